Source: an optimization exercise on an open RTL-to-GDS flow (aim: small area and a short achievable clock period). Production flows keep margins and buffers that such runs may drop.
At most, simulation tests tie the RTL to the original design; equivalence was not proved.
Order is by start time. A run may have started before the one above it ended, and the first run may already hold edits.
Not every run is shown, and edits may drop behaviour that the tests do not exercise.
Function not checked in runs 2, 3 and 5 to 8: the RTL went through the layout flow alone.

==> design.v <==
package sdr_pkg;
   localparam int SAMPLE_W   = 8;
   localparam int FIFO_DEPTH = 512;
   localparam int STAT_W     = 16;
   typedef logic [SAMPLE_W-1:0] sample_t;
endpackage
module fifo_ram #(
   parameter int DEPTH = 512,
   parameter int WIDTH = 8
) (
   input  logic                     clk,
   input  logic                     rst_n,
   input  logic                     i_we,
   input  logic [$clog2(DEPTH)-1:0] i_waddr,
   input  logic [WIDTH-1:0]         i_wdata,
   input  logic                     i_re,
   input  logic [$clog2(DEPTH)-1:0] i_raddr,
   output logic [WIDTH-1:0]         o_rdata
);
   logic [WIDTH-1:0] r_mem [DEPTH];
   always_ff @(posedge clk)
      if (i_we) r_mem[i_waddr] <= i_wdata;
   always_ff @(posedge clk or negedge rst_n)
      if (!rst_n) o_rdata <= '0;
      else if (i_re) o_rdata <= r_mem[i_raddr];
endmodule
module sample_fifo #(
   parameter int DEPTH       = sdr_pkg::FIFO_DEPTH,
   parameter int WIDTH       = sdr_pkg::SAMPLE_W,
   parameter int AFULL_LEVEL = DEPTH - 64
) (
   input  logic                   clk,
   input  logic                   rst_n,
   input  logic [WIDTH-1:0]       wr_data,
   input  logic                   wr_en,
   output logic                   full,
   output logic                   almost_full,
   input  logic                   read,
   output logic [WIDTH-1:0]       sample,
   output logic                   empty,
   output logic [$clog2(DEPTH):0] level,
   input  logic                   i_stats_clr,
   output logic [sdr_pkg::STAT_W-1:0]      o_overflow_cnt,
   output logic [sdr_pkg::STAT_W-1:0]      o_underflow_cnt
);
   localparam int AW = $clog2(DEPTH);
   logic [AW-1:0] r_wr_ptr, r_rd_ptr;
   logic [AW:0]   r_level, w_level_nxt;
   logic          r_empty, r_full, r_afull;
   logic          w_wr, w_rd;
   assign w_wr        = wr_en & ~r_full;
   assign w_rd        = read & ~r_empty;
   assign w_level_nxt = r_level + (AW+1)'(w_wr) - (AW+1)'(w_rd);
   assign level       = r_level;
   assign empty       = r_empty;
   assign full        = r_full;
   assign almost_full = r_afull;
   always_ff @(posedge clk or negedge rst_n)
      if (!rst_n) begin
         r_wr_ptr <= '0;
         r_rd_ptr <= '0;
         r_level  <= '0;
         r_empty  <= 1'b1;
         r_full   <= 1'b0;
         r_afull  <= 1'b0;
      end else begin
         if (w_wr) r_wr_ptr <= r_wr_ptr + 1'b1;
         if (w_rd) r_rd_ptr <= r_rd_ptr + 1'b1;
         r_level <= w_level_nxt;
         r_empty <= w_level_nxt == '0;
         r_full  <= w_level_nxt == (AW+1)'(DEPTH);
         r_afull <= w_level_nxt >= (AW+1)'(AFULL_LEVEL);
      end
   fifo_ram #(.DEPTH(DEPTH), .WIDTH(WIDTH)) u_ram (
      .clk     (clk),
      .rst_n   (rst_n),
      .i_we    (w_wr),
      .i_waddr (r_wr_ptr),
      .i_wdata (wr_data),
      .i_re    (w_rd),
      .i_raddr (r_rd_ptr),
      .o_rdata (sample)
   );
   logic [sdr_pkg::STAT_W-1:0] r_ovf_cnt, r_udf_cnt;
   always_ff @(posedge clk or negedge rst_n)
      if (!rst_n) begin
         r_ovf_cnt <= '0;
         r_udf_cnt <= '0;
      end else if (i_stats_clr) begin
         r_ovf_cnt <= '0;
         r_udf_cnt <= '0;
      end else begin
         if (wr_en & r_full & ~&r_ovf_cnt) r_ovf_cnt <= r_ovf_cnt + 1'b1;
         if (read & r_empty & ~&r_udf_cnt) r_udf_cnt <= r_udf_cnt + 1'b1;
      end
   assign o_overflow_cnt  = r_ovf_cnt;
   assign o_underflow_cnt = r_udf_cnt;
endmodule
==> run.sh <==
#!/bin/bash
# synth_recipe.tcl (not shown) runs the flow's synth.tcl, then flattens the netlist and writes it again
# the make line also repeats each setting of config.mk as NAME=value (left out here)
make -C /OpenROAD-flow-scripts/flow DESIGN_CONFIG=/design/flow/config.mk WORK_HOME=/design/flow/orfs CLKGATE_MAP_FILE= SYNTH_SCRIPT=/design/flow/synth_recipe.tcl finish
==> config.mk <==
export PLATFORM = sky130hd
export DESIGN_NAME = sample_fifo
export DESIGN_NICKNAME = sample_fifo
export VERILOG_FILES = /design/flow/design.v
export SDC_FILE = /design/flow/constraint.sdc
export NUM_CORES = 4
export LEC_CHECK = 0
export CAP_MARGIN = 20
export CORE_MARGIN = 2
export CORE_UTILIZATION = 45
export SLEW_MARGIN = 20
export SYNTH_MEMORY_MAX_BITS = 8192
==> constraint.sdc <==
create_clock -name core_clock -period 4.8 [get_ports {clk}]
set_input_delay 0.9600 -clock core_clock [delete_from_list [all_inputs] [get_ports {clk}]]
set_output_delay 0.9600 -clock core_clock [all_outputs]
set_load 0.01 [all_outputs]
==> results.py, run 1 <==
metrics = {
    "run_status": {
        "status": "no timing/DRC/antenna violations",
    },
    "min_path": {
        "holdPathStages": 2,
        "hp-start": "i_stats_clr",
        "hold_path.class": "in2reg",
        "min_to": "r_udf_cnt[6]",
    },
    "clocking": {
        "cts_buffers": 418,
        "cts_hold_buf": 1,
        "cts_tree": "done",
        "cts_setup_buffers": 0,
        "root_buffer": "clkbuf_16",
        "htreeDepth": 5,
        "path_clk_slew_ns": 0.06,
        "cts_num_sinks": 4167,
        "cts_resized": 0,
        "insertion_delay_ns": 0.99,
        "clockBufferDepth": 4,
    },
    "place": {
        "place.port_buffers": 65,
        "gp_congestion": 0.898,
        "place_hpwl_mm": 291,
    },
    "timing": {
        "period_share": 0.963,
        "fin_skew_ns": 0.0754,
        "final-setup-viol-count": 0,
        "worst_pin_slew_ns": 1.19,
        "relSlewSlack": 0.188,
        "period_minus_slack_ns": 4.62,
        "slew_violations": 0,
        "fmax_mhz": 216,
        "hold_viol": 0,
        "fin_setup_tns_ns": 0,
        "rsz0062_at_grt": "no",
    },
    "critical_path": {
        "cp_slowest_cell": "dfrtp_4",
        "crit_chain": "buf_12 > buf_12 > mux4_2 > and2_0 > a2111oi_0 > a2111oi_0 > nand4_1 > nand3b_1 > nor3_1 > o41ai_1",
        "end_kind": "flop",
        "r2r_end": "u_ram.o_rdata[1]",
        "path_class": "reg2reg",
        "worstSetupPathDepth": 10,
        "start_kind": "flop",
        "r2r_cells": 10,
        "crit_path_max_fanout": 30,
        "r2r_start": "r_rd_ptr[0]",
        "reg2reg_slack_ns": 0.18,
        "cp.arrival_ns": 5.44,
        "worst-path-buf-inv": 2,
        "crit_family": "compound AO/OA/AOI/OAI gates",
        "critPathMaxStageDelay_ns": 1.00,
        "worst_ep_required_time_ns": 5.62,
    },
    "yosys": {
        "muxShareOfSynthArea": 0.156,
        "synthXorXnorAreaFrac": 0.00285,
        "netlist_instances": 7722,
        "synth_comb_area_leader": "multiplexers",
        "seq_area_frac_synth": 0.766,
        "synth_top_area_cell": "edfxtp_1",
        "netlist.area_leader.share": 0.755,
        "synth-seq-cells": 4167,
        "yosys.area_share.adder": 0.00143,
        "synth-edff-count": 4096,
        "syn-num-nets": 7753,
        "avgSynthCellArea_um2": 21.1,
        "synth_area_leaders": "edfxtp_1 76%, mux4_2 13%, mux2i_1 1.9%",
        "synth_compound_area_frac": 0.0267,
        "synthFlopType": "edfxtp_1",
        "synth_area_mm2": 0.163,
        "synth-warning-count": 2,
        "synth-simple-area-share": 0.0272,
        "ys_async_sr_fraction": 0.0170,
        "yosysUniqueCellTypes": 83,
    },
    "floorplanning": {
        "die_area_mm2": 0.367,
        "core-area_mm2": 0.360,
        "io_pins": 66,
        "start_util": 0.453,
        "fp.dieH_um": 606,
        "rows": 220,
        "die_w_um": 606,
    },
    "finish": {
        "final_common_cell": "edfxtp_1",
        "layout-drive-gt1-share": 0.238,
        "layout_common_cells": "4096 x edfxtp_1, 956 x mux4_2, 621 x nor2_1",
        "fin_nets": 8179,
        "area_growth_pct": 13.2,
        "fillers": 28100,
    },
    "detailed_routing": {
        "ant_nets": 0,
        "remaining_drc_errors": 0,
        "wl_mm": 468,
        "drtPass1Iterations": 8,
        "wl_per_cell_um": 35.3,
        "via_per_inst": 6.26,
        "drtIter0Drc": 11400,
        "vias": 83100,
    },
    "grt": {
        "grtUsageTotal": 0.253,
        "grt_max_degree": 145,
        "antenna_found_initial": 21,
        "grt_pass1_vias": 82300,
        "grt_remaining_overflow": 0,
        "grt_pass1_wl_mm": 651,
    },
    "job": {
        "maxCapViolCount": 0,
    },
}
-- layout make-up --
class | instances | area, µm² | share of cell area
sequential | 4167 | 125000 | 0.677
antenna | 17 | 42.5 | 0.000231
inverter | 25 | 106 | 0.000577
multi-input combinational | 3055 | 35200 | 0.191
clock buffer | 515 | 11000 | 0.0596
timing repair buffer | 481 | 5110 | 0.0277
tap | 4773 | 5970 | 0.0324
clock inverter | 241 | 2190 | 0.0119
-- logic make-up after synthesis --
group / after synthesis
fa+ha+maj: 18
xor+xnor: 53
compound gates: 618
simple gates: 1059
mux: 1307
buf+inv: 500
flops: 4167
-- synthesized netlist by cell type (all sizes together) (27+ instances only) --
library cell,number
buf,275
o22ai,57
o221ai,43
clkbuf,197
edfxtp,4096
dfrtp,70
mux4,980
a22oi,88
nand3,67
nand2,216
a211oi,31
xor2,27
nor2,627
a21oi,116
o21ai,78
nor3,33
a221oi,65
mux2i,317
-- metrics by stage --
step	cell area [µm²]	std cells	worst slack, ns	hold WS (ns)	util
after CTS	184000	13300	0.288	0.456	0.512
after floorplan	163000	7722	0.907	0.492	-
after detailed placement	171000	12500	0.156	0.561	0.476
final	184000	13300	0.178	0.472	0.512
after global routing	184000	13300	0.0954	0.483	0.512
after global placement	171000	12500	0.0231	0.534	0.476
-- per-layer routing --
| layer | part of all wire | track usage |
|---|---|---|
| met1 | 0.39 | 0.351 |
| met2 | 0.48 | 0.401 |
| met3 | 0.10 | 0.0569 |
| met4 | 0.036 | 0.0800 |
| met5 | 0.000079 | 0 |
-- worst max-delay path by stage --
stage	from	end	slack [ns]
floorplan	read	r_full	0.91
global placement	wr_en	r_empty	0.02
detailed placement	wr_en	r_full	0.16
CTS	r_rd_ptr[0]	u_ram.o_rdata[1]	0.29
global route	r_rd_ptr[0]	u_ram.o_rdata[1]	0.1
finish	r_rd_ptr[0]	u_ram.o_rdata[1]	0.18
-- state kept, by name, summed over array words and instances, names as in the netlist --
register / count
r_afull: 1
r_empty: 1
r_full: 1
r_level: 10
r_ovf_cnt: 16
r_rd_ptr: 9
r_udf_cnt: 16
r_wr_ptr: 9
u_ram.o_rdata: 8
u_ram.r_mem: 4096
-- worst register-to-register path, cell delays in order (launching register included) --
cell and delay (ns):
dfrtp_4 1.00, buf_12 0.33, buf_12 0.32, mux4_2 0.53
and2_0 0.20, a2111oi_0 0.90, a2111oi_0 0.29, nand4_1 0.17
nand3b_1 0.09, nor3_1 0.49, o41ai_1 0.15
Power of run 1 is not shown: the default activity estimate is doubtful for this run.
==> run 2: changes to the inputs <==
--- a/design.v
+++ b/design.v
@@ -11,3 +11,2 @@
    input  logic                     clk,
-   input  logic                     rst_n,
    input  logic                     i_we,
@@ -15,3 +14,2 @@
    input  logic [WIDTH-1:0]         i_wdata,
-   input  logic                     i_re,
    input  logic [$clog2(DEPTH)-1:0] i_raddr,
@@ -19,8 +17,14 @@
 );
-   logic [WIDTH-1:0] r_mem [DEPTH];
-   always_ff @(posedge clk)
-      if (i_we) r_mem[i_waddr] <= i_wdata;
-   always_ff @(posedge clk or negedge rst_n)
-      if (!rst_n) o_rdata <= '0;
-      else if (i_re) o_rdata <= r_mem[i_raddr];
+   logic [WIDTH-1:0] w_word [DEPTH];
+   for (genvar i = 0; i < DEPTH; i++) begin : g_word
+      logic [WIDTH-1:0] r_q;
+      always_ff @(posedge clk)
+         if (i_we && i_waddr == i) r_q <= i_wdata;
+      assign w_word[i] = r_q;
+   end
+   always_comb begin
+      o_rdata = '0;
+      for (int i = 0; i < DEPTH; i++)
+         o_rdata = o_rdata | (w_word[i] & {WIDTH{i_raddr == i}});
+   end
 endmodule
@@ -50,2 +54,3 @@
    logic          w_wr, w_rd;
+   logic [WIDTH-1:0] w_rdata, r_sample;
    assign w_wr        = wr_en & ~r_full;
@@ -57,2 +62,3 @@
    assign almost_full = r_afull;
+   assign sample      = r_sample;
    always_ff @(posedge clk or negedge rst_n)
@@ -65,2 +71,3 @@
          r_afull  <= 1'b0;
+         r_sample <= '0;
       end else begin
@@ -68,2 +75,3 @@
          if (w_rd) r_rd_ptr <= r_rd_ptr + 1'b1;
+         if (w_rd) r_sample <= w_rdata;
          r_level <= w_level_nxt;
@@ -75,9 +83,7 @@
       .clk     (clk),
-      .rst_n   (rst_n),
-      .i_we    (w_wr),
+      .i_we    (~r_full),
       .i_waddr (r_wr_ptr),
       .i_wdata (wr_data),
-      .i_re    (w_rd),
       .i_raddr (r_rd_ptr),
-      .o_rdata (sample)
+      .o_rdata (w_rdata)
    );
==> results.py, run 2 <==
metrics = {
    "run_status": {
        "status": "stopped before the end",
        "stop_stage": "global routing (5_1_grt)",
        "error_line": "[ERROR GRT-0116] Global routing finished with congestion. Check the congestion regions in the DRC Viewer.",
    },
    "floorplanning": {
        "io_pins": 66,
        "rows": 217,
        "fp.dieH_um": 597,
        "die_w_um": 597,
        "start_util": 0.453,
    },
    "yosys": {
        "netlist_instances": 9534,
        "muxShareOfSynthArea": 0.00209,
        "seq_area_frac_synth": 0.788,
        "synthXorXnorAreaFrac": 0.00260,
        "synth-warning-count": 3,
        "yosys.area_share.adder": 0.00202,
        "ys_async_sr_fraction": 0.0170,
        "syn-num-nets": 9572,
        "synth.most_common_cell": "edfxtp_1",
        "synth_area_leaders": "edfxtp_1 78%, a22oi_1 5.9%, nor2_1 2.4%",
        "yosysUniqueCellTypes": 89,
        "synth-edff-count": 4096,
        "synth-simple-area-share": 0.0763,
        "synth_compound_area_frac": 0.114,
        "synth_common_cells": "4096 x edfxtp_1, 1251 x a22oi_1, 1000 x nor2_1",
        "synth_area_mm2": 0.158,
        "synth_comb_area_leader": "compound AO/OA/AOI/OAI gates",
        "netlist.area_leader.share": 0.777,
        "synth-seq-cells": 4167,
        "avgSynthCellArea_um2": 16.6,
        "synthFlopType": "edfxtp_1",
        "synth_top_area_cell": "edfxtp_1",
    },
    "grt": {
        "grt_max_degree": 121,
        "grt_pass1_vias": 163000,
        "grt_pass1_wl_mm": 2090,
        "grt_remaining_overflow": 7744,
        "grtUsageTotal": 0.902,
    },
    "place": {
        "post-place-cells": 16600,
        "gp_congestion": 1.49,
        "place_hpwl_mm": 1080,
        "placed_cell_area_mm2": 0.189,
        "place.port_buffers": 65,
    },
    "clocking": {
        "htreeDepth": 5,
        "clockBufferDepth": 4,
        "cts_buffers": 439,
        "root_buffer": "clkbuf_16",
        "cts_num_sinks": 4167,
        "cts_hold_buf": 0,
    },
}
-- run 2: cells by family after synthesis --
group	Yosys count
AND/OR/NAND/NOR	2422
buffers and inverters	522
multiplexers	31
adder cells (fa/ha/maj)	25
AO/OA/AOI/OAI	2320
XOR/XNOR	47
flip-flops	4167
-- run 2: worst max-delay path by stage --
stage / end / depth (start not counted) / start
floorplan: r_empty / 17 / read
CTS: r_sample[3] / 13 / r_rd_ptr[0]
global placement: r_sample[3] / 12 / r_rd_ptr[8]
detailed placement: r_sample[3] / 12 / r_rd_ptr[8]
-- run 2: metrics by stage --
stage,worst slack (ns),util
after detailed placement,-0.770,0.542
after global placement,-0.796,0.541
after floorplan,0.729,-
after CTS,-0.0583,0.582
-- run 2: timing repair --
action                     in CTS
pin swaps                       6
setup buffers                  16
setup endpoints to repair       6
gates resized for setup        10
-- run 2: metal layers --
metal,overflow,track usage
met1,636,0.908
met2,4353,0.977
met3,588,0.850
met4,2088,0.850
met5,79,0.720
==> run 3: changes to the inputs <==
--- a/design.v
+++ b/design.v
@@ -8,12 +8,16 @@
    parameter int DEPTH = 512,
-   parameter int WIDTH = 8
+   parameter int WIDTH = 8,
+   parameter int NB    = 4
 ) (
-   input  logic                     clk,
-   input  logic                     i_we,
-   input  logic [$clog2(DEPTH)-1:0] i_waddr,
-   input  logic [WIDTH-1:0]         i_wdata,
-   input  logic [$clog2(DEPTH)-1:0] i_raddr,
-   output logic [WIDTH-1:0]         o_rdata
+   input  logic                                   clk,
+   input  logic                                   i_we,
+   input  logic [$clog2(DEPTH)-1:0]               i_waddr,
+   input  logic [WIDTH-1:0]                       i_wdata,
+   input  logic [NB-1:0][$clog2(DEPTH/NB)-1:0]    i_baddr,
+   output logic [NB-1:0][WIDTH-1:0]               o_pre
 );
-   logic [WIDTH-1:0] w_word [DEPTH];
+   localparam int AW = $clog2(DEPTH);
+   localparam int BW = $clog2(NB);
+   localparam int RW = AW - BW;
+   logic [WIDTH-1:0] w_word [NB][DEPTH/NB];
    for (genvar i = 0; i < DEPTH; i++) begin : g_word
@@ -21,9 +25,12 @@
       always_ff @(posedge clk)
-         if (i_we && i_waddr == i) r_q <= i_wdata;
-      assign w_word[i] = r_q;
+         if (i_we && i_waddr == AW'(i)) r_q <= i_wdata;
+      assign w_word[i % NB][i / NB] = r_q;
    end
-   always_comb begin
-      o_rdata = '0;
-      for (int i = 0; i < DEPTH; i++)
-         o_rdata = o_rdata | (w_word[i] & {WIDTH{i_raddr == i}});
+   for (genvar b = 0; b < NB; b++) begin : g_bank
+      logic [WIDTH-1:0] r_pre;
+      logic             w_hit;
+      assign w_hit = i_we && i_waddr == {i_baddr[b], BW'(b)};
+      always_ff @(posedge clk)
+         r_pre <= w_hit ? i_wdata : w_word[b][i_baddr[b]];
+      assign o_pre[b] = r_pre;
    end
@@ -50,3 +57,9 @@
    localparam int AW = $clog2(DEPTH);
-   logic [AW-1:0] r_wr_ptr, r_rd_ptr;
+   localparam int NB = 4;                  
+   localparam int BW = $clog2(NB);
+   localparam int RW = AW - BW;
+   logic [AW-1:0]            r_wr_ptr;
+   logic [BW-1:0]            r_rd_bank;    
+   logic [NB-1:0][RW-1:0]    r_bank_addr;  
+   logic [NB-1:0][WIDTH-1:0] w_pre;
    logic [AW:0]   r_level, w_level_nxt;
@@ -54,3 +67,3 @@
    logic          w_wr, w_rd;
-   logic [WIDTH-1:0] w_rdata, r_sample;
+   logic [WIDTH-1:0] r_sample;
    assign w_wr        = wr_en & ~r_full;
@@ -65,13 +78,17 @@
       if (!rst_n) begin
-         r_wr_ptr <= '0;
-         r_rd_ptr <= '0;
-         r_level  <= '0;
-         r_empty  <= 1'b1;
-         r_full   <= 1'b0;
-         r_afull  <= 1'b0;
-         r_sample <= '0;
+         r_wr_ptr    <= '0;
+         r_rd_bank   <= '0;
+         r_bank_addr <= '0;
+         r_level     <= '0;
+         r_empty     <= 1'b1;
+         r_full      <= 1'b0;
+         r_afull     <= 1'b0;
+         r_sample    <= '0;
       end else begin
          if (w_wr) r_wr_ptr <= r_wr_ptr + 1'b1;
-         if (w_rd) r_rd_ptr <= r_rd_ptr + 1'b1;
-         if (w_rd) r_sample <= w_rdata;
+         if (w_rd) begin
+            r_rd_bank <= r_rd_bank + 1'b1;
+            r_bank_addr[r_rd_bank] <= r_bank_addr[r_rd_bank] + 1'b1;
+            r_sample <= w_pre[r_rd_bank];
+         end
          r_level <= w_level_nxt;
@@ -81,3 +98,3 @@
       end
-   fifo_ram #(.DEPTH(DEPTH), .WIDTH(WIDTH)) u_ram (
+   fifo_ram #(.DEPTH(DEPTH), .WIDTH(WIDTH), .NB(NB)) u_ram (
       .clk     (clk),
@@ -86,4 +103,4 @@
       .i_wdata (wr_data),
-      .i_raddr (r_rd_ptr),
-      .o_rdata (w_rdata)
+      .i_baddr (r_bank_addr),
+      .o_pre   (w_pre)
    );
--- a/config.mk
+++ b/config.mk
@@ -7,2 +7,3 @@
 export LEC_CHECK = 0
+export ABC_CLOCK_PERIOD_IN_PS = 2500
 export CAP_MARGIN = 20
@@ -10,2 +11,3 @@
 export CORE_UTILIZATION = 45
+export SETUP_SLACK_MARGIN = 2.2
 export SLEW_MARGIN = 20
==> results.py, run 3 <==
metrics = {
    "yosys": {
        "seq_area_frac_synth": 0.785,
        "synth_area_mm2": 0.160,
        "synth_compound_area_frac": 0.120,
        "syn-num-nets": 9755,
        "synth_area_leaders": "edfxtp_1 77%, a22oi_1 4.8%, nor2_1 2.1%",
        "synth-edff-count": 4096,
        "synth-seq-cells": 4220,
        "yosysUniqueCellTypes": 84,
        "synth-warning-count": 3,
        "muxShareOfSynthArea": 0.00497,
        "avgSynthCellArea_um2": 16.5,
        "synth_common_cells": "4096 x edfxtp_1, 1025 x a22oi_1, 898 x nor2_1",
        "yosys.area_share.adder": 0.00192,
        "synthXorXnorAreaFrac": 0.00421,
        "synth_comb_area_leader": "compound AO/OA/AOI/OAI gates",
        "netlist_instances": 9718,
        "ys_async_sr_fraction": 0.0218,
        "synth-simple-area-share": 0.0641,
        "synthFlopType": "edfxtp_1",
        "netlist.area_leader.share": 0.767,
        "synth_top_area_cell": "edfxtp_1",
        "synth.most_common_cell": "edfxtp_1",
    },
    "min_path": {
        "hold_path.class": "in2reg",
        "holdPathStages": 1,
        "hp-start": "wr_data[5]",
        "min_to": "u_ram.g_word[92].r_q[5]",
    },
    "timing": {
        "fin_setup_tns_ns": 0,
        "rsz0062_at_grt": "yes",
        "relSlewSlack": 0.0648,
        "period_share": 0.763,
        "hold_viol": 0,
        "slew_violations": 0,
        "fmax_mhz": 273,
        "worst_pin_slew_ns": 1.39,
        "period_minus_slack_ns": 3.66,
        "final-setup-viol-count": 0,
        "fin_skew_ns": 0.0691,
    },
    "detailed_routing": {
        "wl_per_cell_um": 52.0,
        "remaining_drc_errors": 0,
        "wl_mm": 877,
        "via_per_inst": 7.32,
        "drtPass1Iterations": 10,
        "vias": 124000,
        "drtIter0Drc": 26700,
        "ant_nets": 0,
    },
    "floorplanning": {
        "rows": 219,
        "die_w_um": 601,
        "core-area_mm2": 0.355,
        "die_area_mm2": 0.361,
        "start_util": 0.451,
        "io_pins": 66,
        "fp.dieH_um": 601,
    },
    "finish": {
        "fillers": 27500,
        "utilization": 0.580,
        "layout-drive-gt1-share": 0.326,
        "layout_common_cells": "4096 x edfxtp_1, 1588 x buf_4, 925 x a22oi_1",
        "largest_register": "u_ram.g_word.r_q",
        "area_growth_pct": 28.6,
        "reg_top3": "u_ram.g_word.r_q: 4096 flops, u_ram.g_bank.r_pre: 32 flops, r_bank_addr: 28 flops",
        "fin_nets": 11700,
        "final_common_cell": "edfxtp_1",
        "largest_reg_flops": 4096,
    },
    "critical_path": {
        "r2r_cells": 12,
        "cp_slowest_cell": "a222oi_1",
        "r2r_start": "r_bank_addr[2]",
        "end_kind": "flop",
        "crit_chain": "buf_4 > buf_4 > buf_16 > nor4bb_4 > buf_4 > buf_8 > a222oi_1 > o22ai_1 > nor4_1 > nand3_1 > nor4_2 > a31oi_1",
        "crit_family": "compound AO/OA/AOI/OAI gates",
        "crit_top_cell": "buf_4",
        "crit_path_max_fanout": 11,
        "r2r_end": "u_ram.g_bank[0].r_pre[5]",
        "reg2reg_slack_ns": 1.14,
        "path_class": "reg2reg",
        "critPathMaxStageDelay_ns": 1.10,
        "start_kind": "flop",
        "cp.arrival_ns": 4.57,
        "worst-path-buf-inv": 5,
        "worstSetupStartpoint": "r_bank_addr[2]",
        "worst_ep_required_time_ns": 5.71,
    },
    "grt": {
        "grt.met3_usage": 0.167,
        "busiest_layer": "met2",
        "met1_usage": 0.607,
        "grt_pass1_wl_mm": 1110,
        "grt_remaining_overflow": 0,
        "grt_pass1_vias": 111000,
        "antenna_found_initial": 56,
        "grtUsageTotal": 0.468,
        "met2_usage": 0.659,
        "grt_max_degree": 116,
    },
    "job": {
        "maxCapViolCount": 0,
    },
    "place": {
        "gp_congestion": 1.05,
        "place.port_buffers": 65,
        "place_hpwl_mm": 560,
    },
    "run_status": {
        "status": "no timing/DRC/antenna violations",
    },
    "clocking": {
        "path_clk_slew_ns": 0.06,
        "root_buffer": "clkbuf_16",
        "cts_tree": "done",
        "clockBufferDepth": 4,
        "cts_num_sinks": 4220,
        "cts_buffers": 443,
        "insertion_delay_ns": 1.08,
        "htreeDepth": 5,
    },
}
run 3: cell count changes after synthesis, sizes merged, moves of 112 or more:
cell and change:
a21oi +113, a22oi -227, clkbuf +175, nand2 -136
nor3 -112, o22ai +158
run 3: cell families after synthesis:
family | Yosys count
flops | 4220
compound gates | 2544
simple gates | 2061
buf+inv | 733
xor+xnor | 77
mux | 59
fa+ha+maj | 24
run 3: area by class of cell:
type,count,area (µm²),share of cell area
Clock inverter,260,2450,0.0119
Tap cell,4751,5940,0.0288
Timing Repair Buffer,2234,22000,0.107
Clock buffer,564,11800,0.0570
Inverter,37,145,0.000704
Antenna cell,33,82.6,0.000400
Multi-Input combinational cell,4772,37800,0.183
Sequential cell,4220,126000,0.611
run 3: how the worst max path moves through the flow:
stage                                          end  slack [ns]  depth (start not counted)
after floorplan                             r_full        1.03                         14
after global placement                     r_empty        0.10                         14
after detailed placement                    r_full        0.27                         14
after CTS                                   r_full        1.39                         13
after global routing                        r_full        1.28                         13
final                     u_ram.g_bank[0].r_pre[5]        1.14                         12
run 3: routing by layer:
layer / routed length (µm) / share of wire
met1: 300000 / 0.34
met2: 361000 / 0.41
met3: 139000 / 0.16
met4: 76600 / 0.087
met5: 445 / 0.00051
run 3: metrics by stage:
stage | cells | hold slack [ns] | cell area (µm²) | setup WS, ns
2_1_floorplan | 9718 | 0.551 | 160000 | 1.03
3_3_place_gp | 15200 | 0.547 | 176000 | 0.102
3_5_place_dp | 15200 | 0.564 | 176000 | 0.271
4_1_cts | 16600 | 0.477 | 202000 | 1.39
5_1_grt | 16800 | 0.442 | 206000 | 1.28
6_report | 16900 | 0.410 | 206000 | 1.14
run 3: worst register-to-register path: cells and delay by family (launching register included):
kind            cells  cell delay [ns]
compound gates      3             1.36
buf+inv             5             0.78
flops               1             0.47
simple gates        4             0.95
run 3: timing repair:
item,CTS,global route
endpoints found under the hold margin,32,0
gates cloned,29,12
setup buffers,572,218
hold buffers,1,0
pin swaps,289,225
setup endpoints to repair,3965,689
resized for setup,1527,443
Power of run 3 is not shown: the default activity estimate is doubtful for this run.
==> run 4: changes to the inputs <==
==> design.v: back to that of run 1 <==
==> results.py, run 4 <==
metrics = {
    "clocking": {
        "root_buffer": "clkbuf_16",
        "insertion_delay_ns": 0.99,
        "cts_buffers": 424,
        "cts_hold_buf": 0,
        "cts_tree": "done",
        "clockBufferDepth": 4,
        "cts_num_sinks": 4167,
        "path_clk_slew_ns": 0.06,
        "htreeDepth": 5,
    },
    "grt": {
        "antenna_found_initial": 23,
        "met2_usage": 0.415,
        "grtUsageTotal": 0.265,
        "grt.met3_usage": 0.0551,
        "grt_max_degree": 181,
        "met1_usage": 0.367,
        "grt_pass1_wl_mm": 679,
        "busiest_layer": "met2",
        "grt_pass1_vias": 85600,
        "grt_remaining_overflow": 0,
    },
    "yosys": {
        "synth-edff-count": 4096,
        "synth-seq-cells": 4167,
        "syn-num-nets": 7753,
        "synth_area_mm2": 0.163,
        "synth_common_cells": "4096 x edfxtp_1, 956 x mux4_2, 627 x nor2_1",
        "netlist.area_leader.share": 0.755,
        "synth_top_area_cell": "edfxtp_1",
        "ys_async_sr_fraction": 0.0170,
        "synthFlopType": "edfxtp_1",
        "netlist_instances": 7722,
        "synth_area_leaders": "edfxtp_1 76%, mux4_2 13%, mux2i_1 1.9%",
        "synth.most_common_cell": "edfxtp_1",
        "synth-warning-count": 2,
        "avgSynthCellArea_um2": 21.1,
        "seq_area_frac_synth": 0.766,
        "yosysUniqueCellTypes": 83,
    },
    "detailed_routing": {
        "vias": 86600,
        "wl_per_cell_um": 35.8,
        "remaining_drc_errors": 0,
        "drtIter0Drc": 11700,
        "via_per_inst": 6.26,
        "drtPass1Iterations": 6,
        "wl_mm": 495,
        "ant_nets": 0,
    },
    "timing": {
        "slew_violations": 0,
        "rsz0062_at_grt": "yes",
        "fin_skew_ns": 0.0767,
        "fmax_mhz": 268,
        "hold_viol": 0,
        "relSlewSlack": 0.170,
        "fin_setup_tns_ns": 0,
        "final-setup-viol-count": 0,
        "period_share": 0.776,
        "worst_pin_slew_ns": 1.24,
        "period_minus_slack_ns": 3.72,
    },
    "finish": {
        "final_common_cell": "edfxtp_1",
        "largest_reg_flops": 4096,
        "layout-drive-gt1-share": 0.360,
        "reg_top3": "u_ram.r_mem: 4096 flops, r_ovf_cnt: 16 flops, r_udf_cnt: 16 flops",
        "fillers": 26700,
        "layout_common_cells": "4096 x edfxtp_1, 965 x mux4_2, 544 x buf_4",
        "stdcell_count": 13800,
        "area_growth_pct": 20.8,
        "utilization": 0.547,
        "fin_nets": 8732,
        "largest_register": "u_ram.r_mem",
    },
    "floorplanning": {
        "die_area_mm2": 0.367,
        "die_w_um": 606,
        "fp.dieH_um": 606,
        "rows": 220,
        "start_util": 0.453,
        "io_pins": 66,
        "core-area_mm2": 0.360,
    },
    "critical_path": {
        "worst-path-buf-inv": 6,
        "crit_family": "compound AO/OA/AOI/OAI gates",
        "crit_path_max_fanout": 11,
        "reg2reg_slack_ns": 1.08,
        "end_kind": "flop",
        "cp_slowest_cell": "mux4_2",
        "start_kind": "flop",
        "r2r_end": "u_ram.o_rdata[5]",
        "critPathMaxStageDelay_ns": 0.54,
        "cp.arrival_ns": 4.59,
        "r2r_start": "r_rd_ptr[0]",
        "r2r_cells": 12,
        "worstSetupPathDepth": 12,
        "path_class": "reg2reg",
        "crit_top_cell": "buf_16",
        "crit_chain": "buf_16 > buf_16 > buf_16 > buf_16 > buf_4 > buf_4 > mux4_2 > mux2i_1 > o311ai_1 > a211oi_1 > o2111ai_2 > a31o_2",
        "worst_ep_required_time_ns": 5.67,
    },
    "run_status": {
        "status": "no timing/DRC/antenna violations",
    },
    "place": {
        "place.port_buffers": 65,
        "gp_congestion": 0.883,
        "post-place-cells": 12600,
        "place_hpwl_mm": 296,
    },
    "min_path": {
        "hold_path.class": "in2async",
    },
    "job": {
        "maxCapViolCount": 0,
    },
}
## run 4: cell types whose count changed in the layout (fill, tap and decap cells not counted), moves of 146 or more
cell,change
nand3_1,-165
a22oi_1,-847
a22o_1,-157
a32oi_1,-263
mux4_2,+950
buf_4,-1044
buf_6,-146
mux2i_1,+284
nor2_4,+291
o22ai_1,-171
nor2_1,-460
## run 4: worst max path at each step
stage,startpoint,end,slack (ns)
final,r_rd_ptr[0],u_ram.o_rdata[5],1.08
after global routing,r_rd_ptr[0],u_ram.o_rdata[5],1.11
after CTS,r_rd_ptr[0],u_ram.o_rdata[6],1.19
after detailed placement,wr_en,r_empty,0.39
after global placement,wr_en,r_full,0.31
after floorplan,read,r_full,1.36
## run 4: worst reg2reg max path: cells and delay by family (launching register included)
kind            cells  cell delay (ns)
flops               1             0.46
compound gates      4             1.25
buf+inv             6             1.15
mux                 2             0.75
## run 4: cell families after synthesis
family	share of synthesized area
AO/OA/AOI/OAI	0.0267
adder cells (fa/ha/maj)	0.00143
XOR/XNOR	0.00285
buffers and inverters	0.0197
multiplexers	0.156
AND/OR/NAND/NOR	0.0272
flip-flops	0.766
## run 4: repair_timing
item,in CTS,in global routing
setup buffers,276,153
setup endpoints to repair,3887,2107
pin swaps,107,145
gates resized for setup,781,245
gates cloned,32,14
## run 4: layout make-up
cell class / instances / area [µm²] / share of cell area
flip-flops and latches: 4167 / 125000 / 0.634
multi-input cells: 3057 / 39400 / 0.200
repair inverters: 1 / 8.76 / 0.0000445
clock buffers: 528 / 11200 / 0.0570
clock inverters: 253 / 2360 / 0.0120
diodes: 7 / 17.5 / 0.0000890
well taps: 4773 / 5970 / 0.0304
repair buffers: 1025 / 12800 / 0.0651
inverters: 25 / 125 / 0.000636
## run 4: stage by stage
stage / worst slack, ns / hold slack (ns) / cell area, µm²
finish: 1.08 / 0.0965 / 197000
global route: 1.11 / 0.123 / 197000
CTS: 1.19 / 0.0629 / 193000
detailed placement: 0.394 / 0.541 / 173000
global placement: 0.307 / 0.539 / 173000
floorplan: 1.36 / 0.491 / 165000
## run 4: routing by layer
| metal | part of all wire | vias up |
|---|---|---|
| met1 | 0.38 | 46600 |
| met4 | 0.043 | 24 |
| met5 | 0.00053 | - |
| met3 | 0.10 | 867 |
| li1 | - | 34300 |
| met2 | 0.47 | 4879 |
Power of run 4 is not shown: the default activity estimate is doubtful for this run.
==> run 5: changes to the inputs <==
--- a/design.v
+++ b/design.v
@@ -8,19 +8,41 @@
    parameter int DEPTH = 512,
-   parameter int WIDTH = 8
+   parameter int WIDTH = 8,
+   parameter int NB    = 4
 ) (
-   input  logic                     clk,
-   input  logic                     rst_n,
-   input  logic                     i_we,
-   input  logic [$clog2(DEPTH)-1:0] i_waddr,
-   input  logic [WIDTH-1:0]         i_wdata,
-   input  logic                     i_re,
-   input  logic [$clog2(DEPTH)-1:0] i_raddr,
-   output logic [WIDTH-1:0]         o_rdata
+   input  logic                                   clk,
+   input  logic                                   i_we,
+   input  logic [$clog2(DEPTH)-1:0]               i_waddr,
+   input  logic [WIDTH-1:0]                       i_wdata,
+   input  logic [NB-1:0][$clog2(DEPTH/NB)-1:0]    i_baddr,
+   output logic [NB-1:0][WIDTH-1:0]               o_pre
 );
-   logic [WIDTH-1:0] r_mem [DEPTH];
-   always_ff @(posedge clk)
-      if (i_we) r_mem[i_waddr] <= i_wdata;
-   always_ff @(posedge clk or negedge rst_n)
-      if (!rst_n) o_rdata <= '0;
-      else if (i_re) o_rdata <= r_mem[i_raddr];
+   localparam int AW = $clog2(DEPTH);
+   localparam int BW = $clog2(NB);
+   localparam int RW = AW - BW;
+   logic [WIDTH-1:0] w_word [NB][DEPTH/NB];
+   for (genvar i = 0; i < DEPTH; i++) begin : g_word
+      logic [WIDTH-1:0] r_q;
+      always_ff @(posedge clk)
+         if (i_we && i_waddr == AW'(i)) r_q <= i_wdata;
+      assign w_word[i % NB][i / NB] = r_q;
+   end
+   for (genvar b = 0; b < NB; b++) begin : g_bank
+      logic [WIDTH-1:0] w_node [2*(DEPTH/NB)-1];
+      logic [WIDTH-1:0] r_pre;
+      logic             w_hit;
+      for (genvar k = 0; k < DEPTH/NB; k++) begin : g_leaf
+         assign w_node[k] = w_word[b][k];
+      end
+      for (genvar l = 0; l < RW; l++) begin : g_lvl
+         localparam int IN  = 2*(DEPTH/NB) - (2*(DEPTH/NB) >> l);
+         localparam int OUT = 2*(DEPTH/NB) - ((DEPTH/NB) >> l);
+         for (genvar j = 0; j < ((DEPTH/NB) >> (l+1)); j++) begin : g_mux
+            assign w_node[OUT+j] = i_baddr[b][l] ? w_node[IN+2*j+1] : w_node[IN+2*j];
+         end
+      end
+      assign w_hit = i_we && i_waddr == {i_baddr[b], BW'(b)};
+      always_ff @(posedge clk)
+         r_pre <= w_hit ? i_wdata : w_node[2*(DEPTH/NB)-2];
+      assign o_pre[b] = r_pre;
+   end
 endmodule
@@ -46,9 +68,20 @@
    localparam int AW = $clog2(DEPTH);
-   logic [AW-1:0] r_wr_ptr, r_rd_ptr;
-   logic [AW:0]   r_level, w_level_nxt;
+   localparam int NB = 8;                  
+   localparam int BW = $clog2(NB);
+   localparam int RW = AW - BW;
+   logic [AW-1:0]            r_wr_ptr;
+   logic [BW-1:0]            r_rd_bank;    
+   logic [NB-1:0][RW-1:0]    r_bank_addr;  
+   logic [NB-1:0][WIDTH-1:0] w_pre;
+   logic [AW:0]   r_level, w_level_nxt, w_level_inc, w_level_dec;
    logic          r_empty, r_full, r_afull;
-   logic          w_wr, w_rd;
+   logic          w_wr, w_rd, w_up, w_dn;
+   logic [WIDTH-1:0] r_sample;
    assign w_wr        = wr_en & ~r_full;
    assign w_rd        = read & ~r_empty;
-   assign w_level_nxt = r_level + (AW+1)'(w_wr) - (AW+1)'(w_rd);
+   assign w_up        = w_wr & ~w_rd;
+   assign w_dn        = w_rd & ~w_wr;
+   assign w_level_inc = r_level + 1'b1;
+   assign w_level_dec = r_level - 1'b1;
+   assign w_level_nxt = w_up ? w_level_inc : (w_dn ? w_level_dec : r_level);
    assign level       = r_level;
@@ -57,27 +90,33 @@
    assign almost_full = r_afull;
+   assign sample      = r_sample;
    always_ff @(posedge clk or negedge rst_n)
       if (!rst_n) begin
-         r_wr_ptr <= '0;
-         r_rd_ptr <= '0;
-         r_level  <= '0;
-         r_empty  <= 1'b1;
-         r_full   <= 1'b0;
-         r_afull  <= 1'b0;
+         r_wr_ptr    <= '0;
+         r_rd_bank   <= '0;
+         r_bank_addr <= '0;
+         r_level     <= '0;
+         r_empty     <= 1'b1;
+         r_full      <= 1'b0;
+         r_afull     <= 1'b0;
+         r_sample    <= '0;
       end else begin
          if (w_wr) r_wr_ptr <= r_wr_ptr + 1'b1;
-         if (w_rd) r_rd_ptr <= r_rd_ptr + 1'b1;
+         if (w_rd) begin
+            r_rd_bank <= r_rd_bank + 1'b1;
+            r_bank_addr[r_rd_bank] <= r_bank_addr[r_rd_bank] + 1'b1;
+            r_sample <= w_pre[r_rd_bank];
+         end
          r_level <= w_level_nxt;
-         r_empty <= w_level_nxt == '0;
-         r_full  <= w_level_nxt == (AW+1)'(DEPTH);
-         r_afull <= w_level_nxt >= (AW+1)'(AFULL_LEVEL);
+         r_empty <= w_up ? 1'b0 : (w_dn ? r_level == (AW+1)'(1) : r_empty);
+         r_full  <= w_up ? r_level == (AW+1)'(DEPTH-1) : (w_dn ? 1'b0 : r_full);
+         r_afull <= w_up ? r_level >= (AW+1)'(AFULL_LEVEL-1) :
+                    (w_dn ? r_level >= (AW+1)'(AFULL_LEVEL+1) : r_afull);
       end
-   fifo_ram #(.DEPTH(DEPTH), .WIDTH(WIDTH)) u_ram (
+   fifo_ram #(.DEPTH(DEPTH), .WIDTH(WIDTH), .NB(NB)) u_ram (
       .clk     (clk),
-      .rst_n   (rst_n),
-      .i_we    (w_wr),
+      .i_we    (~r_full),
       .i_waddr (r_wr_ptr),
       .i_wdata (wr_data),
-      .i_re    (w_rd),
-      .i_raddr (r_rd_ptr),
-      .o_rdata (sample)
+      .i_baddr (r_bank_addr),
+      .o_pre   (w_pre)
    );
--- a/config.mk
+++ b/config.mk
@@ -10,4 +10,6 @@
 export CORE_MARGIN = 2
-export CORE_UTILIZATION = 45
-export SETUP_SLACK_MARGIN = 2.2
+export CORE_UTILIZATION = 55
+export CTS_CLUSTER_DIAMETER = 100
+export CTS_CLUSTER_SIZE = 30
+export SETUP_SLACK_MARGIN = 2.0
 export SLEW_MARGIN = 20
==> results.py, run 5 <==
metrics = {
    "timing": {
        "fin_skew_ns": 0.0579,
        "rsz0062_at_grt": "yes",
        "period_share": 0.617,
        "final-setup-viol-count": 0,
        "hold_viol": 0,
        "fmax_mhz": 338,
        "slew_violations": 0,
        "period_minus_slack_ns": 2.96,
        "fin_setup_tns_ns": 0,
        "relSlewSlack": 0.112,
        "worst_pin_slew_ns": 1.33,
    },
    "critical_path": {
        "crit_chain": "buf_6 > buf_12 > buf_8 > buf_16 > mux4_2 > mux4_2 > mux4_2 > mux2_4",
        "worst_ep_required_time_ns": 5.63,
        "crit_path_max_fanout": 7,
        "cp_slowest_cell": "mux4_2",
        "start_kind": "flop",
        "path_class": "reg2reg",
        "crit_top_cell": "mux4_2",
        "cp.arrival_ns": 3.79,
        "critPathMaxStageDelay_ns": 0.55,
        "end_kind": "flop",
    },
    "finish": {
        "largest_reg_flops": 4096,
        "layout_common_cells": "4096 x edfxtp_1, 1316 x mux4_2, 311 x nor2_4",
        "largest_register": "u_ram.g_word.r_q",
        "area_growth_pct": 11.2,
        "fin_nets": 7825,
        "reg_top3": "u_ram.g_word.r_q: 4096 flops, u_ram.g_bank.r_pre: 64 flops, r_bank_addr: 48 flops",
        "final_common_cell": "edfxtp_1",
        "layout-drive-gt1-share": 0.345,
        "fillers": 20800,
    },
    "clocking": {
        "htreeDepth": 4,
        "cts_num_sinks": 4273,
        "cts_tree": "done",
        "path_clk_slew_ns": 0.11,
        "cts_hold_buf": 0,
        "insertion_delay_ns": 0.93,
        "root_buffer": "clkbuf_16",
        "cts_buffers": 167,
        "clockBufferDepth": 4,
    },
    "yosys": {
        "netlist_instances": 7580,
        "synth-edff-count": 4096,
        "synth.most_common_cell": "edfxtp_1",
        "yosysUniqueCellTypes": 65,
        "synth_area_mm2": 0.167,
        "synth-seq-cells": 4273,
        "netlist.area_leader.share": 0.737,
        "seq_area_frac_synth": 0.762,
        "ys_async_sr_fraction": 0.0264,
        "syn-num-nets": 7614,
        "synthFlopType": "edfxtp_1",
        "avgSynthCellArea_um2": 22.0,
        "synth_area_leaders": "edfxtp_1 74%, mux4_2 18%, dfrtp_1 1.7%",
        "synth-warning-count": 11,
        "synth_top_area_cell": "edfxtp_1",
        "synth_common_cells": "4096 x edfxtp_1, 1316 x mux4_2, 653 x nor2_1",
    },
    "place": {
        "place_hpwl_mm": 251,
        "place.port_buffers": 65,
        "gp_congestion": 0.889,
    },
    "floorplanning": {
        "core-area_mm2": 0.302,
        "die_w_um": 555,
        "die_area_mm2": 0.308,
        "rows": 202,
        "fp.dieH_um": 555,
        "io_pins": 66,
        "start_util": 0.552,
    },
    "detailed_routing": {
        "drtIter0Drc": 9685,
        "ant_nets": 0,
        "vias": 78300,
        "wl_per_cell_um": 35.3,
        "via_per_inst": 6.59,
        "wl_mm": 420,
        "remaining_drc_errors": 0,
        "drtPass1Iterations": 5,
    },
    "grt": {
        "antenna_found_initial": 14,
        "grt_remaining_overflow": 0,
        "grtUsageTotal": 0.274,
        "grt_pass1_wl_mm": 596,
        "grt_max_degree": 150,
        "grt_pass1_vias": 77800,
    },
    "min_path": {
        "hold_path.class": "in2async",
    },
    "run_status": {
        "status": "no timing/DRC/antenna violations",
    },
    "job": {
        "maxCapViolCount": 0,
    },
}
## run 5: changes by cell type in the layout (fill, tap and decap cells not counted), moves of 70 or more
| cell | before | now |
|---|---|---|
| nor2_4 | 420 | 311 |
| clkinv_2 | 71 | 1 |
| buf_4 | 544 | 293 |
| nor2_2 | 56 | 144 |
| mux4_2 | 965 | 1316 |
| clkbuf_16 | 445 | 179 |
| a22oi_1 | 78 | 2 |
| buf_12 | 222 | 70 |
| a21oi_1 | 101 | 8 |
| clkinv_1 | 102 | 1 |
| nand2_1 | 186 | 72 |
| mux2i_1 | 313 | 37 |
## run 5: critical path: cells and delay by family (launching register included)
kind | cells | cell delay [ns]
buffers and inverters | 4 | 0.55
muxes | 4 | 1.83
DFF | 1 | 0.46
## run 5: final timing paths
path                       depth (start not counted)      startpoint  slack (ns)                       end
max in group asynchronous                          2           rst_n        3.80              r_udf_cnt[7]
hold reg to reg                                    1      r_level[7]        0.56                r_level[7]
setup / recovery                                   8  r_bank_addr[6]        1.84  u_ram.g_bank[1].r_pre[0]
setup reg to reg                                   8  r_bank_addr[6]        1.84  u_ram.g_bank[1].r_pre[0]
min in group core_clock                            1      wr_data[5]        0.45  u_ram.g_word[291].r_q[5]
hold / removal                                     1           rst_n        0.04                    r_full
## run 5: final cells by class
type / instances / area, µm² / area share
clock buffers: 262 / 4690 / 0.0253
flip-flops and latches: 4273 / 127000 / 0.686
repair buffers: 539 / 6580 / 0.0355
diodes: 7 / 17.5 / 0.0000944
multi-input cells: 2793 / 41700 / 0.225
inverters: 17 / 76.3 / 0.000411
well taps: 3978 / 4980 / 0.0268
clock inverters: 17 / 211 / 0.00114
## run 5: what timing repair did
| action | 4_1_cts | 5_1_grt |
|---|---|---|
| setup buffers | 160 | 42 |
| setup endpoints to repair | 4166 | 2295 |
| cloned | 35 | 6 |
| pin swaps | 52 | 39 |
| gates resized for setup | 1000 | 231 |
## run 5: layer usage
| layer | vias to the layer above | wire (µm) | GRT usage | part of all wire |
|---|---|---|---|---|
| li1 | 31900 | - | - | - |
| met1 | 43100 | 178000 | 0.417 | 0.42 |
| met2 | 2945 | 201000 | 0.430 | 0.48 |
| met3 | 404 | 29100 | 0.0333 | 0.069 |
| met4 | 4 | 12100 | 0.0666 | 0.029 |
| met5 | - | 30 | 0 | 0.000071 |
## run 5: stage by stage
step / hold slack (ns) / utilization / cells / setup WS [ns] / instance area [µm²]
after floorplan: 0.485 / - / 7580 / 1.77 / 167000
after global placement: 0.509 / 0.573 / 11400 / 0.934 / 173000
after detailed placement: 0.506 / 0.573 / 11400 / 0.838 / 173000
after CTS: 0.0651 / 0.609 / 11800 / 1.76 / 184000
after global routing: 0.124 / 0.614 / 11900 / 1.76 / 186000
final: 0.0363 / 0.614 / 11900 / 1.84 / 186000
## run 5: cells by family (layout without fill, tap and decap cells)
| logic type | after synthesis | after routing | synth area share |
|---|---|---|---|
| flip-flops | 4273 | 4273 | 0.762 |
| multiplexers | 1391 | 1391 | 0.182 |
| AND/OR/NAND/NOR | 1092 | 1092 | 0.0290 |
| buffers and inverters | 514 | 835 | 0.0124 |
| AO/OA/AOI/OAI | 183 | 183 | 0.00751 |
| XOR/XNOR | 106 | 106 | 0.00556 |
| adder cells (fa/ha/maj) | 21 | 21 | 0.00162 |
| other | 0 | 7 | 0 |
Power of run 5 is not shown: the default activity estimate is doubtful for this run.
==> run 6: changes to the inputs <==
--- a/design.v
+++ b/design.v
@@ -9,3 +9,3 @@
    parameter int WIDTH = 8,
-   parameter int NB    = 4
+   parameter int NB    = 16
 ) (
@@ -14,2 +14,4 @@
    input  logic [$clog2(DEPTH)-1:0]               i_waddr,
+   input  logic [NB-1:0]                          i_wlo,
+   input  logic [DEPTH/NB-1:0]                    i_whi_n,
    input  logic [WIDTH-1:0]                       i_wdata,
@@ -21,3 +23,6 @@
    localparam int RW = AW - BW;
-   logic [WIDTH-1:0] w_word [NB][DEPTH/NB];
+   localparam int NW = DEPTH / NB;         
+   logic [WIDTH-1:0] w_word [NB][NW];
+   logic [NB-1:0]    w_wlo_n;
+   assign w_wlo_n = ~(i_wlo & {NB{i_we}});
    for (genvar i = 0; i < DEPTH; i++) begin : g_word
@@ -25,3 +30,3 @@
       always_ff @(posedge clk)
-         if (i_we && i_waddr == AW'(i)) r_q <= i_wdata;
+         if (~(w_wlo_n[i % NB] | i_whi_n[i / NB])) r_q <= i_wdata;
       assign w_word[i % NB][i / NB] = r_q;
@@ -29,6 +34,6 @@
    for (genvar b = 0; b < NB; b++) begin : g_bank
-      logic [WIDTH-1:0] w_node [2*(DEPTH/NB)-1];
+      logic [WIDTH-1:0] w_node [2*NW-1];
       logic [WIDTH-1:0] r_pre;
       logic             w_hit;
-      for (genvar k = 0; k < DEPTH/NB; k++) begin : g_leaf
+      for (genvar k = 0; k < NW; k++) begin : g_leaf
          assign w_node[k] = w_word[b][k];
@@ -36,5 +41,5 @@
       for (genvar l = 0; l < RW; l++) begin : g_lvl
-         localparam int IN  = 2*(DEPTH/NB) - (2*(DEPTH/NB) >> l);
-         localparam int OUT = 2*(DEPTH/NB) - ((DEPTH/NB) >> l);
-         for (genvar j = 0; j < ((DEPTH/NB) >> (l+1)); j++) begin : g_mux
+         localparam int IN  = 2*NW - (2*NW >> l);
+         localparam int OUT = 2*NW - (NW >> l);
+         for (genvar j = 0; j < (NW >> (l+1)); j++) begin : g_mux
             assign w_node[OUT+j] = i_baddr[b][l] ? w_node[IN+2*j+1] : w_node[IN+2*j];
@@ -44,3 +49,3 @@
       always_ff @(posedge clk)
-         r_pre <= w_hit ? i_wdata : w_node[2*(DEPTH/NB)-2];
+         r_pre <= w_hit ? i_wdata : w_node[2*NW-2];
       assign o_pre[b] = r_pre;
@@ -68,6 +73,26 @@
    localparam int AW = $clog2(DEPTH);
-   localparam int NB = 8;                  
+   localparam int LW = AW + 1;
+   localparam int NB = 16;                 
    localparam int BW = $clog2(NB);
    localparam int RW = AW - BW;
+   localparam int NW = DEPTH / NB;
+   function automatic logic [LW-1:0] f_inc(input logic [LW-1:0] x);
+      logic c;
+      c = 1'b1;
+      for (int k = 0; k < LW; k++) begin
+         f_inc[k] = x[k] ^ c;
+         c        = c & x[k];
+      end
+   endfunction
+   function automatic logic [LW-1:0] f_dec(input logic [LW-1:0] x);
+      logic c;
+      c = 1'b1;
+      for (int k = 0; k < LW; k++) begin
+         f_dec[k] = x[k] ^ c;
+         c        = c & ~x[k];
+      end
+   endfunction
    logic [AW-1:0]            r_wr_ptr;
+   logic [NB-1:0]            r_wlo;        
+   logic [NW-1:0]            r_whi_n;      
    logic [BW-1:0]            r_rd_bank;    
@@ -75,13 +100,13 @@
    logic [NB-1:0][WIDTH-1:0] w_pre;
-   logic [AW:0]   r_level, w_level_nxt, w_level_inc, w_level_dec;
+   logic [LW-1:0] r_level, r_level_p1, r_level_m1;
    logic          r_empty, r_full, r_afull;
-   logic          w_wr, w_rd, w_up, w_dn;
+   logic          r_can_wr, r_can_rd;      
+   logic          w_wr, w_rd, w_up, w_dn, w_empty_nxt, w_full_nxt;
    logic [WIDTH-1:0] r_sample;
-   assign w_wr        = wr_en & ~r_full;
-   assign w_rd        = read & ~r_empty;
+   assign w_wr        = wr_en & r_can_wr;
+   assign w_rd        = read & r_can_rd;
    assign w_up        = w_wr & ~w_rd;
    assign w_dn        = w_rd & ~w_wr;
-   assign w_level_inc = r_level + 1'b1;
-   assign w_level_dec = r_level - 1'b1;
-   assign w_level_nxt = w_up ? w_level_inc : (w_dn ? w_level_dec : r_level);
+   assign w_empty_nxt = w_up ? 1'b0 : (w_dn ? r_level == LW'(1) : ~r_can_rd);
+   assign w_full_nxt  = w_up ? r_level == LW'(DEPTH-1) : (w_dn ? 1'b0 : ~r_can_wr);
    assign level       = r_level;
@@ -94,7 +119,12 @@
          r_wr_ptr    <= '0;
+         r_wlo       <= NB'(1);
+         r_whi_n     <= ~NW'(1);
          r_rd_bank   <= '0;
-         r_bank_addr <= '0;
          r_level     <= '0;
+         r_level_p1  <= LW'(1);
+         r_level_m1  <= '1;
          r_empty     <= 1'b1;
          r_full      <= 1'b0;
+         r_can_wr    <= 1'b1;
+         r_can_rd    <= 1'b0;
          r_afull     <= 1'b0;
@@ -102,18 +132,38 @@
       end else begin
-         if (w_wr) r_wr_ptr <= r_wr_ptr + 1'b1;
+         if (w_wr) begin
+            r_wr_ptr <= r_wr_ptr + 1'b1;
+            r_wlo    <= {r_wlo[NB-2:0], r_wlo[NB-1]};
+            if (r_wlo[NB-1]) r_whi_n <= {r_whi_n[NW-2:0], r_whi_n[NW-1]};
+         end
          if (w_rd) begin
             r_rd_bank <= r_rd_bank + 1'b1;
-            r_bank_addr[r_rd_bank] <= r_bank_addr[r_rd_bank] + 1'b1;
-            r_sample <= w_pre[r_rd_bank];
+            r_sample  <= w_pre[r_rd_bank];
          end
-         r_level <= w_level_nxt;
-         r_empty <= w_up ? 1'b0 : (w_dn ? r_level == (AW+1)'(1) : r_empty);
-         r_full  <= w_up ? r_level == (AW+1)'(DEPTH-1) : (w_dn ? 1'b0 : r_full);
-         r_afull <= w_up ? r_level >= (AW+1)'(AFULL_LEVEL-1) :
-                    (w_dn ? r_level >= (AW+1)'(AFULL_LEVEL+1) : r_afull);
+         if (w_up) begin
+            r_level    <= r_level_p1;
+            r_level_p1 <= f_inc(r_level_p1);
+            r_level_m1 <= r_level;
+         end else if (w_dn) begin
+            r_level    <= r_level_m1;
+            r_level_p1 <= r_level;
+            r_level_m1 <= f_dec(r_level_m1);
+         end
+         r_empty  <= w_empty_nxt;
+         r_full   <= w_full_nxt;
+         r_can_rd <= ~w_empty_nxt;
+         r_can_wr <= ~w_full_nxt;
+         r_afull  <= w_up ? r_level >= LW'(AFULL_LEVEL-1) :
+                     (w_dn ? r_level >= LW'(AFULL_LEVEL+1) : r_afull);
       end
+   for (genvar b = 0; b < NB; b++) begin : g_baddr
+      always_ff @(posedge clk or negedge rst_n)
+         if (!rst_n) r_bank_addr[b] <= '0;
+         else if (w_rd && r_rd_bank == BW'(b)) r_bank_addr[b] <= r_bank_addr[b] + 1'b1;
+   end
    fifo_ram #(.DEPTH(DEPTH), .WIDTH(WIDTH), .NB(NB)) u_ram (
       .clk     (clk),
-      .i_we    (~r_full),
+      .i_we    (r_can_wr),
       .i_waddr (r_wr_ptr),
+      .i_wlo   (r_wlo),
+      .i_whi_n (r_whi_n),
       .i_wdata (wr_data),
@@ -131,4 +181,4 @@
       end else begin
-         if (wr_en & r_full & ~&r_ovf_cnt) r_ovf_cnt <= r_ovf_cnt + 1'b1;
-         if (read & r_empty & ~&r_udf_cnt) r_udf_cnt <= r_udf_cnt + 1'b1;
+         if (wr_en & ~r_can_wr & ~&r_ovf_cnt) r_ovf_cnt <= r_ovf_cnt + 1'b1;
+         if (read & ~r_can_rd & ~&r_udf_cnt) r_udf_cnt <= r_udf_cnt + 1'b1;
       end
==> results.py, run 6 <==
metrics = {
    "run_status": {
        "status": "no timing/DRC/antenna violations",
    },
    "clocking": {
        "root_buffer": "clkbuf_16",
        "htreeDepth": 4,
        "clockBufferDepth": 4,
        "path_clk_slew_ns": 0.11,
        "cts_num_sinks": 4440,
        "cts_buffers": 171,
        "cts_tree": "done",
        "insertion_delay_ns": 0.93,
    },
    "yosys": {
        "netlist.area_leader.share": 0.695,
        "avgSynthCellArea_um2": 18.2,
        "synth_area_leaders": "edfxtp_1 70%, mux4_2 8.5%, mux2i_1 4.2%",
        "synth_common_cells": "4096 x edfxtp_1, 740 x mux2i_1, 693 x nor2_1",
        "synth-seq-cells": 4440,
        "syn-num-nets": 9781,
        "seq_area_frac_synth": 0.740,
        "ys_async_sr_fraction": 0.0486,
        "synth_top_area_cell": "edfxtp_1",
        "netlist_instances": 9724,
        "synth-edff-count": 4096,
        "synth.most_common_cell": "edfxtp_1",
        "synthFlopType": "edfxtp_1",
        "synth-warning-count": 19,
        "yosysUniqueCellTypes": 75,
        "synth_area_mm2": 0.177,
    },
    "critical_path": {
        "crit_path_max_fanout": 32,
        "path_class": "reg2reg",
        "reg2reg_slack_ns": 1.97,
        "end_kind": "flop",
        "worst_ep_required_time_ns": 5.33,
        "start_kind": "flop",
        "r2r_cells": 5,
        "cp.arrival_ns": 3.36,
    },
    "job": {
        "maxCapViolCount": 0,
    },
    "timing": {
        "fmax_mhz": 353,
        "hold_viol": 0,
        "period_minus_slack_ns": 2.83,
        "final-setup-viol-count": 0,
        "period_share": 0.590,
        "rsz0062_at_grt": "yes",
        "relSlewSlack": 0.125,
        "fin_setup_tns_ns": 0,
        "slew_violations": 0,
        "worst_pin_slew_ns": 1.31,
        "fin_skew_ns": 0.0512,
    },
    "finish": {
        "largest_register": "u_ram.g_word.r_q",
        "fin_nets": 9699,
        "layout-drive-gt1-share": 0.170,
        "reg_top3": "u_ram.g_word.r_q: 4096 flops, u_ram.g_bank.r_pre: 128 flops, r_bank_addr: 80 flops",
        "final_common_cell": "edfxtp_1",
        "largest_reg_flops": 4096,
        "layout_common_cells": "4096 x edfxtp_1, 740 x mux2i_1, 677 x nor2_1",
        "utilization": 0.590,
        "design_area_mm2": 0.189,
        "area_growth_pct": 6.85,
    },
    "detailed_routing": {
        "via_per_inst": 6.57,
        "vias": 92500,
        "drtIter0Drc": 11800,
        "remaining_drc_errors": 0,
        "wl_per_cell_um": 34.5,
        "drtPass1Iterations": 6,
        "wl_mm": 485,
        "ant_nets": 0,
    },
    "floorplanning": {
        "start_util": 0.552,
        "die_w_um": 571,
        "die_area_mm2": 0.326,
        "rows": 208,
        "io_pins": 66,
        "fp.dieH_um": 571,
        "core-area_mm2": 0.321,
    },
    "min_path": {
        "hold_path.class": "in2reg",
        "holdPathStages": 1,
    },
    "grt": {
        "antenna_found_initial": 51,
        "grt_pass1_vias": 89500,
        "grt_pass1_wl_mm": 679,
        "grtUsageTotal": 0.295,
        "grt_remaining_overflow": 0,
        "grt_max_degree": 168,
    },
    "place": {
        "gp_congestion": 0.901,
        "place_hpwl_mm": 297,
        "placed_cell_area_mm2": 0.182,
        "place.port_buffers": 65,
    },
}
[run 6: worst paths after layout]
check                              start                       end
max in group asynchronous          rst_n            r_bank_addr[1]
hold / removal                wr_data[5]  u_ram.g_word[379].r_q[5]
setup / recovery                r_can_wr   u_ram.g_word[79].r_q[0]
min in group asynchronous          rst_n             r_ovf_cnt[11]
setup reg to reg                r_can_wr   u_ram.g_word[79].r_q[0]
hold reg to reg            r_level_m1[9]             r_level_m1[9]
[run 6: layer usage]
| layer | track usage | part of all wire | vias to the layer above |
|---|---|---|---|
| met4 | 0.0950 | 0.035 | 12 |
| met5 | 0 | 0.00018 | - |
| li1 | - | - | 38600 |
| met1 | 0.426 | 0.41 | 49100 |
| met2 | 0.466 | 0.47 | 4099 |
| met3 | 0.0439 | 0.083 | 619 |
[run 6: repair_timing]
| item | 4_1_cts | 5_1_grt |
|---|---|---|
| setup buffers | 62 | 29 |
| pin swaps | 0 | 3 |
| endpoints found under the hold margin | 31 | 0 |
| setup endpoints to repair | 509 | 109 |
| hold buffers | 1 | 0 |
| gates resized for setup | 158 | 67 |
| gates cloned | 0 | 1 |
[run 6: critical path: stages, from the launching register on]
cell	delay [ns]
dfstp_4	0.72
buf_12	0.14
buf_4	0.26
nand2_1	0.13
buf_4	0.28
nor2_1	0.79
[run 6: final cells by class]
| class | instances | area (µm²) |
|---|---|---|
| diodes | 22 | 55.1 |
| clock inverters | 12 | 129 |
| multi-input cells | 4514 | 42800 |
| clock buffers | 281 | 4830 |
| repair buffers | 407 | 4170 |
| fillers | 23600 | 132000 |
| well taps | 4305 | 5390 |
| flip-flops and latches | 4440 | 131000 |
| inverters | 108 | 413 |
[run 6: logic make-up (layout without fill, tap and decap cells)]
| logic type | Yosys count | count (layout) | share of synthesized area |
|---|---|---|---|
| other cells | 0 | 22 | 0 |
| buf+inv | 770 | 808 | 0.0202 |
| compound gates | 1213 | 1213 | 0.0491 |
| fa+ha+maj | 44 | 44 | 0.00311 |
| flops | 4440 | 4440 | 0.740 |
| xor+xnor | 169 | 169 | 0.00837 |
| mux | 1618 | 1618 | 0.141 |
| simple gates | 1470 | 1470 | 0.0380 |
[run 6: stage by stage]
stage               setup slack, ns  hold WS, ns  std cells
floorplan                      2.14        0.445       9724
global placement              0.853        0.469      13700
detailed placement            0.745        0.479      13700
CTS                            1.96        0.320      14000
global route                   1.91        0.355      14100
finish                         1.97        0.394      14100
Power of run 6 is not shown: the default activity estimate is doubtful for this run.
==> run 7: changes to the inputs <==
--- a/design.v
+++ b/design.v
@@ -13,2 +13,3 @@
    input  logic                                   i_we,
+   input  logic                                   i_push,
    input  logic [$clog2(DEPTH)-1:0]               i_waddr,
@@ -28,5 +29,8 @@
    for (genvar i = 0; i < DEPTH; i++) begin : g_word
+      logic             w_sel, w_hold;
       logic [WIDTH-1:0] r_q;
+      assign w_sel  = ~(w_wlo_n[i % NB] | i_whi_n[i / NB]);
+      assign w_hold = ~(w_sel & i_push);
       always_ff @(posedge clk)
-         if (~(w_wlo_n[i % NB] | i_whi_n[i / NB])) r_q <= i_wdata;
+         r_q <= (r_q & {WIDTH{w_hold}}) | (i_wdata & {WIDTH{w_sel}});
       assign w_word[i % NB][i / NB] = r_q;
@@ -165,2 +169,3 @@
       .i_we    (r_can_wr),
+      .i_push  (wr_en),
       .i_waddr (r_wr_ptr),
==> results.py, run 7 <==
metrics = {
    "run_status": {
        "status": "no timing/DRC/antenna violations",
    },
    "detailed_routing": {
        "ant_nets": 0,
        "wl_per_cell_um": 32.0,
        "via_per_inst": 7.11,
        "drtIter0Drc": 13400,
        "remaining_drc_errors": 0,
        "drtPass1Iterations": 6,
        "wl_mm": 555,
        "vias": 123000,
    },
    "clocking": {
        "root_buffer": "clkbuf_16",
        "cts_num_sinks": 4440,
        "htreeDepth": 4,
        "clockBufferDepth": 4,
        "cts_tree": "done",
        "insertion_delay_ns": 0.94,
        "cts_buffers": 171,
        "path_clk_slew_ns": 0.11,
    },
    "floorplanning": {
        "io_pins": 66,
        "fp.dieH_um": 561,
        "rows": 204,
        "core-area_mm2": 0.309,
        "die_area_mm2": 0.315,
        "die_w_um": 561,
        "start_util": 0.552,
    },
    "finish": {
        "area_growth_pct": 6.37,
        "layout-drive-gt1-share": 0.156,
        "final_common_cell": "dfxtp_1",
        "largest_register": "u_ram.g_word.r_q",
        "reg_top3": "u_ram.g_word.r_q: 4096 flops, u_ram.g_bank.r_pre: 128 flops, r_bank_addr: 80 flops",
        "fin_nets": 13200,
        "layout_common_cells": "4224 x dfxtp_1, 4105 x a22o_1, 1016 x mux4_2",
        "fillers": 24500,
        "largest_reg_flops": 4096,
    },
    "timing": {
        "rsz0062_at_grt": "yes",
        "hold_viol": 0,
        "fin_skew_ns": 0.0335,
        "worst_pin_slew_ns": 1.23,
        "slew_violations": 0,
        "relSlewSlack": 0.178,
        "fin_setup_tns_ns": 0,
        "fmax_mhz": 354,
        "final-setup-viol-count": 0,
        "period_minus_slack_ns": 2.82,
        "period_share": 0.588,
    },
    "min_path": {
        "hold_path.class": "in2async",
    },
    "yosys": {
        "netlist_instances": 13700,
        "synth_common_cells": "4224 x dfxtp_1, 4105 x a22o_1, 1016 x mux4_2",
        "synthFlopType": "dfxtp_1",
        "synth-edff-count": 0,
        "seq_area_frac_synth": 0.527,
        "netlist.area_leader.share": 0.496,
        "synth_area_leaders": "dfxtp_1 50%, a22o_1 21%, mux4_2 13%",
        "yosysUniqueCellTypes": 59,
        "ys_async_sr_fraction": 0.0486,
        "synth.most_common_cell": "dfxtp_1",
        "synth-seq-cells": 4440,
        "synth_area_mm2": 0.171,
        "synth_top_area_cell": "dfxtp_1",
        "syn-num-nets": 13700,
        "avgSynthCellArea_um2": 12.5,
        "synth-warning-count": 19,
    },
    "critical_path": {
        "crit_chain": "buf_4 > nor2_1 > nand2_1 > a22o_1",
        "start_kind": "flop",
        "r2r_start": "r_whi_n[10]",
        "cp_slowest_cell": "dfrtp_2",
        "crit_path_max_fanout": 12,
        "cp.arrival_ns": 3.64,
        "reg2reg_slack_ns": 1.98,
        "worst_ep_required_time_ns": 5.62,
        "critPathMaxStageDelay_ns": 0.87,
        "path_class": "reg2reg",
        "worstSetupStartpoint": "r_whi_n[10]",
        "end_kind": "flop",
    },
    "place": {
        "gp_congestion": 0.919,
        "place_hpwl_mm": 350,
        "place.port_buffers": 65,
    },
    "grt": {
        "grt_pass1_wl_mm": 820,
        "grt_remaining_overflow": 0,
        "antenna_found_initial": 38,
        "grt_max_degree": 125,
        "grtUsageTotal": 0.341,
        "grt_pass1_vias": 119000,
    },
    "job": {
        "maxCapViolCount": 0,
    },
}
[run 7: cell count changes after synthesis, sizes merged, moves of 364 or more]
| cell | delta |
|---|---|
| dfxtp | +4096 |
| nand2 | +522 |
| clkbuf | +490 |
| o22ai | +364 |
| edfxtp | -4096 |
| mux2i | -659 |
| a22o | +3987 |
[run 7: logic make-up after synthesis]
kind of cell,after synthesis,synth area share
compound gates,4811,0.237
flops,4440,0.527
simple gates,1807,0.0460
mux,1281,0.151
buf+inv,1099,0.0259
xor+xnor,181,0.00929
fa+ha+maj,44,0.00323
[run 7: path summary, 6_finish.rpt]
path | endpoint | cells after the start
worst max-delay path | u_ram.g_word[161].r_q[0] | 4
worst min-delay path | r_ovf_cnt[9] | 1
worst max register to register | u_ram.g_word[161].r_q[0] | 4
worst min register to register | u_ram.g_word[235].r_q[4] | 1
max in group asynchronous | r_bank_addr[50] | 2
min in group core_clock | u_ram.g_word[235].r_q[4] | 1
[run 7: metrics by stage]
stage	utilization	hold slack [ns]	cells	setup slack [ns]	instance area, µm²
2_1_floorplan	-	0.435	13700	2.14	171000
3_3_place_gp	0.566	0.450	17000	1.05	175000
3_5_place_dp	0.566	0.447	17000	1.07	175000
4_1_cts	0.586	0.0683	17300	1.88	181000
5_1_grt	0.588	0.102	17300	1.94	181000
6_report	0.588	0.0510	17400	1.98	182000
[run 7: layout make-up]
class	instances	area [µm²]	share of cell area
clock buffers	226	4700	0.0259
multi-input cells	8124	77200	0.425
well taps	4120	5150	0.0284
clock inverters	11	125	0.000689
inverters	38	144	0.000793
flip-flops and latches	4440	90200	0.497
repair buffers	372	3970	0.0218
diodes	21	52.6	0.000290
[run 7: timing repair]
item,4_1_cts,5_1_grt
endpoints found under the hold margin,0,0
resized for setup,256,103
pin swaps,4,6
hold buffers,0,0
setup buffers,55,18
setup endpoints to repair,2713,1935
[run 7: critical path, delay by kind of cell, from the launching register on]
family	cells	cell delay (ns)
AOI/OAI and AO/OA	1	0.30
buffers and inverters	1	0.51
DFF	1	0.87
and+or+nand+nor	2	0.98
[run 7: routing by layer]
metal	share of wire	vias up	GRT usage	routed length [µm]
met3	0.091	869	0.0646	50300
met5	0.00017	-	0	92
met2	0.44	6192	0.505	242000
li1	-	52900	-	-
met1	0.43	63300	0.492	238000
met4	0.043	14	0.139	24000
Power of run 7 is not shown: the default activity estimate is doubtful for this run.
==> run 8: changes to the inputs <==
==> flow/run.sh (new file) <==
#!/bin/bash
# Layout flow: the standard ORFS flow (standard.sh, unchanged synthesis and
# layout steps), with the port buffers that placement inserts on every input
# and output made plain buffers (sky130_fd_sc_hd__buf_4) instead of the delay
# buffer buffer_ports picks by default. Each make run's full output goes to
# its own log file in this folder.
set -euo pipefail
bash standard.sh "BUFFER_PORTS_ARGS=-buffer_cell sky130_fd_sc_hd__buf_4" finish > flow_standard.log 2>&1
==> standard.sh (new file) <==
#!/bin/bash
# synth_recipe.tcl (not shown) runs the flow's synth.tcl, then flattens the netlist and writes it again
# the make line also repeats each setting of config.mk as NAME=value (left out here)
make -C /OpenROAD-flow-scripts/flow DESIGN_CONFIG=/design/flow/config.mk WORK_HOME=/design/flow/orfs CLKGATE_MAP_FILE= SYNTH_SCRIPT=/design/flow/synth_recipe.tcl "${@:-finish}"
--- a/config.mk
+++ b/config.mk
@@ -11,5 +11,5 @@
 export CORE_UTILIZATION = 55
-export CTS_CLUSTER_DIAMETER = 100
+export CTS_CLUSTER_DIAMETER = 80
 export CTS_CLUSTER_SIZE = 30
-export SETUP_SLACK_MARGIN = 2.0
+export SETUP_SLACK_MARGIN = 2.3
 export SLEW_MARGIN = 20
removed: run.sh
==> results.py, run 8 <==
metrics = {
    "run_status": {
        "status": "no timing/DRC/antenna violations",
    },
    "yosys": {
        "synth-edff-count": 0,
        "seq_area_frac_synth": 0.527,
        "netlist_instances": 13700,
        "netlist.area_leader.share": 0.496,
        "syn-num-nets": 13700,
        "synth_common_cells": "4224 x dfxtp_1, 4105 x a22o_1, 1016 x mux4_2",
        "avgSynthCellArea_um2": 12.5,
        "ys_async_sr_fraction": 0.0486,
        "synth_top_area_cell": "dfxtp_1",
        "synth.most_common_cell": "dfxtp_1",
        "yosysUniqueCellTypes": 59,
        "synthFlopType": "dfxtp_1",
        "synth-seq-cells": 4440,
        "synth_area_mm2": 0.171,
        "synth_area_leaders": "dfxtp_1 50%, a22o_1 21%, mux4_2 13%",
        "synth-warning-count": 19,
    },
    "grt": {
        "antenna_found_initial": 19,
        "grt_max_degree": 146,
        "grt_remaining_overflow": 0,
        "grt_pass1_vias": 120000,
        "grt_pass1_wl_mm": 828,
        "grtUsageTotal": 0.345,
    },
    "place": {
        "place.port_buffers": 65,
        "gp_congestion": 0.933,
        "place_ws_ns": 0.942,
        "place_hpwl_mm": 352,
    },
    "floorplanning": {
        "rows": 204,
        "die_area_mm2": 0.315,
        "fp.dieH_um": 561,
        "io_pins": 66,
        "core-area_mm2": 0.309,
        "die_w_um": 561,
        "start_util": 0.552,
    },
    "timing": {
        "fin_setup_tns_ns": 0,
        "period_share": 0.561,
        "fmax_mhz": 372,
        "hold_viol": 0,
        "rsz0062_at_grt": "yes",
        "final-setup-viol-count": 0,
        "period_minus_slack_ns": 2.69,
        "relSlewSlack": 0.0866,
        "worst_pin_slew_ns": 1.37,
        "fin_skew_ns": 0.0563,
        "slew_violations": 0,
        "worst_slack_ns": 2.11,
    },
    "detailed_routing": {
        "vias": 124000,
        "via_per_inst": 7.04,
        "wl_per_cell_um": 31.8,
        "wl_mm": 560,
        "drtPass1Iterations": 6,
        "ant_nets": 0,
        "remaining_drc_errors": 0,
        "drtIter0Drc": 14800,
    },
    "clocking": {
        "cts_num_sinks": 4440,
        "cts_hold_buf": 0,
        "cts_tree": "done",
        "insertion_delay_ns": 0.96,
        "path_clk_slew_ns": 0.11,
        "htreeDepth": 4,
        "cts_buffers": 193,
        "root_buffer": "clkbuf_16",
        "clockBufferDepth": 4,
    },
    "critical_path": {
        "path_class": "reg2reg",
        "crit_path_max_fanout": 32,
        "cp.arrival_ns": 3.53,
        "start_kind": "flop",
        "end_kind": "flop",
        "worstSetupStartpoint": "r_can_wr",
        "r2r_cells": 7,
        "crit_chain": "buf_12 > buf_12 > nand2_1 > buf_4 > nor2_2 > nand2_1 > a22o_1",
        "r2r_start": "r_can_wr",
        "worst-path-buf-inv": 3,
        "reg2reg_slack_ns": 2.11,
        "critPathMaxStageDelay_ns": 0.65,
        "worst_ep_required_time_ns": 5.64,
        "crit_family": "simple AND/OR/NAND/NOR gates",
        "r2r_end": "u_ram.g_word[3].r_q[2]",
        "cp_slowest_cell": "dfstp_4",
    },
    "finish": {
        "largest_reg_flops": 4096,
        "fin_nets": 13400,
        "largest_register": "u_ram.g_word.r_q",
        "reg_top3": "u_ram.g_word.r_q: 4096 flops, u_ram.g_bank.r_pre: 128 flops, r_bank_addr: 80 flops",
        "area_growth_pct": 10.3,
        "layout-drive-gt1-share": 0.210,
        "final_common_cell": "dfxtp_1",
        "layout_common_cells": "4224 x dfxtp_1, 4105 x a22o_1, 1016 x mux4_2",
        "utilization": 0.610,
    },
    "job": {
        "maxCapViolCount": 0,
    },
    "min_path": {
        "hold_path.class": "in2async",
    },
}
-- run 8: cell counts after synthesis --
Identical to the previous run, type by type.
-- run 8: how the worst max path moves through the flow --
| stage | depth (start not counted) | end |
|---|---|---|
| floorplan | 7 | r_level_p1[9] |
| CTS | 7 | u_ram.g_word[26].r_q[1] |
| detailed placement | 4 | u_ram.g_word[333].r_q[5] |
| finish | 7 | u_ram.g_word[3].r_q[2] |
| global route | 7 | u_ram.g_word[227].r_q[6] |
| global placement | 4 | u_ram.g_word[216].r_q[4] |
-- run 8: logic make-up (layout without fill, tap and decap cells) --
kind of cell	count (synthesis)	after routing	share of synthesized area
adders and majority gates	44	44	0.00323
muxes	1281	1281	0.151
AOI/OAI and AO/OA	4811	4811	0.237
xor gates and xnor gates	181	181	0.00929
other	0	6	0
buffers and inverters	1099	958	0.0259
DFF	4440	4440	0.527
and+or+nand+nor	1807	1807	0.0460
-- run 8: area by class of cell --
cell class	count	area, µm²
inverters	38	150
fillers	23900	121000
well taps	4120	5150
clock inverters	96	1170
multi-input cells	8124	80000
clock buffers	233	5180
repair buffers	591	6350
diodes	6	15.0
flip-flops and latches	4440	90200
-- run 8: metal layers --
layer  up-vias  wire length [µm]  part of all wire  track usage
met5         -                29          0.000052            0
met4         4             22200             0.040        0.126
met3       796             51700             0.092       0.0749
met2      5883            245000              0.44        0.513
met1     64000            242000              0.43        0.496
li1      53500                 -                 -            -
-- run 8: through the flow --
stage / hold slack (ns) / instances / area (µm²)
floorplan: 0.435 / 13700 / 171000
global placement: 0.450 / 17000 / 175000
finish: 0.00607 / 17600 / 188000
global route: 0.0603 / 17600 / 188000
detailed placement: 0.449 / 17000 / 175000
CTS: 0.0317 / 17500 / 186000
-- run 8: timing repair --
item,4_1_cts,5_1_grt
pin swaps,13,40
gates cloned,2,4
setup endpoints to repair,4387,2852
setup buffers,138,122
gates resized for setup,846,331
-- run 8: worst reg2reg max path: stages (launching register included) --
cell and delay (ns):
dfstp_4 0.65, buf_12 0.13, buf_12 0.14, nand2_1 0.07
buf_4 0.30, nor2_2 0.63, nand2_1 0.35, a22o_1 0.31
Power of run 8 is not shown: the default activity estimate is doubtful for this run.
==> run 9: changes to the inputs <==
--- a/design.v
+++ b/design.v
@@ -124,3 +124,3 @@
          r_wlo       <= NB'(1);
-         r_whi_n     <= ~NW'(1);
+         r_whi_n     <= {{(NW-1){1'b1}}, 1'b0};
          r_rd_bank   <= '0;
==> results.py, run 9 <==
metrics = {
    "clocking": {
        "root_buffer": "clkbuf_16",
        "cts_tree": "done",
        "insertion_delay_ns": 0.96,
        "path_clk_slew_ns": 0.12,
        "clockBufferDepth": 4,
        "htreeDepth": 4,
        "cts_buffers": 194,
        "cts_hold_buf": 0,
        "cts_num_sinks": 4440,
    },
    "place": {
        "place_ws_ns": 1.05,
        "post-place-cells": 17000,
        "gp_congestion": 0.924,
        "place_hpwl_mm": 349,
        "place.port_buffers": 65,
    },
    "yosys": {
        "synth-warning-count": 19,
        "synth_area_leaders": "dfxtp_1 50%, a22o_1 21%, mux4_2 13%",
        "synth-seq-cells": 4440,
        "yosysUniqueCellTypes": 59,
        "netlist_instances": 13700,
        "avgSynthCellArea_um2": 12.5,
        "synth_common_cells": "4224 x dfxtp_1, 4105 x a22o_1, 1016 x mux4_2",
        "netlist.area_leader.share": 0.495,
        "syn-num-nets": 13700,
        "synth.most_common_cell": "dfxtp_1",
        "seq_area_frac_synth": 0.527,
        "synth-edff-count": 0,
        "synth_area_mm2": 0.171,
        "synthFlopType": "dfxtp_1",
        "ys_async_sr_fraction": 0.0486,
        "synth_top_area_cell": "dfxtp_1",
    },
    "critical_path": {
        "crit_path_max_fanout": 32,
        "end_kind": "flop",
        "cp.arrival_ns": 3.47,
        "crit_top_cell": "nand2_1",
        "crit_family": "simple AND/OR/NAND/NOR gates",
        "crit_chain": "buf_6 > nand2_1 > buf_4 > nor2_2 > nand2_1 > a22o_1",
        "cp_slowest_cell": "dfstp_4",
        "r2r_start": "r_can_wr",
        "endpoint": "u_ram.g_word[82].r_q[7]",
        "r2r_cells": 6,
        "start_kind": "flop",
        "reg2reg_slack_ns": 2.16,
        "worst_ep_required_time_ns": 5.62,
        "worst-path-buf-inv": 2,
        "critPathMaxStageDelay_ns": 0.66,
        "r2r_end": "u_ram.g_word[82].r_q[7]",
        "worstSetupStartpoint": "r_can_wr",
        "path_class": "reg2reg",
        "worstSetupPathDepth": 6,
    },
    "finish": {
        "fin_nets": 13500,
        "final_common_cell": "dfxtp_1",
        "area_growth_pct": 10.0,
        "stdcell_count": 17700,
        "reg_top3": "u_ram.g_word.r_q: 4096 flops, u_ram.g_bank.r_pre: 128 flops, r_bank_addr: 80 flops",
        "layout_common_cells": "4224 x dfxtp_1, 4105 x a22o_1, 1016 x mux4_2",
        "fillers": 24000,
        "largest_register": "u_ram.g_word.r_q",
        "layout-drive-gt1-share": 0.208,
        "utilization": 0.608,
        "largest_reg_flops": 4096,
    },
    "detailed_routing": {
        "via_per_inst": 7.07,
        "wl_per_cell_um": 31.8,
        "drtPass1Iterations": 5,
        "wl_mm": 562,
        "wl_met2_mm": 245,
        "vias": 125000,
        "ant_nets": 0,
        "wl_met1_mm": 241,
        "drtIter0Drc": 14500,
        "remaining_drc_errors": 0,
        "route.top_layer_used": "met5",
        "met3_length_mm": 51.5,
    },
    "timing": {
        "period_share": 0.551,
        "fin_skew_ns": 0.0479,
        "final-setup-viol-count": 0,
        "worst_pin_slew_ns": 1.37,
        "hold_viol": 0,
        "fin_setup_tns_ns": 0,
        "period_minus_slack_ns": 2.64,
        "worst_slack_ns": 2.16,
        "fmax_mhz": 378,
        "relSlewSlack": 0.0894,
        "rsz0062_at_grt": "yes",
        "slew_violations": 0,
    },
    "floorplanning": {
        "start_util": 0.553,
        "io_pins": 66,
        "die_area_mm2": 0.315,
        "die_w_um": 561,
        "rows": 204,
        "core-area_mm2": 0.309,
        "fp.dieH_um": 561,
    },
    "grt": {
        "grtUsageTotal": 0.345,
        "grt_pass1_vias": 119000,
        "grt_remaining_overflow": 0,
        "grt_max_degree": 130,
        "grt_pass1_wl_mm": 828,
        "antenna_found_initial": 24,
    },
    "run_status": {
        "status": "no timing/DRC/antenna violations",
    },
    "min_path": {
        "hold_path.class": "in2async",
    },
    "job": {
        "maxCapViolCount": 0,
    },
}
run 9: changes by cell type after synthesis, sizes merged:
cell,previous run,this run
dfstp,15,45
dfrtp,201,171
run 9: cell families after synthesis:
logic type	Yosys count	synth area share
fa+ha+maj	44	0.00323
buf+inv	1099	0.0259
simple gates	1807	0.0459
flops	4440	0.527
mux	1281	0.151
compound gates	4811	0.237
xor+xnor	181	0.00929
run 9: layout make-up:
type | instances | area (µm²) | area share
Tap cell | 4120 | 5150 | 0.0274
Clock buffer | 233 | 5210 | 0.0277
Sequential cell | 4440 | 90300 | 0.481
Inverter | 38 | 145 | 0.000773
Antenna cell | 14 | 35.0 | 0.000187
Timing Repair Buffer | 623 | 6390 | 0.0340
Clock inverter | 94 | 1180 | 0.00630
Multi-Input combinational cell | 8125 | 79400 | 0.423
run 9: how the worst min path moves through the flow:
stage	from	endpoint	slack [ns]	depth (start not counted)
3_3_place_gp	u_ram.g_word[25].r_q[7]	u_ram.g_word[25].r_q[7]	0.45	1
3_5_place_dp	u_ram.g_word[9].r_q[7]	u_ram.g_word[9].r_q[7]	0.45	1
6_report	rst_n	r_ovf_cnt[13]	0.01	1
2_1_floorplan	u_ram.g_word[12].r_q[7]	u_ram.g_word[12].r_q[7]	0.43	1
5_1_grt	rst_n	r_udf_cnt[8]	0.09	1
4_1_cts	rst_n	r_udf_cnt[7]	0.02	1
run 9: routing by layer:
layer  vias up  GRT usage
met1     64300      0.496
met3       918     0.0688
li1      53700          -
met2      6179      0.507
met4        10      0.144
met5         -          0
run 9: metrics by stage:
step | hold WS (ns) | area [µm²]
finish | 0.0137 | 188000
global route | 0.0938 | 188000
CTS | 0.0216 | 185000
detailed placement | 0.449 | 175000
global placement | 0.450 | 175000
floorplan | 0.435 | 171000
run 9: timing repair:
action                                   CTS  global route
endpoints found under the setup margin  4374          3027
gates resized for setup                  631           368
setup buffers                            117           213
pin swaps                                 14            69
gates cloned                               1             1
Power of run 9 is not shown: the default activity estimate is doubtful for this run.
==> run 10: changes to the inputs <==
--- a/design.v
+++ b/design.v
@@ -16,3 +16,3 @@
    input  logic [NB-1:0]                          i_wlo,
-   input  logic [DEPTH/NB-1:0]                    i_whi_n,
+   input  logic [DEPTH/NB-1:0]                    i_whi,
    input  logic [WIDTH-1:0]                       i_wdata,
@@ -26,4 +26,4 @@
    logic [WIDTH-1:0] w_word [NB][NW];
-   logic [NB-1:0]    w_wlo_n;
-   assign w_wlo_n = ~(i_wlo & {NB{i_we}});
+   logic [NB-1:0]    w_wlo_push;           
+   assign w_wlo_push = i_wlo & {NB{i_push}};
    for (genvar i = 0; i < DEPTH; i++) begin : g_word
@@ -31,4 +31,4 @@
       logic [WIDTH-1:0] r_q;
-      assign w_sel  = ~(w_wlo_n[i % NB] | i_whi_n[i / NB]);
-      assign w_hold = ~(w_sel & i_push);
+      assign w_sel  = i_wlo[i % NB] & i_whi[i / NB];
+      assign w_hold = ~(w_wlo_push[i % NB] & i_whi[i / NB]);
       always_ff @(posedge clk)
@@ -99,4 +99,6 @@
    logic [AW-1:0]            r_wr_ptr;
-   logic [NB-1:0]            r_wlo;        
-   logic [NW-1:0]            r_whi_n;      
+   localparam logic [NB-1:0] WLO0 = NB'(1);
+   localparam logic [NW-1:0] WHI0 = NW'(1);
+   logic [NB-1:0]            r_wlo_x, w_wlo, w_wlo_nxt;
+   logic [NW-1:0]            r_whi_x, w_whi;
    logic [BW-1:0]            r_rd_bank;    
@@ -106,6 +108,6 @@
    logic          r_empty, r_full, r_afull;
-   logic          r_can_wr, r_can_rd;      
+   logic          r_full_i, r_can_rd;      
    logic          w_wr, w_rd, w_up, w_dn, w_empty_nxt, w_full_nxt;
    logic [WIDTH-1:0] r_sample;
-   assign w_wr        = wr_en & r_can_wr;
+   assign w_wr        = wr_en & ~r_full_i;
    assign w_rd        = read & r_can_rd;
@@ -114,3 +116,6 @@
    assign w_empty_nxt = w_up ? 1'b0 : (w_dn ? r_level == LW'(1) : ~r_can_rd);
-   assign w_full_nxt  = w_up ? r_level == LW'(DEPTH-1) : (w_dn ? 1'b0 : ~r_can_wr);
+   assign w_full_nxt  = w_up ? r_level == LW'(DEPTH-1) : (w_dn ? 1'b0 : r_full_i);
+   assign w_wlo       = r_wlo_x ^ WLO0;
+   assign w_whi       = r_whi_x ^ WHI0;
+   assign w_wlo_nxt   = NB'(1) << (w_wr ? r_wr_ptr[BW-1:0] + 1'b1 : r_wr_ptr[BW-1:0]);
    assign level       = r_level;
@@ -123,4 +128,4 @@
          r_wr_ptr    <= '0;
-         r_wlo       <= NB'(1);
-         r_whi_n     <= {{(NW-1){1'b1}}, 1'b0};
+         r_wlo_x     <= '0;
+         r_whi_x     <= '0;
          r_rd_bank   <= '0;
@@ -131,3 +136,3 @@
          r_full      <= 1'b0;
-         r_can_wr    <= 1'b1;
+         r_full_i    <= 1'b0;
          r_can_rd    <= 1'b0;
@@ -138,4 +143,3 @@
             r_wr_ptr <= r_wr_ptr + 1'b1;
-            r_wlo    <= {r_wlo[NB-2:0], r_wlo[NB-1]};
-            if (r_wlo[NB-1]) r_whi_n <= {r_whi_n[NW-2:0], r_whi_n[NW-1]};
+            if (&r_wr_ptr[BW-1:0]) r_whi_x <= {w_whi[NW-2:0], w_whi[NW-1]} ^ WHI0;
          end
@@ -157,3 +161,4 @@
          r_can_rd <= ~w_empty_nxt;
-         r_can_wr <= ~w_full_nxt;
+         r_full_i <= w_up ? r_level_p1 == LW'(DEPTH) : (w_dn ? 1'b0 : r_full_i);
+         r_wlo_x  <= (w_wlo_nxt & {NB{~w_full_nxt}}) ^ WLO0;
          r_afull  <= w_up ? r_level >= LW'(AFULL_LEVEL-1) :
@@ -168,7 +173,7 @@
       .clk     (clk),
-      .i_we    (r_can_wr),
+      .i_we    (~r_full_i),
       .i_push  (wr_en),
       .i_waddr (r_wr_ptr),
-      .i_wlo   (r_wlo),
-      .i_whi_n (r_whi_n),
+      .i_wlo   (w_wlo),
+      .i_whi   (w_whi),
       .i_wdata (wr_data),
@@ -186,3 +191,3 @@
       end else begin
-         if (wr_en & ~r_can_wr & ~&r_ovf_cnt) r_ovf_cnt <= r_ovf_cnt + 1'b1;
+         if (wr_en & r_full_i & ~&r_ovf_cnt) r_ovf_cnt <= r_ovf_cnt + 1'b1;
          if (read & ~r_can_rd & ~&r_udf_cnt) r_udf_cnt <= r_udf_cnt + 1'b1;
--- a/config.mk
+++ b/config.mk
@@ -10,6 +10,6 @@
 export CORE_MARGIN = 2
-export CORE_UTILIZATION = 55
+export CORE_UTILIZATION = 65
 export CTS_CLUSTER_DIAMETER = 80
 export CTS_CLUSTER_SIZE = 30
-export SETUP_SLACK_MARGIN = 2.3
+export SETUP_SLACK_MARGIN = 2.4
 export SLEW_MARGIN = 20
==> results.py, run 10 <==
metrics = {
    "detailed_routing": {
        "vias": 129000,
        "wl_per_cell_um": 32.2,
        "remaining_drc_errors": 0,
        "via_per_inst": 7.50,
        "wl_mm": 553,
        "drtIter0Drc": 16600,
        "drtPass1Iterations": 6,
        "ant_nets": 1,
    },
    "yosys": {
        "synth_common_cells": "4224 x dfxtp_1, 4101 x a22o_1, 1129 x clkbuf_1",
        "synth_comb_area_leader": "compound AO/OA/AOI/OAI gates",
        "synth_area_leaders": "dfxtp_1 49%, a22o_1 21%, mux4_2 13%",
        "ys_async_sr_fraction": 0.0486,
        "seq_area_frac_synth": 0.516,
        "synth-warning-count": 19,
        "synthFlopType": "dfxtp_1",
        "synth.most_common_cell": "dfxtp_1",
        "synth-seq-cells": 4440,
        "avgSynthCellArea_um2": 12.4,
        "yosysUniqueCellTypes": 74,
        "synth_compound_area_frac": 0.233,
        "synthXorXnorAreaFrac": 0.00894,
        "synth_area_mm2": 0.174,
        "syn-num-nets": 14200,
        "yosys.area_share.adder": 0.00323,
        "muxShareOfSynthArea": 0.146,
        "netlist_instances": 14100,
        "synth-simple-area-share": 0.0531,
        "synth-edff-count": 0,
        "synth_top_area_cell": "dfxtp_1",
        "netlist.area_leader.share": 0.485,
    },
    "grt": {
        "grtUsageTotal": 0.392,
        "grt_pass1_vias": 121000,
        "grt_pass1_wl_mm": 815,
        "grt_max_degree": 146,
        "antenna_found_initial": 81,
        "grt_remaining_overflow": 0,
    },
    "timing": {
        "period_share": 0.532,
        "fmax_mhz": 392,
        "rsz0062_at_grt": "yes",
        "fin_setup_tns_ns": 0,
        "hold_viol": 0,
        "slew_violations": 0,
        "period_minus_slack_ns": 2.55,
        "final-setup-viol-count": 0,
        "fin_skew_ns": 0.0368,
        "relSlewSlack": 0.276,
        "worst_pin_slew_ns": 1.09,
    },
    "floorplanning": {
        "core-area_mm2": 0.267,
        "die_w_um": 522,
        "rows": 190,
        "start_util": 0.652,
        "io_pins": 66,
        "fp.dieH_um": 522,
        "die_area_mm2": 0.272,
    },
    "clocking": {
        "path_clk_slew_ns": 0.11,
        "htreeDepth": 4,
        "cts_tree": "done",
        "root_buffer": "clkbuf_16",
        "cts_num_sinks": 4440,
        "clockBufferDepth": 4,
        "insertion_delay_ns": 0.96,
        "cts_buffers": 182,
    },
    "finish": {
        "reg_top3": "u_ram.g_word.r_q: 4096 flops, u_ram.g_bank.r_pre: 128 flops, r_bank_addr: 80 flops",
        "area_growth_pct": 6.57,
        "regArea_mm2": 0.0903,
        "fillers": 18700,
        "largest_register": "u_ram.g_word.r_q",
        "layout_common_cells": "4224 x dfxtp_1, 4101 x a22o_1, 995 x mux4_2",
        "largest_reg_flops": 4096,
        "layout-drive-gt1-share": 0.165,
        "multi_input_area_mm2": 0.0780,
        "fin_nets": 13400,
        "final_common_cell": "dfxtp_1",
    },
    "critical_path": {
        "crit_family": "flip-flops",
        "worst-path-buf-inv": 1,
        "critPathMaxStageDelay_ns": 0.50,
        "crit_path_max_fanout": 2,
        "start_kind": "flop",
        "end_kind": "primary output",
        "cp.arrival_ns": 1.59,
        "path_class": "reg2out",
        "crit_chain": "buf_6",
        "worst_ep_required_time_ns": 3.84,
        "cp_slowest_cell": "dfrtp_2",
    },
    "min_path": {
        "hold_path.class": "in2reg",
    },
    "job": {
        "maxCapViolCount": 0,
    },
    "place": {
        "place.port_buffers": 65,
        "place_hpwl_mm": 343,
        "gp_congestion": 0.949,
    },
    "run_status": {
        "so_faults": "antenna rules",
        "status": "complete, but fails checks",
    },
}
run 10: cell count changes after synthesis, moves of 34 or more:
cell,change
nor2_1,-553
and2_1,+489
clkbuf_1,+340
mux2_2,-116
mux2i_1,+91
buf_6,+52
buf_4,+50
mux4_2,-34
run 10: what timing repair did:
action | CTS | global route
endpoints found under the setup margin | 1891 | 616
gates resized for setup | 271 | 110
endpoints found under the hold margin | 14 | 0
setup buffers | 177 | 96
hold buffers | 1 | 0
gates cloned | 1 | 2
pin swaps | 15 | 14
run 10: final timing paths:
path,from,endpoint,slack [ns],cells past startpoint
setup / recovery,r_sample[3],sample[3],2.25,1
hold reg to reg,u_ram.g_word[176].r_q[4],u_ram.g_word[176].r_q[4],0.48,1
setup reg to reg,r_bank_addr[65],u_ram.g_bank[13].r_pre[2],2.33,6
min in group asynchronous,rst_n,r_bank_addr[23],0.50,2
hold / removal,i_stats_clr,r_ovf_cnt[13],0.41,2
max in group asynchronous,rst_n,r_bank_addr[30],2.99,3
run 10: per-stage QoR:
| step | area [µm²] | hold WS [ns] | setup slack, ns | std cells | utilization |
|---|---|---|---|---|---|
| global route | 185000 | 0.418 | 2.24 | 17000 | 0.693 |
| CTS | 184000 | 0.364 | 2.22 | 16900 | 0.688 |
| finish | 186000 | 0.409 | 2.25 | 17200 | 0.695 |
| detailed placement | 175000 | 0.449 | 1.42 | 16400 | 0.656 |
| global placement | 175000 | 0.447 | 1.42 | 16400 | 0.655 |
| floorplan | 174000 | 0.434 | 2.40 | 14100 | - |
run 10: layout make-up:
cell class / count / area share
multi-input cells: 8077 / 0.420
flip-flops and latches: 4440 / 0.486
inverters: 44 / 0.000923
well taps: 3552 / 0.0239
clock inverters: 55 / 0.00376
clock buffers: 228 / 0.0269
repair buffers: 610 / 0.0362
diodes: 171 / 0.00230
run 10: logic make-up after synthesis:
group,after synthesis
buffers and inverters,1593
xor gates and xnor gates,178
muxes,1256
AOI/OAI and AO/OA,4829
DFF,4440
and+or+nand+nor,1769
adders and majority gates,45
run 10: per-layer routing:
metal | track usage | up-vias | share of wire
met5 | 0.00140 | - | 0.00051
met4 | 0.193 | 38 | 0.048
met3 | 0.0825 | 1287 | 0.11
met2 | 0.577 | 8445 | 0.44
met1 | 0.551 | 65400 | 0.40
li1 | - | 53600 | -
Power of run 10 is not shown: the default activity estimate is doubtful for this run.
==> run 11: changes to the inputs <==
==> flow/run.sh (replaced) <==
#!/bin/bash
# Layout flow: the standard ORFS flow (standard.sh, unchanged synthesis and
# layout steps), with the port buffers that placement inserts on every input
# and output made plain buffers (sky130_fd_sc_hd__buf_4) instead of the delay
# buffer buffer_ports picks by default, and more rounds of antenna repair after
# detailed routing. The make run's full output goes to flow_standard.log in
# this folder (ORFS also keeps each step's log under orfs/logs).
set -euo pipefail
bash standard.sh "BUFFER_PORTS_ARGS=-buffer_cell sky130_fd_sc_hd__buf_4" \
   MAX_REPAIR_ANTENNAS_ITER_DRT=10 finish > flow_standard.log 2>&1
--- a/config.mk
+++ b/config.mk
@@ -10,3 +10,3 @@
 export CORE_MARGIN = 2
-export CORE_UTILIZATION = 65
+export CORE_UTILIZATION = 62
 export CTS_CLUSTER_DIAMETER = 80
==> results.py, run 11 <==
metrics = {
    "finish": {
        "final_common_cell": "dfxtp_1",
        "largest_reg_flops": 4096,
        "area_growth_pct": 7.55,
        "layout-drive-gt1-share": 0.174,
        "largest_register": "u_ram.g_word.r_q",
        "fin_nets": 13500,
        "fillers": 20300,
        "reg_top3": "u_ram.g_word.r_q: 4096 flops, u_ram.g_bank.r_pre: 128 flops, r_bank_addr: 80 flops",
        "layout_common_cells": "4224 x dfxtp_1, 4101 x a22o_1, 997 x mux4_2",
    },
    "yosys": {
        "netlist.area_leader.share": 0.485,
        "synth_common_cells": "4224 x dfxtp_1, 4101 x a22o_1, 1129 x clkbuf_1",
        "ys_async_sr_fraction": 0.0486,
        "avgSynthCellArea_um2": 12.4,
        "syn-num-nets": 14200,
        "synth_top_area_cell": "dfxtp_1",
        "synth_area_mm2": 0.174,
        "seq_area_frac_synth": 0.516,
        "netlist_instances": 14100,
        "synth-edff-count": 0,
        "synth.most_common_cell": "dfxtp_1",
        "synthFlopType": "dfxtp_1",
        "yosysUniqueCellTypes": 74,
        "synth-warning-count": 19,
        "synth-seq-cells": 4440,
        "synth_area_leaders": "dfxtp_1 49%, a22o_1 21%, mux4_2 13%",
    },
    "floorplanning": {
        "rows": 194,
        "io_pins": 66,
        "fp.dieH_um": 534,
        "die_w_um": 534,
        "die_area_mm2": 0.285,
        "start_util": 0.623,
        "core-area_mm2": 0.280,
    },
    "detailed_routing": {
        "wl_per_cell_um": 32.3,
        "drtIter0Drc": 15600,
        "vias": 128000,
        "wl_mm": 561,
        "remaining_drc_errors": 0,
        "drtPass1Iterations": 9,
        "ant_nets": 0,
        "via_per_inst": 7.38,
    },
    "grt": {
        "grtUsageTotal": 0.380,
        "grt_remaining_overflow": 0,
        "antenna_found_initial": 80,
        "grt_max_degree": 131,
        "grt_pass1_vias": 121000,
        "grt_pass1_wl_mm": 827,
    },
    "min_path": {
        "holdPathStages": 2,
        "hp-start": "i_stats_clr",
        "min_to": "r_ovf_cnt[11]",
        "hold_path.class": "in2reg",
    },
    "timing": {
        "hold_viol": 0,
        "relSlewSlack": 0.227,
        "fin_setup_tns_ns": 0,
        "slew_violations": 0,
        "period_minus_slack_ns": 2.75,
        "fin_skew_ns": 0.0484,
        "fmax_mhz": 363,
        "final-setup-viol-count": 0,
        "worst_pin_slew_ns": 1.16,
        "period_share": 0.573,
        "rsz0062_at_grt": "yes",
    },
    "critical_path": {
        "worst-path-buf-inv": 2,
        "start_kind": "flop",
        "critPathMaxStageDelay_ns": 0.56,
        "reg2reg_slack_ns": 2.05,
        "crit_chain": "buf_12 > buf_16 > mux4_2 > mux2_2 > o211ai_1 > o211ai_1",
        "worstSetupPathDepth": 6,
        "crit_family": "multiplexers",
        "crit_top_cell": "o211ai_1",
        "r2r_cells": 6,
        "r2r_end": "u_ram.g_bank[11].r_pre[6]",
        "cp.arrival_ns": 3.42,
        "r2r_start": "r_bank_addr[55]",
        "path_class": "reg2reg",
        "crit_path_max_fanout": 7,
        "cp_slowest_cell": "dfrtp_4",
        "end_kind": "flop",
        "worst_ep_required_time_ns": 5.46,
    },
    "place": {
        "gp_congestion": 0.937,
        "place_hpwl_mm": 351,
        "place.port_buffers": 65,
    },
    "clocking": {
        "cts_buffers": 187,
        "cts_num_sinks": 4440,
        "clockBufferDepth": 4,
        "htreeDepth": 4,
        "path_clk_slew_ns": 0.12,
        "root_buffer": "clkbuf_16",
        "cts_tree": "done",
        "insertion_delay_ns": 0.99,
    },
    "job": {
        "maxCapViolCount": 0,
    },
    "run_status": {
        "status": "no timing/DRC/antenna violations",
    },
}
-- run 11: worst reg2reg max path, delay by kind of cell, from the launching register on --
kind	cells	cell delay, ns
buffers and inverters	2	0.33
AO/OA/AOI/OAI	2	0.68
flip-flops	1	0.56
multiplexers	2	0.86
-- run 11: stage by stage --
stage	hold WS, ns	instances	cell area (µm²)	utilization	setup WS, ns
detailed placement	0.449	16600	176000	0.628	1.30
finish	0.372	17400	187000	0.671	2.05
CTS	0.348	17200	186000	0.664	2.20
global route	0.385	17300	187000	0.670	2.07
global placement	0.448	16600	176000	0.628	1.28
floorplan	0.434	14100	174000	-	2.40
-- run 11: kinds of logic after synthesis --
family	Yosys count	synth area share
AO/OA/AOI/OAI	4829	0.233
XOR/XNOR	178	0.00894
adder cells (fa/ha/maj)	45	0.00323
buffers and inverters	1593	0.0400
flip-flops	4440	0.516
multiplexers	1256	0.146
AND/OR/NAND/NOR	1769	0.0531
-- run 11: what timing repair did --
action | CTS | global route
resized for setup | 372 | 130
pin swaps | 36 | 42
setup buffers | 232 | 84
setup endpoints to repair | 2287 | 430
gates cloned | 9 | 3
hold buffers | 1 | 0
endpoints found under the hold margin | 34 | 0
-- run 11: worst max-delay path by stage --
stage | start | end | slack (ns)
6_report | r_bank_addr[55] | u_ram.g_bank[11].r_pre[6] | 2.05
5_1_grt | r_bank_addr[55] | u_ram.g_bank[11].r_pre[4] | 2.07
4_1_cts | r_empty | empty | 2.20
3_5_place_dp | wr_en | r_wlo_x[0] | 1.30
3_3_place_gp | wr_en | r_wlo_x[0] | 1.28
2_1_floorplan | wr_en | r_afull | 2.40
-- run 11: area by class of cell --
cell class                      instances  area [µm²]  share of cell area
Clock inverter                         76         950             0.00506
Timing Repair Buffer                  665        7610              0.0406
Clock buffer                          235        5160              0.0275
Multi-Input combinational cell       8077       78300               0.418
Inverter                               44         175            0.000934
Sequential cell                      4440       90300               0.482
Antenna cell                          128         320             0.00171
Tap cell                             3724        4660              0.0249
-- run 11: metal layers --
layer	wire length (µm)	track usage
met1	227000	0.532
met2	248000	0.562
met3	59000	0.0825
met4	26700	0.180
met5	179	0
Power of run 11 is not shown: the default activity estimate is doubtful for this run.
==> run 12: changes to the inputs <==
--- a/config.mk
+++ b/config.mk
@@ -10,6 +10,6 @@
 export CORE_MARGIN = 2
-export CORE_UTILIZATION = 62
+export CORE_UTILIZATION = 65
 export CTS_CLUSTER_DIAMETER = 80
 export CTS_CLUSTER_SIZE = 30
-export SETUP_SLACK_MARGIN = 2.4
+export SETUP_SLACK_MARGIN = 2.35
 export SLEW_MARGIN = 20
==> results.py, run 12 <==
metrics = {
    "run_status": {
        "status": "no timing/DRC/antenna violations",
    },
    "critical_path": {
        "worstSetupStartpoint": "r_sample[2]",
        "path_class": "reg2out",
        "crit_path_max_fanout": 2,
        "end_kind": "primary output",
        "cp_slowest_cell": "dfrtp_2",
        "crit_chain": "buf_6",
        "crit_family": "flip-flops",
        "critPathMaxStageDelay_ns": 0.52,
        "r2r_start": "r_bank_addr[75]",
        "cp.arrival_ns": 1.60,
        "start_kind": "flop",
        "worst-path-buf-inv": 1,
        "worst_ep_required_time_ns": 3.84,
    },
    "grt": {
        "grt_max_degree": 155,
        "grt_remaining_overflow": 0,
        "grtUsageTotal": 0.385,
        "antenna_found_initial": 77,
        "grt_pass1_wl_mm": 802,
        "grt_pass1_vias": 119000,
    },
    "clocking": {
        "root_buffer": "clkbuf_16",
        "clockBufferDepth": 4,
        "cts_hold_buf": 0,
        "cts_buffers": 189,
        "path_clk_slew_ns": 0.11,
        "cts_tree": "done",
        "cts_num_sinks": 4440,
        "insertion_delay_ns": 0.93,
        "htreeDepth": 4,
    },
    "timing": {
        "rsz0062_at_grt": "yes",
        "fin_skew_ns": 0.0514,
        "period_minus_slack_ns": 2.56,
        "hold_viol": 0,
        "fmax_mhz": 391,
        "slew_violations": 0,
        "worst_pin_slew_ns": 1.07,
        "relSlewSlack": 0.285,
        "period_share": 0.533,
        "final-setup-viol-count": 0,
        "fin_setup_tns_ns": 0,
    },
    "yosys": {
        "synth_area_mm2": 0.174,
        "synth.most_common_cell": "dfxtp_1",
        "seq_area_frac_synth": 0.516,
        "synth-seq-cells": 4440,
        "synth-warning-count": 19,
        "synth_top_area_cell": "dfxtp_1",
        "netlist.area_leader.share": 0.485,
        "netlist_instances": 14100,
        "ys_async_sr_fraction": 0.0486,
        "avgSynthCellArea_um2": 12.4,
        "synth_common_cells": "4224 x dfxtp_1, 4101 x a22o_1, 1129 x clkbuf_1",
        "synthFlopType": "dfxtp_1",
        "syn-num-nets": 14200,
        "yosysUniqueCellTypes": 74,
        "synth_area_leaders": "dfxtp_1 49%, a22o_1 21%, mux4_2 13%",
        "synth-edff-count": 0,
    },
    "finish": {
        "layout-drive-gt1-share": 0.157,
        "layout_common_cells": "4224 x dfxtp_1, 4101 x a22o_1, 988 x mux4_2",
        "area_growth_pct": 6.02,
        "largest_register": "u_ram.g_word.r_q",
        "fin_nets": 13300,
        "largest_reg_flops": 4096,
        "final_common_cell": "dfxtp_1",
        "reg_top3": "u_ram.g_word.r_q: 4096 flops, u_ram.g_bank.r_pre: 128 flops, r_bank_addr: 80 flops",
        "stdcell_count": 17100,
    },
    "floorplanning": {
        "die_w_um": 522,
        "rows": 190,
        "io_pins": 66,
        "fp.dieH_um": 522,
        "start_util": 0.652,
        "core-area_mm2": 0.267,
        "die_area_mm2": 0.272,
    },
    "place": {
        "place_hpwl_mm": 342,
        "post-place-cells": 16400,
        "gp_congestion": 0.960,
        "place.port_buffers": 65,
    },
    "detailed_routing": {
        "drtPass1Iterations": 8,
        "drtIter0Drc": 17400,
        "via_per_inst": 7.46,
        "remaining_drc_errors": 0,
        "vias": 128000,
        "ant_nets": 0,
        "wl_per_cell_um": 31.8,
        "wl_mm": 544,
    },
    "min_path": {
        "hold_path.class": "in2async",
    },
    "job": {
        "maxCapViolCount": 0,
    },
}
[run 12: cell counts after synthesis]
No cell type changed its count.
[run 12: path summary, 6_finish.rpt]
check                                       endpoint  slack, ns  depth (start not counted)
setup / recovery                           sample[2]       2.24                          1
hold / removal                       r_bank_addr[68]       0.04                          1
setup reg to reg           u_ram.g_bank[15].r_pre[4]       2.29                          7
hold reg to reg             u_ram.g_word[294].r_q[2]       0.48                          1
max in group asynchronous                   r_full_i       3.63                          2
min in group core_clock                 r_udf_cnt[2]       0.44                          2
[run 12: repair_timing]
action | CTS | global route
endpoints found under the setup margin | 1255 | 817
pin swaps | 6 | 12
resized for setup | 206 | 77
hold endpoints to repair | 0 | 0
gates cloned | 0 | 3
setup buffers | 145 | 83
[run 12: logic make-up after synthesis]
group | after synthesis | synth area share
flip-flops | 4440 | 0.516
XOR/XNOR | 178 | 0.00894
AND/OR/NAND/NOR | 1769 | 0.0531
adder cells (fa/ha/maj) | 45 | 0.00323
buffers and inverters | 1593 | 0.0400
AO/OA/AOI/OAI | 4829 | 0.233
multiplexers | 1256 | 0.146
[run 12: area by class of cell]
type                       instances  area [µm²]
clock buffer                     228        5050
timing repair buffer             533        5890
multi-input combinational       8077       77800
inverter                          44         169
clock inverter                    64         673
sequential                      4440       90300
fill                           18700       82600
antenna                          195         488
tap                             3552        4440
[run 12: routing by layer]
| layer | wire length, µm | vias to the layer above | share of wire | GRT usage |
|---|---|---|---|---|
| met5 | 89 | - | 0.00016 | 0 |
| met2 | 240000 | 8231 | 0.44 | 0.566 |
| li1 | - | 53600 | - | - |
| met3 | 58200 | 1274 | 0.11 | 0.0818 |
| met1 | 221000 | 64700 | 0.41 | 0.546 |
| met4 | 24800 | 14 | 0.046 | 0.182 |
[run 12: stage by stage]
| step | util | hold WS, ns | area, µm² | worst slack (ns) |
|---|---|---|---|---|
| after floorplan | - | 0.434 | 174000 | 2.31 |
| after global placement | 0.655 | 0.448 | 175000 | 1.31 |
| after detailed placement | 0.655 | 0.449 | 175000 | 1.19 |
| after CTS | 0.685 | 0.0296 | 183000 | 2.22 |
| after global routing | 0.690 | 0.0516 | 184000 | 2.23 |
| final | 0.691 | 0.0350 | 185000 | 2.24 |
Power of run 12 is not shown: the default activity estimate is doubtful for this run.

separate check: timing with driven ports:
Ports are ideal in the flow. The routed layouts listed here were re-timed in OpenROAD.
Step 1 (the two cells are an assumption about what drives the block):
set clk [get_ports {clk}]
set_driving_cell -lib_cell sky130_fd_sc_hd__clkbuf_16 $clk
set_driving_cell -lib_cell sky130_fd_sc_hd__buf_2 [delete_from_list [all_inputs] $clk]
Step 2, shift: input delay + t, output delay - t, t = (earliest + latest rising clock arrival at the registers) / 2. This alone moves slack from input paths to output paths.
a / b / c = no drivers / after step 1 / after step 2; a / b = the first two.
| run | shift t [ns] | slack for setup (ns) | hold WS [ns] | worst setup path after step 2 |
|---|---|---|---|---|
| run 1 | 1.052 | 0.178 / 0.178 / 0.123 | 0.472 / 0.395 / 0.573 | input to register |
| run 3 | 1.163 | 1.137 / 1.137 / 0.351 | 0.410 / 0.327 / 0.577 | input to register |
| run 4 | 1.055 | 1.075 / 1.075 / 0.854 | 0.096 / 0.022 / 0.612 | input to register |
| run 5 | 1.000 | 1.840 / 1.840 / 1.255 | 0.036 / -0.022 / 0.560 | input to register |
| run 6 | 1.006 | 1.966 / 1.966 / 1.062 | 0.394 / 0.335 / 0.488 | input to register |
| run 7 | 1.023 | 1.978 / 1.978 / 1.110 | 0.051 / 0.001 / 0.479 | input to register |
| run 8 | 1.037 | 2.109 / 2.109 / 1.597 | 0.006 / -0.039 / 0.475 | input to register |
| run 9 | 1.033 | 2.156 / 2.156 / 1.447 | 0.014 / -0.034 / 0.477 | input to register |
| run 10 | 1.046 | 2.249 / 2.139 / 1.528 | 0.409 / 0.327 / 0.479 | input to register |
| run 11 | 1.054 | 2.048 / 2.048 / 1.293 | 0.372 / 0.317 / 0.478 | input to register |
| run 12 | 1.008 | 2.241 / 2.141 / 1.409 | 0.035 / 0.066 / 0.478 | input to register |
The setup slack of run 6, which loses most, moves by 0.000 ns with the drivers and by -0.904 ns with both steps.
